Background: an optimization exercise with open tools, aiming at small area. Do not read the settings as production practice. In this exercise RTL edits were held to simulation tests only and were not proved equivalent to the original. The runs stand in the order in which they began. Some may have run side by side, so a run need not build on the results above it, and the first need not be the original design. Some runs may be left out. An edit can pass the tests and still lose a function that they never use.

<file path="design.v">
module matmul_scheduler #(
  parameter int PE_COUNT    = 4,
  parameter int RAM_SIZE    = 128,
  parameter int QUEUE_DEPTH = 2,
  parameter int TIMEOUT     = 65535
) (
  input  logic                     clk,
  input  logic                     rst,
  input  logic                     job_valid,
  output logic                     job_ready,
  input  logic [31:0]              job_M,
  input  logic [31:0]              job_N,
  input  logic [31:0]              job_P,
  input  logic [31:0]              job_left_offset,
  input  logic [31:0]              job_right_offset,
  input  logic [31:0]              job_result_offset,
  output logic [31:0]              M,
  output logic [31:0]              N,
  output logic [31:0]              P,
  output logic [31:0]              left_offset,
  output logic [31:0]              right_offset,
  output logic [31:0]              result_offset,
  output logic [PE_COUNT-1:0][1:0] start_signal,
  input  logic [PE_COUNT-1:0]      pe_done,
  output logic                     busy,
  output logic                     job_done,
  output logic                     job_error,
  output logic [31:0]              cycle_count
);
  localparam int AW = (QUEUE_DEPTH > 1) ? $clog2(QUEUE_DEPTH) : 1;
  localparam int CW = $clog2(QUEUE_DEPTH + 1);
  typedef struct packed {
    logic [31:0] m;
    logic [31:0] n;
    logic [31:0] p;
    logic [31:0] lo;
    logic [31:0] ro;
    logic [31:0] so;
  } job_t;
  typedef enum logic [2:0] {
    S_IDLE,
    S_CHECK,
    S_START,
    S_RUN,
    S_ABORT,
    S_DONE
  } state_t;
  state_t state_q, state_d;
  logic [191:0]  mem_q [QUEUE_DEPTH];
  job_t          job_in;
  job_t          cfg_q, cfg_d;
  logic [AW-1:0] wr_q, wr_d, rd_q, rd_d;
  logic [CW-1:0] fill_q, fill_d;
  logic          push, pop, full, empty;
  logic [PE_COUNT-1:0] mask_q, mask_d, mask_next;
  logic [31:0]         run_q, run_d;
  logic [31:0]         cc_q, cc_d;
  logic                err_q, err_d;
  logic [63:0] l_end, r_end, o_end;
  logic        reject;
  function automatic logic [AW-1:0] inc(input logic [AW-1:0] a);
    logic [AW-1:0] last;
    last = QUEUE_DEPTH - 1;
    if (a == last) inc = '0;
    else           inc = a + 1'b1;
  endfunction
  assign job_in = {job_M, job_N, job_P,
                   job_left_offset, job_right_offset,
                   job_result_offset};
  localparam logic [CW-1:0] FULL_FILL = QUEUE_DEPTH;
  assign full      = (fill_q == FULL_FILL);
  assign empty     = (fill_q == '0);
  assign job_ready = !full;
  assign push      = job_valid && !full;
  always_comb begin
    l_end = {32'd0, cfg_q.lo} + ({32'd0, cfg_q.m} * {32'd0, cfg_q.n});
    r_end = {32'd0, cfg_q.ro} + ({32'd0, cfg_q.n} * {32'd0, cfg_q.p});
    o_end = {32'd0, cfg_q.so} + ({32'd0, cfg_q.m} * {32'd0, cfg_q.p});
    reject = (cfg_q.m == '0) || (cfg_q.n == '0) || (cfg_q.p == '0) ||
             (l_end > 64'(RAM_SIZE)) ||
             (r_end > 64'(RAM_SIZE)) ||
             (o_end > 64'(RAM_SIZE));
  end
  always_comb begin
    state_d      = state_q;
    cfg_d        = cfg_q;
    mask_d       = mask_q;
    mask_next    = mask_q | pe_done;
    run_d        = run_q;
    cc_d         = cc_q;
    err_d        = err_q;
    pop          = 1'b0;
    start_signal = '0;
    unique case (state_q)
      S_IDLE: begin
        if (!empty) begin
          pop     = 1'b1;
          cfg_d   = mem_q[rd_q];
          state_d = S_CHECK;
        end
      end
      S_CHECK: begin
        run_d = '0;
        if (reject) begin
          err_d   = 1'b1;
          state_d = S_DONE;
        end else begin
          state_d = S_START;
        end
      end
      S_START: begin
        for (int i = 0; i < PE_COUNT; i++) start_signal[i] = 2'b01;
        mask_d  = pe_done;
        run_d   = '0;
        state_d = S_RUN;
      end
      S_RUN: begin
        for (int i = 0; i < PE_COUNT; i++)
          start_signal[i] = mask_q[i] ? 2'b00 : 2'b10;
        mask_d = mask_next;
        run_d  = run_q + 32'd1;
        if (&mask_next)
          state_d = S_DONE;
        else if (run_q + 32'd1 == 32'(TIMEOUT))
          state_d = S_ABORT;
      end
      S_ABORT: begin
        for (int i = 0; i < PE_COUNT; i++) start_signal[i] = 2'b11;
        err_d   = 1'b1;
        state_d = S_DONE;
      end
      S_DONE: begin
        cc_d    = run_q;
        err_d   = 1'b0;
        state_d = S_IDLE;
      end
      default: state_d = S_IDLE;
    endcase
  end
  always_comb begin
    wr_d   = push ? inc(wr_q) : wr_q;
    rd_d   = pop ? inc(rd_q) : rd_q;
    fill_d = fill_q + {{(CW-1){1'b0}}, push} - {{(CW-1){1'b0}}, pop};
  end
  always_ff @(posedge clk) begin
    if (push) mem_q[wr_q] <= job_in;
  end
  always_ff @(posedge clk or posedge rst) begin
    if (rst) begin
      state_q <= S_IDLE;
      cfg_q   <= '0;
      wr_q    <= '0;
      rd_q    <= '0;
      fill_q  <= '0;
      mask_q  <= '0;
      run_q   <= '0;
      cc_q    <= '0;
      err_q   <= 1'b0;
    end else begin
      state_q <= state_d;
      cfg_q   <= cfg_d;
      wr_q    <= wr_d;
      rd_q    <= rd_d;
      fill_q  <= fill_d;
      mask_q  <= mask_d;
      run_q   <= run_d;
      cc_q    <= cc_d;
      err_q   <= err_d;
    end
  end
  assign M             = cfg_q.m;
  assign N             = cfg_q.n;
  assign P             = cfg_q.p;
  assign left_offset   = cfg_q.lo;
  assign right_offset  = cfg_q.ro;
  assign result_offset = cfg_q.so;
  assign busy          = (state_q != S_IDLE);
  assign job_done      = (state_q == S_DONE);
  assign job_error     = (state_q == S_DONE) && err_q;
  assign cycle_count   = cc_q;
endmodule
</file>
<file path="run.sh">
#!/bin/bash
# synth_recipe.tcl (not shown) runs the flow's synth.tcl, then flattens the netlist and writes it again
# the make line also repeats each setting of config.mk as NAME=value (left out here)
make -C /OpenROAD-flow-scripts/flow DESIGN_CONFIG=/design/flow/config.mk WORK_HOME=/design/flow/orfs CLKGATE_MAP_FILE= SYNTH_SCRIPT=/design/flow/synth_recipe.tcl finish
</file>
<file path="config.mk">
export PLATFORM = sky130hd
export DESIGN_NAME = matmul_scheduler
export DESIGN_NICKNAME = matmul_scheduler
export VERILOG_FILES = /design/flow/design.v
export SDC_FILE = /design/flow/constraint.sdc
export NUM_CORES = 4
export LEC_CHECK = 0
export CAP_MARGIN = 20
export CORE_MARGIN = 2
export CORE_UTILIZATION = 40
export SLEW_MARGIN = 20
</file>
<file path="constraint.sdc">
create_clock -name core_clock -period 12.0 [get_ports {clk}]
set_input_delay 2.4000 -clock core_clock [delete_from_list [all_inputs] [get_ports {clk}]]
set_output_delay 2.4000 -clock core_clock [all_outputs]
set_load 0.01 [all_outputs]
</file>
==> run summary, run 1 <==
Total GRT Usage=28.9%; top_reg_cell synth=edfxtp_1; die height=about 570 um; Synth-to-Final Area Change=8.75%; Max Cap Viol=0; peak per-stage delay on the critical path=0.97 ns; CTS tree=done; Final ANT Viol Nets=0; r2r startpoint=cfg_q[182]$_DFFE_PP0P_; hold buffers post-CTS=0; Critical Path Start Type=flip-flop; Final Max Tran Viols=0; Row Count=208; Core ar.=0.322 sq mm; cell mode on critical path=fa_1; post-route minimum period=11.43 ns; number of synthesized flops with an enable pin=384; DRT Pass-1 Iters=7; Setup TNS=0 ns; yosys warns=1; Clock Skew=0.0631 ns; Netlist cell types=94; drt drc=0; die width=573 um; Skew-Pair Late Insertion Delay=between 0.7 and 0.8 ns; htree depth=3; Final nets=17,500; ys async rst share=41.1%; I/O Pins=435; fmax=~90 MHz; Hold Crit Class=reg -> reg; Via density=roughly 5.5; Slowest cell on crit path=dfrtp_4; DR vias=between 90,000 and 100k; share of layout cells above drive strength 1=3.74%; worst-path maximum fanout=44; Starting Density=between 40% and 50%; drt wl/cell=between 20 and 30 um; number of port buffers=434; Max-slew headroom=19.0%; register area share after synthesis=14.1%; reg2reg end=state_q[0]$_DFFE_PP0P_; clk slew on worst S/H paths=roughly 0.08 ns; critical path endpoint=state_q[0]$_DFFE_PP0P_; R2R depth=28; global-route wire length before repair=~700 mm; synthesized area per cell=9.33 sq um; GR Overflow Total=0; unrepaired setup endpoints after global routing=no; vias in the first global route=105,000; R2R Setup Slk=about 0.57 ns; post-synthesis register bit count=652; outcome=finished clean; Synth Cell Area=0.129 sq mm; worst slew pin tran=1.22 ns; period utilization=95.3%; final hold vios=0; Post-CTS Setup Bufs=0; largest net degree at the start of global routing=between 150 and 200; CP startpoint=cfg_q[182]$_DFFE_PP0P_; Die ar.=0.328 sq mm; worst path required time=12.54 ns; TritonCTS buffer count=72; Mapped Cells=about 14,000; Worst EP arrival=11.97 ns; final wirelength=470 mm; Critical Path End Type=flip-flop; CTS max path bufs=3; Root Driver=clkbuf_16; # resized after CTS=0; kind of critical path=reg -> reg; final setup fails=0; clock sinks=between 600 and 700; placer congestion estimate=1.05; Iter 0 DRT Violations=8,892; Detailed Place HPWL=about 370 mm; initial antenna violation count=48
[cell type report]
class / instances / area (sq um)
Clock buffer: 97 / 1980
Multi-Input combinational cell: 9400 / 96900
Fill cell: 31500 / 181000
Clock inverter: 37 / 402
Timing Repair Buffer: 670 / 6680
Inverter: 2926 / 11000
Antenna cell: 11 / 27.5
Tap cell: 4305 / 5390
Sequential cell: 652 / 18400
[layout by cell type, fill, tap and decap left out, types with 140 or more instances in the layout]
cell             instances
nor2_1                 422
nand4_1                140
dfrtp_1                171
nand2_1               2155
fa_1                  2784
mux2i_1                209
inv_1                 2924
a21oi_1                458
o21ai_0                201
edfxtp_1               384
ha_1                   793
buf_4                  190
and2_1                1236
clkdlybuf4s50_1        434
[synthesized netlist by cell type (37+ instances only)]
library cell,count,share of area [%]
edfxtp_1,384,8.9
xor2_1,49,0.33
clkbuf_1,873,2.5
o211ai_1,37,0.21
inv_1,2925,8.5
xnor2_1,55,0.37
nand4_1,140,0.68
fa_1,2784,43
a21oi_1,459,1.8
o21a_1,51,0.30
o21ai_0,201,0.78
a211oi_1,39,0.23
mux2i_1,210,1.6
and2_1,1236,6.0
a21o_1,51,0.30
dfrtp_1,268,5.2
nor2_1,424,1.2
nor4_1,67,0.32
nand3_1,74,0.29
nor3_1,64,0.25
nand2_1,2155,6.2
ha_1,793,7.7
[state kept, by name (all words and copies together), names as in the netlist]
register and count:
fill_q 2, err_q 1, run_q 32, mask_q 4
rd_q 1, cc_q 32, mem_q 384, state_q 3
wr_q 1, cfg_q 192
[how the worst min path moves through the flow]
stage | cells past startpoint | from | endpoint | slack, ns
floorplan | 1 | wr_q$_DFFE_PP0P_ | wr_q$_DFFE_PP0P_ | 0.46
detailed placement | 1 | cc_q[28]$_DFFE_PP0P_ | cc_q[28]$_DFFE_PP0P_ | 0.49
global placement | 1 | cc_q[29]$_DFFE_PP0P_ | cc_q[29]$_DFFE_PP0P_ | 0.49
finish | 1 | cc_q[9]$_DFFE_PP0P_ | cc_q[9]$_DFFE_PP0P_ | 0.50
global route | 2 | mem_q[0][123]$_DFFE_PP_ | cfg_q[123]$_DFFE_PP0P_ | 0.52
CTS | 2 | mem_q[0][123]$_DFFE_PP_ | cfg_q[123]$_DFFE_PP0P_ | 0.50
[critical path: cells and delay by family (launching register included)]
family,cells,cell delay [ns]
fa+ha+maj,9,4.47
simple gates,8,3.14
compound gates,5,1.66
flops,1,0.97
buf+inv,6,0.84
[per-layer routing]
layer / global-route usage (%) / part of all wire (%) / vias up
li1: - / - / 41500
met3: 6.38 / 9.7 / 1043
met1: 38.4 / 40 / 51400
met2: 45.9 / 45 / 4790
met4: 11.6 / 4.8 / 18
met5: 0 / 0.027 / -
[metrics by stage]
| stage | instances | worst slack, ns | util, % | area (sq um) | hold slack (ns) |
|---|---|---|---|---|---|
| after floorplan | 13900 | 0.795 | - | 129000 | 0.461 |
| after CTS | 18100 | 0.782 | 43.8 | 141000 | 0.495 |
| after global placement | 18000 | 0.968 | 43.0 | 138000 | 0.488 |
| after detailed placement | 18000 | 0.866 | 43.0 | 138000 | 0.493 |
| final | 18100 | 0.567 | 43.8 | 141000 | 0.503 |
| after global routing | 18100 | 0.470 | 43.8 | 141000 | 0.519 |
[cells by family (layout without fill, tap and decap cells)]
kind of cell,Yosys count,after routing,synth area share [%]
multiplexers,246,246,1.94
flip-flops,652,652,14.1
AND/OR/NAND/NOR,4306,4306,15.8
AO/OA/AOI/OAI,1166,1166,5.62
XOR/XNOR,105,105,0.721
adder cells (fa/ha/maj),3577,3577,50.7
other,0,11,0
buffers and inverters,3821,3730,11.1
Power of run 1 is not shown: default switching activity piles up to over one toggle a cycle in this logic, so the estimate is an artifact.
==> run 2: changes to the inputs <==
==> design.v (replaced) <==
module matmul_scheduler #(
  parameter int PE_COUNT    = 4,
  parameter int RAM_SIZE    = 128,
  parameter int QUEUE_DEPTH = 2,
  parameter int TIMEOUT     = 65535
) (
  input  logic                     clk,
  input  logic                     rst,
  input  logic                     job_valid,
  output logic                     job_ready,
  input  logic [31:0]              job_M,
  input  logic [31:0]              job_N,
  input  logic [31:0]              job_P,
  input  logic [31:0]              job_left_offset,
  input  logic [31:0]              job_right_offset,
  input  logic [31:0]              job_result_offset,
  output logic [31:0]              M,
  output logic [31:0]              N,
  output logic [31:0]              P,
  output logic [31:0]              left_offset,
  output logic [31:0]              right_offset,
  output logic [31:0]              result_offset,
  output logic [PE_COUNT-1:0][1:0] start_signal,
  input  logic [PE_COUNT-1:0]      pe_done,
  output logic                     busy,
  output logic                     job_done,
  output logic                     job_error,
  output logic [31:0]              cycle_count
);
  localparam logic [2:0] S_IDLE  = 3'd0;
  localparam logic [2:0] S_CHECK = 3'd1;
  localparam logic [2:0] S_START = 3'd2;
  localparam logic [2:0] S_RUN   = 3'd3;
  localparam logic [2:0] S_ABORT = 3'd4;
  localparam logic [2:0] S_DONE  = 3'd5;
  logic [2:0] state_q, state_d;
  logic [191:0] slot0_q, slot1_q;
  logic         v0_q, v1_q, rd_q;
  logic         full, empty, push, pop, wsel;
  logic [191:0] job_in, head, cfg_q;
  assign job_in = {job_M, job_N, job_P,
                   job_left_offset, job_right_offset, job_result_offset};
  assign full      = v0_q & v1_q;
  assign empty     = ~v0_q & ~v1_q;
  assign job_ready = ~full;
  assign push      = job_valid & ~full;
  assign pop       = (state_q == S_IDLE) & ~empty;
  assign wsel      = empty ? rd_q : ~rd_q;
  assign head      = rd_q ? slot1_q : slot0_q;
  always_ff @(posedge clk) begin
    if (push & ~wsel) slot0_q <= job_in;
    if (push &  wsel) slot1_q <= job_in;
  end
  always_ff @(posedge clk) begin
    if (pop) rd_q <= ~rd_q;
  end
  always_ff @(posedge clk or posedge rst) begin
    if (rst) begin
      v0_q <= 1'b0;
      v1_q <= 1'b0;
    end else begin
      v0_q <= (v0_q & ~(pop & ~rd_q)) | (push & ~wsel);
      v1_q <= (v1_q & ~(pop &  rd_q)) | (push &  wsel);
    end
  end
  always_ff @(posedge clk or posedge rst) begin
    if (rst)      cfg_q <= '0;
    else if (pop) cfg_q <= head;
  end
  logic [31:0] cm, cn, cp, clo, cro, cso;
  assign {cm, cn, cp, clo, cro, cso} = cfg_q;
  function automatic logic big(input logic [31:0] x);    
    big = (|x[31:8]) | (x[7] & (|x[6:0]));
  endfunction
  function automatic logic over(input logic [7:0] a, input logic [7:0] b,
                                input logic [7:0] off);
    logic [13:0] pr;
    logic [14:0] s;
    pr = a[6:0] * b[6:0];
    s  = {1'b0, pr} + {8'd0, off[6:0]};
    over = off[7] | (a[7] & ((|b[7:1]) | (|off))) |
           (b[7] & ((|a[7:1]) | (|off))) | (s > 15'd128);
  endfunction
  logic reject;
  assign reject = (cm == '0) | (cn == '0) | (cp == '0) |
                  big(cm) | big(cn) | big(cp) | big(clo) | big(cro) | big(cso) |
                  over(cm[7:0], cn[7:0], clo[7:0]) |
                  over(cn[7:0], cp[7:0], cro[7:0]) |
                  over(cm[7:0], cp[7:0], cso[7:0]);
  logic [3:0]  mask_q, mask_next;
  logic [15:0] run_q, cc_q;
  logic        err_q;
  logic        all_done, tmo;
  assign mask_next = (state_q == S_START) ? pe_done : (mask_q | pe_done);
  assign all_done  = &mask_next;
  assign tmo       = (run_q == 16'hFFFE);
  always_comb begin
    state_d = state_q;
    case (state_q)
      S_IDLE:  if (~empty) state_d = S_CHECK;
      S_CHECK: state_d = reject ? S_DONE : S_START;
      S_START: state_d = S_RUN;
      S_RUN:   if (all_done) state_d = S_DONE;
               else if (tmo) state_d = S_ABORT;
      S_ABORT: state_d = S_DONE;
      default: state_d = S_IDLE;
    endcase
  end
  always_ff @(posedge clk or posedge rst) begin
    if (rst) state_q <= S_IDLE;
    else     state_q <= state_d;
  end
  always_ff @(posedge clk) begin
    mask_q <= mask_next;
    if (state_q == S_RUN)        run_q <= run_q + 16'd1;
    else if (state_q != S_ABORT) run_q <= '0;
    if (state_q == S_CHECK)      err_q <= reject;
    else if (state_q == S_ABORT) err_q <= 1'b1;
  end
  always_ff @(posedge clk or posedge rst) begin
    if (rst)                    cc_q <= '0;
    else if (state_q == S_DONE) cc_q <= run_q;
  end
  always_comb begin
    for (int i = 0; i < PE_COUNT; i++) begin
      case (state_q)
        S_START: start_signal[i] = 2'b01;
        S_RUN:   start_signal[i] = mask_q[i] ? 2'b00 : 2'b10;
        S_ABORT: start_signal[i] = 2'b11;
        default: start_signal[i] = 2'b00;
      endcase
    end
  end
  assign {M, N, P, left_offset, right_offset, result_offset} = cfg_q;
  assign busy        = (state_q != S_IDLE);
  assign job_done    = (state_q == S_DONE);
  assign job_error   = (state_q == S_DONE) & err_q;
  assign cycle_count = {16'd0, cc_q};
endmodule
==> run summary, run 2 <==
Mapped Cells=2,228; GR Overflow Total=0; R2R Setup Slk=between 5 and 6 ns; peak per-stage delay on the critical path=~0.63 ns; outcome=finished clean; number of synthesized flops with an enable pin=402; Netlist cell types=slightly below 70; Root Driver=clkbuf_16; Slowest cell on crit path=dfrtp_1; Final Max Tran Viols=0; Post-CTS Setup Bufs=0; hold path startpoint=mask_q[2]$_DFF_P_; # resized after CTS=0; final hold vios=0; Synth-to-Final Area Change=26.4%; Final ANT Viol Nets=0; Core ar.=0.0715 sq mm; top_reg_cell synth=edfxtp_1; period utilization=51.0%; kind of critical path=reg -> reg; worst path required time=12.35 ns; global-route wire length before repair=118 mm; top post-synthesis cells by area=edfxtp_1 42%, dfrtp_1 18%, mux2i_1 6.7%; worst slew pin tran=1.25 ns; Area after DPL=0.0340 sq mm; synth cell count leaders=402 x edfxtp_1, 234 x nor2_1, 223 x a21oi_1; Hold Path End=mask_q[2]$_DFF_P_; die height=between 200 and 300 um; Critical Path Start Type=flip-flop; cell chain of the critical path=and2_1, fa_1, inv_1, fa_1, inv_1, fa_1, inv_1, fa_1, inv_1, ha_1, nand2_1, o21ai_0, mux2_2, a2111oi_4, nand4_1, or3_4, nor4_4, nand3_1; Row Count=98; fmax=163 MHz; placer congestion estimate=between 0.8 and 0.9; R2R depth=18; final wirelength=between 70 and 80 mm; drt drc=0; die width=around 270 um; Starting Density=between 40% and 50%; largest net degree at the start of global routing=221; Final nets=between 3,000 and 4,000; Worst EP arrival=around 6.5 ns; DR WL met2=40.5 mm; Setup TNS=0 ns; drt wl/cell=roughly 21 um; number of port buffers=approximately 420; share of the synthesized area in the top cell type=a little over two fifths; clk slew on worst S/H paths=0.06 ns; most common cell after layout, fill and taps aside=clkdlybuf4s50_1; Clock Skew=~0.032 ns; most frequent cells in the layout=418 x clkdlybuf4s50_1, 402 x edfxtp_1, 233 x nor2_1, 223 x a21oi_1, 213 x dfrtp_1; share of layout cells above drive strength 1=5.98%; yosys warns=1; htree depth=3; routed metal-1 wire length=31.5 mm; leading area contributor after synthesis=edfxtp_1; DR vias=18,600; CTS tree=done; register area share after synthesis=60.5%; Via density=5.10; Iter 0 DRT Violations=1,168; Synth Cell Area=0.0289 sq mm; r2r startpoint=cfg_q[97]$_DFFE_PP0P_; CTS max path bufs=3; largest registers=cfg_q (192), slot0_q (192), slot1_q (192); post-synthesis register bit count=approximately 620; initial antenna violation count=14; Max Cap Viol=0; max layer used=met5; Min-Delay Path Depth=1; post-route minimum period=just over 6 ns; worst-path maximum fanout=17; met3 WL=3.61 mm; TritonCTS buffer count=70; Total GRT Usage=20.9%; final instance area=about 0.036 sq mm; Max-slew headroom=16.7%; cell with the most instances after synthesis=edfxtp_1; vias in the first global route=19,200; Die ar.=0.0743 sq mm; ys async rst share=34.4%; final setup fails=0; synthesized area per cell=13.0 sq um; hold buffers post-CTS=0; clock sinks=between 600 and 700; DRT Pass-1 Iters=5; I/O Pins=435; fillcell total=between 6,000 and 7,000; Detailed Place HPWL=55.0 mm; unrepaired setup endpoints after global routing=no; reg2reg end=err_q$_SDFFCE_PN1P_; Hold Crit Class=reg -> reg; Skew-Pair Late Insertion Delay=0.63 ns; Critical Path End Type=flip-flop
-- run 2: changes by cell type after synthesis, moves of 125 or more --
cell / delta
nand4_1: -125
a21oi_1: -236
ha_1: -677
o21ai_0: -172
clkbuf_1: -796
nor2_1: -190
fa_1: -2691
inv_1: -2770
and2_1: -1145
nand2_1: -2064
-- run 2: worst max path at each step --
stage                                startpoint              endpoint  cells past startpoint
after CTS                 cfg_q[97]$_DFFE_PP0P_   err_q$_SDFFCE_PN1P_                     18
after floorplan                       job_valid  slot0_q[0]$_DFFE_PP_                      1
after detailed placement  cfg_q[97]$_DFFE_PP0P_   err_q$_SDFFCE_PN1P_                     18
after global placement    cfg_q[97]$_DFFE_PP0P_   err_q$_SDFFCE_PN1P_                     18
after global routing      cfg_q[97]$_DFFE_PP0P_   err_q$_SDFFCE_PN1P_                     18
final                     cfg_q[97]$_DFFE_PP0P_   err_q$_SDFFCE_PN1P_                     18
-- run 2: kinds of logic after synthesis --
| logic type | count (synthesis) | synth area share, % |
|---|---|---|
| AND/OR/NAND/NOR | 570 | 9.66 |
| XOR/XNOR | 25 | 0.758 |
| multiplexers | 208 | 7.28 |
| flip-flops | 619 | 60.5 |
| AO/OA/AOI/OAI | 328 | 6.54 |
| adder cells (fa/ha/maj) | 209 | 11.5 |
| other | 1 | 0.0130 |
| buffers and inverters | 268 | 3.74 |
-- run 2: per-stage QoR --
| stage | worst slack [ns] | util (%) | hold slack (ns) | std cells |
|---|---|---|---|---|
| floorplan | 1.69 | - | 0.434 | 2243 |
| global placement | 5.92 | 47.5 | 0.449 | 3515 |
| detailed placement | 5.86 | 47.5 | 0.449 | 3515 |
| CTS | 5.84 | 51.0 | 0.462 | 3644 |
| global route | 5.61 | 51.0 | 0.493 | 3651 |
| finish | 5.88 | 51.0 | 0.470 | 3652 |
-- run 2: cell type report --
cell class / count / area (sq um) / area share (%)
timing repair buffer: 435 / 4340 / 11.9
antenna: 8 / 20.0 / 0.0549
multi-input combinational: 1356 / 10400 / 28.5
clock buffer: 90 / 1910 / 5.23
clock inverter: 39 / 562 / 1.54
tap: 950 / 1190 / 3.26
inverter: 155 / 589 / 1.62
sequential: 619 / 17500 / 47.9
-- run 2: per-layer routing --
layer  global-route usage (%)  vias to the layer above
li1                         -                     8713
met1                     25.9                     9348
met2                     36.6                      437
met3                     3.85                      132
met4                     7.52                       12
met5                        0                        -
-- run 2: critical path: cells and delay by family (launching register included) --
kind,cells,cell delay (ns)
AO/OA/AOI/OAI,2,0.86
adder cells (fa/ha/maj),5,2.37
buffers and inverters,4,0.21
flip-flops,1,0.63
multiplexers,1,0.43
AND/OR/NAND/NOR,6,1.34
Power of run 2 is left out for the same reason.
==> run 3: changes to the inputs <==
--- a/design.v
+++ b/design.v
@@ -36,7 +36,25 @@
   logic [2:0] state_q, state_d;
-  logic [191:0] slot0_q, slot1_q;
+  logic       st_idle, st_check, st_start, st_run, st_abort, st_done;
+  assign st_idle  = (state_q == S_IDLE);
+  assign st_check = (state_q == S_CHECK);
+  assign st_start = (state_q == S_START);
+  assign st_run   = (state_q == S_RUN);
+  assign st_abort = (state_q == S_ABORT);
+  assign st_done  = (state_q == S_DONE);
+  function automatic logic big(input logic [31:0] x);    
+    big = (|x[31:8]) | (x[7] & (|x[6:0]));
+  endfunction
+  logic in_flag, in_over;
+  over_chk u_in (.a(job_M[7:0]), .b(job_N[7:0]), .off(job_left_offset[7:0]),
+                 .fail(in_over));
+  assign in_flag = (job_M == '0) | (job_N == '0) | (job_P == '0) |
+                   big(job_M) | big(job_N) | big(job_P) |
+                   big(job_left_offset) | big(job_right_offset) |
+                   big(job_result_offset) | in_over;
+  logic [192:0] slot0_q, slot1_q;
   logic         v0_q, v1_q, rd_q;
   logic         full, empty, push, pop, wsel;
-  logic [191:0] job_in, head, cfg_q;
-  assign job_in = {job_M, job_N, job_P,
+  logic [192:0] job_in, head;
+  logic [191:0] cfg_q, cfg_d;
+  assign job_in = {in_flag, job_M, job_N, job_P,
                    job_left_offset, job_right_offset, job_result_offset};
@@ -46,3 +64,3 @@
   assign push      = job_valid & ~full;
-  assign pop       = (state_q == S_IDLE) & ~empty;
+  assign pop       = st_idle & ~empty;
   assign wsel      = empty ? rd_q : ~rd_q;
@@ -65,33 +83,21 @@
   end
-  always_ff @(posedge clk or posedge rst) begin
-    if (rst)      cfg_q <= '0;
-    else if (pop) cfg_q <= head;
-  end
-  logic [31:0] cm, cn, cp, clo, cro, cso;
-  assign {cm, cn, cp, clo, cro, cso} = cfg_q;
-  function automatic logic big(input logic [31:0] x);    
-    big = (|x[31:8]) | (x[7] & (|x[6:0]));
-  endfunction
-  function automatic logic over(input logic [7:0] a, input logic [7:0] b,
-                                input logic [7:0] off);
-    logic [13:0] pr;
-    logic [14:0] s;
-    pr = a[6:0] * b[6:0];
-    s  = {1'b0, pr} + {8'd0, off[6:0]};
-    over = off[7] | (a[7] & ((|b[7:1]) | (|off))) |
-           (b[7] & ((|a[7:1]) | (|off))) | (s > 15'd128);
-  endfunction
-  logic reject;
-  assign reject = (cm == '0) | (cn == '0) | (cp == '0) |
-                  big(cm) | big(cn) | big(cp) | big(clo) | big(cro) | big(cso) |
-                  over(cm[7:0], cn[7:0], clo[7:0]) |
-                  over(cn[7:0], cp[7:0], cro[7:0]) |
-                  over(cm[7:0], cp[7:0], cso[7:0]);
+  assign cfg_d = pop ? head[191:0] : cfg_q;
+  always_ff @(posedge clk or posedge rst) begin
+    if (rst) cfg_q <= '0;
+    else     cfg_q <= cfg_d;
+  end
+  logic [7:0] ck_a, ck_b, ck_off;
+  logic       ck_over, err_q, reject;
+  assign ck_a   = st_idle ? cfg_d[135:128] : cfg_d[167:160];
+  assign ck_b   = cfg_d[103:96];
+  assign ck_off = st_idle ? cfg_d[39:32]   : cfg_d[7:0];
+  over_chk u_cfg (.a(ck_a), .b(ck_b), .off(ck_off), .fail(ck_over));
+  assign reject = err_q | ck_over;
   logic [3:0]  mask_q, mask_next;
-  logic [15:0] run_q, cc_q;
-  logic        err_q;
+  logic [15:0] run_q, run_inc, cc_q;
   logic        all_done, tmo;
-  assign mask_next = (state_q == S_START) ? pe_done : (mask_q | pe_done);
+  assign mask_next = st_start ? pe_done : (mask_q | pe_done);
   assign all_done  = &mask_next;
   assign tmo       = (run_q == 16'hFFFE);
+  assign run_inc   = run_q + 16'd1;
   always_comb begin
@@ -114,10 +120,10 @@
     mask_q <= mask_next;
-    if (state_q == S_RUN)        run_q <= run_q + 16'd1;
-    else if (state_q != S_ABORT) run_q <= '0;
-    if (state_q == S_CHECK)      err_q <= reject;
-    else if (state_q == S_ABORT) err_q <= 1'b1;
-  end
-  always_ff @(posedge clk or posedge rst) begin
-    if (rst)                    cc_q <= '0;
-    else if (state_q == S_DONE) cc_q <= run_q;
+    run_q  <= {16{st_abort}} | ({16{st_run}} & run_inc);
+    if (pop)           err_q <= head[192] | ck_over;
+    else if (st_check) err_q <= reject;
+    else if (st_abort) err_q <= 1'b1;
+  end
+  always_ff @(posedge clk or posedge rst) begin
+    if (rst)          cc_q <= '0;
+    else if (st_done) cc_q <= run_q;
   end
@@ -125,8 +131,4 @@
     for (int i = 0; i < PE_COUNT; i++) begin
-      case (state_q)
-        S_START: start_signal[i] = 2'b01;
-        S_RUN:   start_signal[i] = mask_q[i] ? 2'b00 : 2'b10;
-        S_ABORT: start_signal[i] = 2'b11;
-        default: start_signal[i] = 2'b00;
-      endcase
+      start_signal[i][0] = st_start | st_abort;
+      start_signal[i][1] = (st_run & ~mask_q[i]) | st_abort;
     end
@@ -134,6 +136,82 @@
   assign {M, N, P, left_offset, right_offset, result_offset} = cfg_q;
-  assign busy        = (state_q != S_IDLE);
-  assign job_done    = (state_q == S_DONE);
-  assign job_error   = (state_q == S_DONE) & err_q;
+  assign busy        = ~st_idle;
+  assign job_done    = st_done;
+  assign job_error   = st_done & err_q;
   assign cycle_count = {16'd0, cc_q};
 endmodule
+module over_chk (input logic [7:0] a, input logic [7:0] b,
+  input logic [7:0] off, output logic fail);
+  logic t1, t2, t3, t4, t5, t6, t7, t8, t9, t10, t11, t12, t13, t14, t15, t16, t17, t18, t19, t20, t21, t22, t23, t24, t25, t26, t27, t28, t29, t30, t31, t32, t33, t34, t35, t36, t37, t38, t39, t40, t41, t42, t43, t44, t45, t46, t47, t48, t49, t50, t51, t52, t53, t54, t55, t56, t57, t58, t59, t60, t61, t62, t63, t64, t65, t66, t67, t68, t69, t70, t71;
+  assign t1 = (a[0] & b[0]) ^ off[0] ^ 1'b1;
+  assign t2 = ((a[0] & b[0]) & off[0]) | ((a[0] & b[0]) & 1'b1) | (off[0] & 1'b1);
+  assign t3 = (a[0] & b[1]) ^ (a[1] & b[0]) ^ off[1];
+  assign t4 = ((a[0] & b[1]) & (a[1] & b[0])) | ((a[0] & b[1]) & off[1]) | ((a[1] & b[0]) & off[1]);
+  assign t5 = (a[0] & b[2]) ^ (a[1] & b[1]) ^ (a[2] & b[0]);
+  assign t6 = ((a[0] & b[2]) & (a[1] & b[1])) | ((a[0] & b[2]) & (a[2] & b[0])) | ((a[1] & b[1]) & (a[2] & b[0]));
+  assign t7 = (a[0] & b[3]) ^ (a[1] & b[2]) ^ (a[2] & b[1]);
+  assign t8 = ((a[0] & b[3]) & (a[1] & b[2])) | ((a[0] & b[3]) & (a[2] & b[1])) | ((a[1] & b[2]) & (a[2] & b[1]));
+  assign t9 = (a[3] & b[0]) ^ off[3] ^ 1'b1;
+  assign t10 = ((a[3] & b[0]) & off[3]) | ((a[3] & b[0]) & 1'b1) | (off[3] & 1'b1);
+  assign t11 = (a[0] & b[4]) ^ (a[1] & b[3]) ^ (a[2] & b[2]);
+  assign t12 = ((a[0] & b[4]) & (a[1] & b[3])) | ((a[0] & b[4]) & (a[2] & b[2])) | ((a[1] & b[3]) & (a[2] & b[2]));
+  assign t13 = (a[3] & b[1]) ^ (a[4] & b[0]) ^ off[4];
+  assign t14 = ((a[3] & b[1]) & (a[4] & b[0])) | ((a[3] & b[1]) & off[4]) | ((a[4] & b[0]) & off[4]);
+  assign t15 = (a[0] & b[5]) ^ (a[1] & b[4]) ^ (a[2] & b[3]);
+  assign t16 = ((a[0] & b[5]) & (a[1] & b[4])) | ((a[0] & b[5]) & (a[2] & b[3])) | ((a[1] & b[4]) & (a[2] & b[3]));
+  assign t17 = (a[3] & b[2]) ^ (a[4] & b[1]) ^ (a[5] & b[0]);
+  assign t18 = ((a[3] & b[2]) & (a[4] & b[1])) | ((a[3] & b[2]) & (a[5] & b[0])) | ((a[4] & b[1]) & (a[5] & b[0]));
+  assign t19 = (a[0] & b[6]) ^ (a[1] & b[5]) ^ (a[2] & b[4]);
+  assign t20 = ((a[0] & b[6]) & (a[1] & b[5])) | ((a[0] & b[6]) & (a[2] & b[4])) | ((a[1] & b[5]) & (a[2] & b[4]));
+  assign t21 = (a[3] & b[3]) ^ (a[4] & b[2]) ^ (a[5] & b[1]);
+  assign t22 = ((a[3] & b[3]) & (a[4] & b[2])) | ((a[3] & b[3]) & (a[5] & b[1])) | ((a[4] & b[2]) & (a[5] & b[1]));
+  assign t23 = (a[6] & b[0]) ^ off[6] ^ 1'b1;
+  assign t24 = ((a[6] & b[0]) & off[6]) | ((a[6] & b[0]) & 1'b1) | (off[6] & 1'b1);
+  assign t25 = (a[0] & b[7]) ^ (a[1] & b[6]) ^ (a[2] & b[5]);
+  assign t26 = ((a[0] & b[7]) & (a[1] & b[6])) | ((a[0] & b[7]) & (a[2] & b[5])) | ((a[1] & b[6]) & (a[2] & b[5]));
+  assign t27 = (a[3] & b[4]) ^ (a[4] & b[3]) ^ (a[5] & b[2]);
+  assign t28 = ((a[3] & b[4]) & (a[4] & b[3])) | ((a[3] & b[4]) & (a[5] & b[2])) | ((a[4] & b[3]) & (a[5] & b[2]));
+  assign t29 = (a[6] & b[1]) ^ (a[7] & b[0]) ^ off[7];
+  assign t30 = ((a[6] & b[1]) & (a[7] & b[0])) | ((a[6] & b[1]) & off[7]) | ((a[7] & b[0]) & off[7]);
+  assign t31 = t2 ^ t3 ^ 1'b1;
+  assign t32 = (t2 & t3) | (t2 & 1'b1) | (t3 & 1'b1);
+  assign t33 = t4 ^ t5 ^ off[2];
+  assign t34 = (t4 & t5) | (t4 & off[2]) | (t5 & off[2]);
+  assign t35 = t6 ^ t7 ^ t9;
+  assign t36 = (t6 & t7) | (t6 & t9) | (t7 & t9);
+  assign t37 = t8 ^ t10 ^ t11;
+  assign t38 = (t8 & t10) | (t8 & t11) | (t10 & t11);
+  assign t39 = t12 ^ t14 ^ t15;
+  assign t40 = (t12 & t14) | (t12 & t15) | (t14 & t15);
+  assign t41 = t17 ^ off[5] ^ 1'b1;
+  assign t42 = (t17 & off[5]) | (t17 & 1'b1) | (off[5] & 1'b1);
+  assign t43 = t16 ^ t18 ^ t19;
+  assign t44 = (t16 & t18) | (t16 & t19) | (t18 & t19);
+  assign t45 = t20 ^ t22 ^ t24;
+  assign t46 = (t20 & t22) | (t20 & t24) | (t22 & t24);
+  assign t47 = t25 ^ t27 ^ t29;
+  assign t48 = (t25 & t27) | (t25 & t29) | (t27 & t29);
+  assign t49 = t32 ^ t33 ^ 1'b1;
+  assign t50 = (t32 & t33) | (t32 & 1'b1) | (t33 & 1'b1);
+  assign t51 = t36 ^ t37 ^ t13;
+  assign t52 = (t36 & t37) | (t36 & t13) | (t37 & t13);
+  assign t53 = t38 ^ t39 ^ t41;
+  assign t54 = (t38 & t39) | (t38 & t41) | (t39 & t41);
+  assign t55 = t40 ^ t42 ^ t43;
+  assign t56 = (t40 & t42) | (t40 & t43) | (t42 & t43);
+  assign t57 = t44 ^ t45 ^ t47;
+  assign t58 = (t44 & t45) | (t44 & t47) | (t45 & t47);
+  assign t59 = t50 ^ t34 ^ t35;
+  assign t60 = (t50 & t34) | (t50 & t35) | (t34 & t35);
+  assign t61 = t54 ^ t55 ^ t21;
+  assign t62 = (t54 & t55) | (t54 & t21) | (t55 & t21);
+  assign t63 = t60 ^ t51 ^ 1'b1;
+  assign t64 = (t60 & t51) | (t60 & 1'b1) | (t51 & 1'b1);
+  assign t65 = t62 ^ t56 ^ t57;
+  assign t66 = (t62 & t56) | (t62 & t57) | (t56 & t57);
+  assign t67 = t64 ^ t52 ^ t53;
+  assign t68 = (t64 & t52) | (t64 & t53) | (t52 & t53);
+  assign t69 = t68 ^ t61 ^ t23;
+  assign t70 = (t68 & t61) | (t68 & t23) | (t61 & t23);
+  assign t71 = t70 & t65;
+  assign fail = (a[1] & b[7]) | (a[2] & b[6]) | (a[2] & b[7]) | (a[3] & b[5]) | (a[3] & b[6]) | (a[3] & b[7]) | (a[4] & b[4]) | (a[4] & b[5]) | (a[4] & b[6]) | (a[4] & b[7]) | (a[5] & b[3]) | (a[5] & b[4]) | (a[5] & b[5]) | (a[5] & b[6]) | (a[5] & b[7]) | (a[6] & b[2]) | (a[6] & b[3]) | (a[6] & b[4]) | (a[6] & b[5]) | (a[6] & b[6]) | (a[6] & b[7]) | (a[7] & b[1]) | (a[7] & b[2]) | (a[7] & b[3]) | (a[7] & b[4]) | (a[7] & b[5]) | (a[7] & b[6]) | (a[7] & b[7]) | t26 | t28 | t30 | t46 | t48 | t58 | t66 | t71;
+endmodule
==> run summary, run 3 <==
outcome=finished clean; post-synthesis register bit count=621; Critical Path Start Type=flip-flop; Worst EP arrival=7.54 ns; post-route minimum period=7.03 ns; Critical Path End Type=flip-flop; global-route wire length before repair=98.2 mm; drt wl/cell=21.4 um; die width=approximately 250 um; synth cell count leaders=388 x edfxtp_1, 266 x nand2_1, 213 x dfrtp_1; htree depth=3; most common cell after layout, fill and taps aside=clkdlybuf4s50_1; Iter 0 DRT Violations=~1,000; clock sinks=a little over 600; Final nets=2,447; number of synthesized flops with an enable pin=388; kind of critical path=reg -> reg; worst path required time=roughly 13 ns; DRT Pass-1 Iters=5; Final Max Tran Viols=0; fillcell total=5,341; Final ANT Viol Nets=0; largest registers=slot0_q (193), slot1_q (193), cfg_q (192); placer congestion estimate=0.908; WP buf/inv=4; most frequent cells in the layout=418 x clkdlybuf4s50_1, 388 x edfxtp_1, 266 x nand2_1, 213 x dfrtp_1, 198 x mux2i_1; Skew-Pair Late Insertion Delay=about 0.6 ns; Max Cap Viol=0; Hold Crit Class=reg -> reg; leading area contributor after synthesis=edfxtp_1; register area share after synthesis=69.5%; peak per-stage delay on the critical path=0.70 ns; Starting Density=between 40% and 50%; Cell Count, Final, Fillers Out=3,089; Netlist cell types=61; die height=around 250 um; final hold vios=0; Synth Cell Area=0.0250 sq mm; final instance area=0.0323 sq mm; period utilization=58.6%; Core ar.=0.0617 sq mm; clk slew on worst S/H paths=0.06 ns; # resized after CTS=0; Die ar.=around 0.065 sq mm; initial antenna violation count=13; worst slew pin tran=1.18 ns; CTS max path bufs=3; GR Overflow Total=0; top post-synthesis cells by area=edfxtp_1 47%, dfrtp_1 21%, mux2i_1 7.9%; placed insts=2,956; cell chain of the critical path=or2_1, nand2_8, buf_12, inv_1, a21oi_1, nand2_1, fa_1, fa_1, inv_1, fa_1, inv_1, fa_1, maj3_1, a311oi_1, nand2_1, a31oi_1, nand3b_1; cell with the most instances after synthesis=edfxtp_1; Final Util=52.3%; ys async rst share=between 30% and 40%; drt drc=0; final setup fails=0; Total GRT Usage=20.5%; Slowest cell on crit path=nand2_8; fmax=142 MHz; Clock Skew=0.0158 ns; yosys warns=1; final wirelength=66.1 mm; unrepaired setup endpoints after global routing=no; share of layout cells above drive strength 1=between 6 and 7%; synthesized area per cell=14.1 sq um; CTS tree=done; vias in the first global route=15,700; cell mode on critical path=fa_1; hold buffers post-CTS=0; delay-heaviest family, CP=adder cells; Max-slew headroom=20.7%; Area after DPL=0.0300 sq mm; Post-CTS Setup Bufs=0; Row Count=91; top_reg_cell synth=edfxtp_1; Via density=5.04; Detailed Place HPWL=44.9 mm; I/O Pins=roughly 440; TritonCTS buffer count=69; share of the synthesized area in the top cell type=approximately 47%; DR vias=15,600; worst-path maximum fanout=between 200 and 250; largest net degree at the start of global routing=~230; Synth-to-Final Area Change=29.2%; Root Driver=clkbuf_16; Mapped Cells=1,777; number of port buffers=418
## run 3: cell types whose count changed after synthesis, sizes merged, moves of 16 or more
cell / delta
nor2: -210
and2: -84
fa: -43
dfxtp: +16
a21oi: -209
o21ai: +197
inv: -96
buf: +18
ha: -108
clkbuf: -29
nand2: +176
## run 3: cell type report
class	instances	area [sq um]	area share (%)
Tap cell	837	1050	3.24
Clock inverter	24	270	0.837
Clock buffer	104	2040	6.33
Inverter	59	229	0.709
Antenna cell	5	12.5	0.0387
Sequential cell	621	17400	53.8
Multi-Input combinational cell	1010	6990	21.7
Timing Repair Buffer	429	4320	13.4
## run 3: final timing paths
check                                        from                endpoint  slack, ns  cells past startpoint
max in group asynchronous                     rst   cfg_q[30]$_DFFE_PP0N_       8.13                      3
worst min-delay path            mask_q[3]$_DFF_P_       mask_q[3]$_DFF_P_       0.47                      1
worst min register to register  mask_q[3]$_DFF_P_       mask_q[3]$_DFF_P_       0.47                      1
worst max-delay path               v1_q$_DFF_PP0_  state_q[2]$_DFFE_PP0P_       4.97                     17
worst max register to register     v1_q$_DFF_PP0_  state_q[2]$_DFFE_PP0P_       4.97                     17
min in group asynchronous                     rst   cfg_q[10]$_DFFE_PP0N_       2.36                      2
## run 3: through the flow
stage	hold slack [ns]	setup WS (ns)	setup TNS [ns]
global placement	0.448	5.27	0
detailed placement	0.465	5.08	0
global route	0.510	4.53	0
finish	0.474	4.97	0
CTS	0.478	5.08	0
floorplan	0.434	-5.54	-2147.71
## run 3: per-layer routing
metal	wire (um)	vias up	track usage, %
met5	144	-	0
met1	27200	7717	26.3
li1	-	7247	-
met2	32300	454	33.1
met4	1620	18	6.62
met3	4790	123	6.31
## run 3: cell families (layout without fill, tap and decap cells)
family / count (synthesis) / count (layout) / share of synthesized area, %
AO/OA/AOI/OAI: 283 / 283 / 6.16
buffers and inverters: 161 / 616 / 2.87
multiplexers: 216 / 216 / 8.74
adder cells (fa/ha/maj): 61 / 61 / 4.52
AND/OR/NAND/NOR: 419 / 419 / 7.63
XOR/XNOR: 15 / 15 / 0.526
flip-flops: 621 / 621 / 69.5
other: 1 / 21 / 0.0150
Power of run 3 is not shown: the default activity estimate is doubtful for this run.
==> run 4: changes to the inputs <==
==> flow/run.sh (new file) <==
#!/bin/bash
# Own layout flow: the standard ORFS flow (standard.sh) with two changes.
#  1. Synthesis: the same Yosys script as standard.sh's (synth_recipe.tcl and
#     ORFS synth.tcl), but ABC maps the logic with an area-oriented script
#     (abc_area_map.script beside this file). Registers are mapped before ABC
#     runs, so they keep the standard synthesis's names and cells; this is
#     checked below and the standard netlist is used if they differ.
#  2. Port buffers: buffer_ports uses sky130_fd_sc_hd__buf_1 for every input
#     and output port instead of the default cell.
# Every tool's output goes to a log file of its own in the work folder.
set -euo pipefail
W=$PWD
F=$W/flow
RES=$W/orfs/results/$FLOW_PLATFORM/matmul_scheduler/base
export BUFFER_PORTS_ARGS="-inputs -outputs -buffer_cell sky130_fd_sc_hd__buf_1"

bash standard.sh synth > $W/log_synth_standard.log 2>&1

# own synthesis, in a separate ORFS work folder
python3 - "$FLOW_HOME/scripts/synth.tcl" "$W/own_synth.tcl" "$F/abc_area_map.script" <<'PY'
import sys
src, dst, abc = sys.argv[1:4]
s = open(src).read()
hook = "source $::env(SCRIPTS_DIR)/synth_preamble.tcl\n"
assert hook in s
s = s.replace(hook, hook + (
    "set i [lsearch $abc_args -script]\n"
    "set abc_args [lreplace $abc_args [expr {$i+1}] [expr {$i+1}] {%s}]\n" % abc), 1)
open(dst, "w").write(s)
PY
sed "s#source \$::env(SCRIPTS_DIR)/synth.tcl#source $W/own_synth.tcl#" synth_recipe.tcl > $W/own_synth_recipe.tcl
grep -q "own_synth.tcl" $W/own_synth_recipe.tcl
make -C "$FLOW_HOME" DESIGN_CONFIG=$W/config.mk WORK_HOME=$W/orfs_own CLKGATE_MAP_FILE= \
  SYNTH_SCRIPT=$W/own_synth_recipe.tcl synth > $W/log_synth_own.log 2>&1 || true
OWN=$W/orfs_own/results/$FLOW_PLATFORM/matmul_scheduler/base/1_2_yosys.v

# use the own netlist only if its registers match the standard one's
if [[ -f $OWN ]] && python3 - "$RES/1_2_yosys.v" "$OWN" > $W/log_register_check.log 2>&1 <<'PY'
import re, sys
def regs(path):
    txt = open(path).read()
    return sorted(re.findall(r"^\s*(sky130_fd_sc_hd__(?:s?e?df|dl)\w*)\s+(\S+)\s*\(", txt, re.M))
a, b = regs(sys.argv[1]), regs(sys.argv[2])
print("standard registers:", len(a), "own registers:", len(b))
sys.exit(0 if a == b and len(a) > 0 else 1)
PY
then
  echo "using own synthesis netlist" >> $W/log_register_check.log
  cp $RES/1_2_yosys.v $W/standard_1_2_yosys.v
  cp $OWN $RES/1_2_yosys.v
  rm -f $RES/1_synth.odb $RES/1_synth.sdc
else
  echo "registers differ: keeping the standard netlist" >> $W/log_register_check.log
fi

# the rest of the standard flow, up to out/final.def
bash standard.sh > $W/log_layout.log 2>&1
==> flow/abc_area_map.script (new file) <==
strash
dch -f
map -a
topo
stime -c
buffer -c
upsize -c
dnsize -c
==> standard.sh (new file) <==
#!/bin/bash
# synth_recipe.tcl (not shown) runs the flow's synth.tcl, then flattens the netlist and writes it again
# the make line also repeats each setting of config.mk as NAME=value (left out here)
make -C /OpenROAD-flow-scripts/flow DESIGN_CONFIG=/design/flow/config.mk WORK_HOME=/design/flow/orfs CLKGATE_MAP_FILE= SYNTH_SCRIPT=/design/flow/synth_recipe.tcl "${@:-finish}"
removed: run.sh
==> run summary, run 4 <==
outcome=finished clean; Setup TNS=0 ns; r2r startpoint=state_q[0]$_DFFE_PP0P_; Starting Density=40.4%; period utilization=58.5%; CTS tree=done; share of layout cells above drive strength 1=6.87%; R2R Setup Slk=around 5.0 ns; Clock Skew=approximately 0.017 ns; drt drc=0; Max Cap Viol=0; final hold vios=0; number of port buffers=roughly 420; Critical Path End Type=flip-flop; fmax=142 MHz; global-route wire length before repair=99.9 mm; cell chain of the critical path=nor2_4, nand2_4, nor2_8, inv_6, nor2_4, buf_4, a221oi_1, inv_1, nand2_1, fa_1, fa_1, inv_1, fa_1, inv_1, fa_1, fa_1, nand3_1, a2111oi_0, o2111ai_1, a21oi_2, nand2_1, a2111oi_2, o21ai_1; initial antenna violation count=15; placer congestion estimate=0.834; Area after DPL=between 0.02 and 0.03 sq mm; yosys warns=1; worst slack, placed=roughly 4.3 ns; fillcell total=5,373; CTS max path bufs=3; hold path startpoint=slot0_q[168]$_DFFE_PP_; GR Overflow Total=0; DRT Pass-1 Iters=5; Root Driver=clkbuf_16; drt wl/cell=roughly 21 um; Final Max Tran Viols=0; Hold Crit Class=reg -> reg; cell mode on critical path=fa_1; Synth Cell Area=0.0243 sq mm; R2R depth=23; post-route minimum period=7.02 ns; Mapped Cells=roughly 1,800; worst slew pin tran=about 1.3 ns; # resized after CTS=0; Max-slew headroom=12.8%; hold buffers post-CTS=0; clk slew on worst S/H paths=0.06 ns; most frequent cells in the layout=471 x nand2_1, 418 x buf_1, 388 x edfxtp_1, 213 x dfrtp_1, 171 x a22oi_1; largest registers=slot0_q (193), slot1_q (193), cfg_q (192); htree depth=3; Post-CTS Setup Bufs=0; Slowest cell on crit path=buf_4; Synth-to-Final Area Change=19.3%; largest net degree at the start of global routing=185; Core ar.=about 0.06 sq mm; Worst EP arrival=about 7.5 ns; Row Count=90; Final ANT Viol Nets=0; final instance area=0.0290 sq mm; die height=roughly 250 um; kind of critical path=reg -> reg; Min Hold Slack=0.428 ns; final setup fails=0; peak per-stage delay on the critical path=0.79 ns; Hold Path End=cfg_q[168]$_DFFE_PP0N_; worst path required time=12.43 ns; Skew-Pair Late Insertion Delay=0.61 ns; reg2reg end=state_q[0]$_DFFE_PP0P_; worst-path maximum fanout=73; vias in the first global route=16,300; Critical Path Start Type=flip-flop; Via density=approximately 5.2; TritonCTS buffer count=between 60 and 70; synthesized area per cell=13.3 sq um; post-route setup slack=4.98 ns; DR vias=16,000; die width=250 um; I/O Pins=435; clock sinks=between 600 and 700; Detailed Place HPWL=43.6 mm; Iter 0 DRT Violations=1,261; Total GRT Usage=between 20% and 30%; Die ar.=between 0.06 and 0.07 sq mm; final wirelength=66.4 mm; unrepaired setup endpoints after global routing=no; Min-Delay Path Depth=2; Final nets=2,503; most common cell after layout, fill and taps aside=nand2_1
-- run 4: worst max-delay path by stage --
| stage | start | end | slack, ns | cells past startpoint |
|---|---|---|---|---|
| after floorplan | job_valid | slot0_q[0]$_DFFE_PP_ | 0.74 | 2 |
| after global placement | state_q[1]$_DFFE_PP0P_ | state_q[0]$_DFFE_PP0P_ | 4.74 | 21 |
| after detailed placement | state_q[0]$_DFFE_PP0P_ | state_q[0]$_DFFE_PP0P_ | 4.29 | 23 |
| after CTS | state_q[0]$_DFFE_PP0P_ | state_q[0]$_DFFE_PP0P_ | 4.23 | 23 |
| after global routing | state_q[0]$_DFFE_PP0P_ | state_q[0]$_DFFE_PP0P_ | 4.45 | 23 |
| final | state_q[0]$_DFFE_PP0P_ | state_q[0]$_DFFE_PP0P_ | 4.98 | 23 |
-- run 4: through the flow --
step           instances  utilization [%]
6_report            3091             48.1
5_1_grt             3086             48.1
4_1_cts             3082             48.1
3_5_place_dp        2958             44.2
3_3_place_gp        2958             44.2
2_1_floorplan       1840                -
-- run 4: layout make-up --
| class | instances | area (sq um) | area share (%) |
|---|---|---|---|
| Clock inverter | 25 | 360 | 1.24 |
| Inverter | 124 | 478 | 1.65 |
| Tap cell | 782 | 978 | 3.38 |
| Clock buffer | 99 | 1970 | 6.80 |
| Antenna cell | 8 | 20.0 | 0.0692 |
| Timing Repair Buffer | 433 | 1730 | 5.98 |
| Sequential cell | 621 | 17400 | 60.0 |
| Multi-Input combinational cell | 999 | 6030 | 20.8 |
-- run 4: worst max-delay path: cells and delay by family (launching register included) --
kind / cells / cell delay (ns)
flops: 1 / 0.42
simple gates: 7 / 1.35
fa+ha+maj: 5 / 1.97
buf+inv: 5 / 1.42
compound gates: 6 / 1.62
-- run 4: metal layers --
metal	vias to the layer above	part of all wire (%)	wire length [um]	GRT usage, %
li1	7284	-	-	-
met1	8017	42	27600	27.6
met2	528	48	31700	33.4
met3	112	8.2	5440	6.80
met4	20	2.3	1550	6.78
met5	-	0.20	135	0
Power of run 4 is not shown: the default activity estimate is doubtful for this run.
==> run 5: changes to the inputs <==
==> design.v (replaced) <==
module matmul_scheduler #(
  parameter int PE_COUNT    = 4,
  parameter int RAM_SIZE    = 128,
  parameter int QUEUE_DEPTH = 2,
  parameter int TIMEOUT     = 65535
) (
  input  logic                     clk,
  input  logic                     rst,
  input  logic                     job_valid,
  output logic                     job_ready,
  input  logic [31:0]              job_M,
  input  logic [31:0]              job_N,
  input  logic [31:0]              job_P,
  input  logic [31:0]              job_left_offset,
  input  logic [31:0]              job_right_offset,
  input  logic [31:0]              job_result_offset,
  output logic [31:0]              M,
  output logic [31:0]              N,
  output logic [31:0]              P,
  output logic [31:0]              left_offset,
  output logic [31:0]              right_offset,
  output logic [31:0]              result_offset,
  output logic [PE_COUNT-1:0][1:0] start_signal,
  input  logic [PE_COUNT-1:0]      pe_done,
  output logic                     busy,
  output logic                     job_done,
  output logic                     job_error,
  output logic [31:0]              cycle_count
);
  localparam logic [2:0] S_IDLE  = 3'd0;
  localparam logic [2:0] S_CHECK = 3'd1;
  localparam logic [2:0] S_START = 3'd2;
  localparam logic [2:0] S_RUN   = 3'd3;
  localparam logic [2:0] S_ABORT = 3'd4;
  localparam logic [2:0] S_DONE  = 3'd5;
  logic [2:0] state_q, state_d;
  logic       st_idle, st_check, st_start, st_run, st_abort, st_done;
  assign st_idle  = (state_q == S_IDLE);
  assign st_check = (state_q == S_CHECK);
  assign st_start = (state_q == S_START);
  assign st_run   = (state_q == S_RUN);
  assign st_abort = (state_q == S_ABORT);
  assign st_done  = (state_q == S_DONE);
  logic in_flag, in_over;
  over_chk u_in (.a(job_M[7:0]), .b(job_N[7:0]), .off(job_left_offset[7:0]),
                 .fail(in_over));
  assign in_flag = (job_M[7:0] == '0) | (job_N[7:0] == '0) |
                   (job_P[7:0] == '0) |
                   (|{job_M[31:8], job_N[31:8], job_P[31:8],
                      job_left_offset[31:8], job_right_offset[31:8],
                      job_result_offset[31:8]}) | in_over;
  logic [192:0] slot0_q, slot1_q;
  logic         v0_q, v1_q, rd_q;
  logic         full, empty, push, pop, wsel;
  logic [192:0] job_in, head;
  logic [191:0] cfg_q, cfg_d;
  assign job_in = {in_flag, job_M, job_N, job_P,
                   job_left_offset, job_right_offset, job_result_offset};
  assign full      = v0_q & v1_q;
  assign empty     = ~v0_q & ~v1_q;
  assign job_ready = ~full;
  assign push      = job_valid & ~full;
  assign pop       = st_idle & ~empty;
  assign wsel      = empty ? rd_q : ~rd_q;
  assign head      = rd_q ? slot1_q : slot0_q;
  always_ff @(posedge clk) begin
    if (push & ~wsel) slot0_q <= job_in;
    if (push &  wsel) slot1_q <= job_in;
  end
  always_ff @(posedge clk) begin
    if (pop) rd_q <= ~rd_q;
  end
  always_ff @(posedge clk or posedge rst) begin
    if (rst) begin
      v0_q <= 1'b0;
      v1_q <= 1'b0;
    end else begin
      v0_q <= (v0_q & ~(pop & ~rd_q)) | (push & ~wsel);
      v1_q <= (v1_q & ~(pop &  rd_q)) | (push &  wsel);
    end
  end
  assign cfg_d = pop ? head[191:0] : cfg_q;
  always_ff @(posedge clk or posedge rst) begin
    if (rst) cfg_q <= '0;
    else     cfg_q <= cfg_d;
  end
  logic [7:0] ck_a, ck_b, ck_off;
  logic       ck_over, err_q, reject;
  assign ck_a   = st_idle ? cfg_d[135:128] : cfg_d[167:160];
  assign ck_b   = cfg_d[103:96];
  assign ck_off = st_idle ? cfg_d[39:32]   : cfg_d[7:0];
  over_chk u_cfg (.a(ck_a), .b(ck_b), .off(ck_off), .fail(ck_over));
  assign reject = err_q | ck_over;
  logic [3:0]  mask_q, mask_next;
  logic [15:0] run_q, run_inc, cc_q;
  logic        all_done, tmo;
  assign mask_next = st_start ? pe_done : (mask_q | pe_done);
  assign all_done  = &mask_next;
  assign tmo       = (run_q == 16'hFFFE);
  assign run_inc   = run_q + 16'd1;
  always_comb begin
    state_d = state_q;
    case (state_q)
      S_IDLE:  if (~empty) state_d = S_CHECK;
      S_CHECK: state_d = reject ? S_DONE : S_START;
      S_START: state_d = S_RUN;
      S_RUN:   if (all_done) state_d = S_DONE;
               else if (tmo) state_d = S_ABORT;
      S_ABORT: state_d = S_DONE;
      default: state_d = S_IDLE;
    endcase
  end
  always_ff @(posedge clk or posedge rst) begin
    if (rst) state_q <= S_IDLE;
    else     state_q <= state_d;
  end
  always_ff @(posedge clk) begin
    mask_q <= mask_next;
    run_q  <= {16{st_abort}} | ({16{st_run}} & run_inc);
    if (pop)           err_q <= head[192] | ck_over;
    else if (st_check) err_q <= reject;
    else if (st_abort) err_q <= 1'b1;
  end
  always_ff @(posedge clk or posedge rst) begin
    if (rst)          cc_q <= '0;
    else if (st_done) cc_q <= run_q;
  end
  always_comb begin
    for (int i = 0; i < PE_COUNT; i++) begin
      start_signal[i][0] = st_start | st_abort;
      start_signal[i][1] = (st_run & ~mask_q[i]) | st_abort;
    end
  end
  assign {M, N, P, left_offset, right_offset, result_offset} = cfg_q;
  assign busy        = ~st_idle;
  assign job_done    = st_done;
  assign job_error   = st_done & err_q;
  assign cycle_count = {16'd0, cc_q};
endmodule
module over_chk (input logic [7:0] a, input logic [7:0] b,
  input logic [7:0] off, output logic fail);
  logic t1, t2, t3, t4, t5, t6, t7, t8, t9, t10, t11, t12, t13, t14, t15, t16, t17, t18, t19, t20, t21, t22, t23, t24, t25, t26, t27, t28, t29, t30, t31, t32, t33, t34, t35, t36, t37, t38, t39, t40, t41, t42, t43, t44, t45, t46, t47, t48, t49, t50, t51, t52, t53, t54, t55, t56, t57, t58, t59, t60, t61, t62, t63, t64, t65, t66, t67, t68, t69, t70, t71;
  assign t1 = (a[0] & b[1]) ^ (a[1] & b[0]) ^ off[1];
  assign t2 = ((a[0] & b[1]) & (a[1] & b[0])) | ((a[0] & b[1]) & off[1]) | ((a[1] & b[0]) & off[1]);
  assign t3 = (a[0] & b[2]) ^ (a[1] & b[1]) ^ (a[2] & b[0]);
  assign t4 = ((a[0] & b[2]) & (a[1] & b[1])) | ((a[0] & b[2]) & (a[2] & b[0])) | ((a[1] & b[1]) & (a[2] & b[0]));
  assign t5 = (a[0] & b[3]) ^ (a[1] & b[2]) ^ (a[2] & b[1]);
  assign t6 = ((a[0] & b[3]) & (a[1] & b[2])) | ((a[0] & b[3]) & (a[2] & b[1])) | ((a[1] & b[2]) & (a[2] & b[1]));
  assign t7 = (a[0] & b[4]) ^ (a[1] & b[3]) ^ (a[2] & b[2]);
  assign t8 = ((a[0] & b[4]) & (a[1] & b[3])) | ((a[0] & b[4]) & (a[2] & b[2])) | ((a[1] & b[3]) & (a[2] & b[2]));
  assign t9 = (a[3] & b[1]) ^ (a[4] & b[0]) ^ off[4];
  assign t10 = ((a[3] & b[1]) & (a[4] & b[0])) | ((a[3] & b[1]) & off[4]) | ((a[4] & b[0]) & off[4]);
  assign t11 = (a[0] & b[5]) ^ (a[1] & b[4]) ^ (a[2] & b[3]);
  assign t12 = ((a[0] & b[5]) & (a[1] & b[4])) | ((a[0] & b[5]) & (a[2] & b[3])) | ((a[1] & b[4]) & (a[2] & b[3]));
  assign t13 = (a[3] & b[2]) ^ (a[4] & b[1]) ^ (a[5] & b[0]);
  assign t14 = ((a[3] & b[2]) & (a[4] & b[1])) | ((a[3] & b[2]) & (a[5] & b[0])) | ((a[4] & b[1]) & (a[5] & b[0]));
  assign t15 = (a[0] & b[6]) ^ (a[1] & b[5]) ^ (a[2] & b[4]);
  assign t16 = ((a[0] & b[6]) & (a[1] & b[5])) | ((a[0] & b[6]) & (a[2] & b[4])) | ((a[1] & b[5]) & (a[2] & b[4]));
  assign t17 = (a[3] & b[3]) ^ (a[4] & b[2]) ^ (a[5] & b[1]);
  assign t18 = ((a[3] & b[3]) & (a[4] & b[2])) | ((a[3] & b[3]) & (a[5] & b[1])) | ((a[4] & b[2]) & (a[5] & b[1]));
  assign t19 = (a[0] & b[7]) ^ (a[1] & b[6]) ^ (a[2] & b[5]);
  assign t20 = ((a[0] & b[7]) & (a[1] & b[6])) | ((a[0] & b[7]) & (a[2] & b[5])) | ((a[1] & b[6]) & (a[2] & b[5]));
  assign t21 = (a[3] & b[4]) ^ (a[4] & b[3]) ^ (a[5] & b[2]);
  assign t22 = ((a[3] & b[4]) & (a[4] & b[3])) | ((a[3] & b[4]) & (a[5] & b[2])) | ((a[4] & b[3]) & (a[5] & b[2]));
  assign t23 = (a[6] & b[1]) ^ (a[7] & b[0]) ^ off[7];
  assign t24 = ((a[6] & b[1]) & (a[7] & b[0])) | ((a[6] & b[1]) & off[7]) | ((a[7] & b[0]) & off[7]);
  assign t25 = t2 ^ t3 ^ off[2];
  assign t26 = (t2 & t3) | (t2 & off[2]) | (t3 & off[2]);
  assign t27 = t4 ^ t5 ^ (a[3] & b[0]);
  assign t28 = (t4 & t5) | (t4 & (a[3] & b[0])) | (t5 & (a[3] & b[0]));
  assign t29 = t6 ^ t7 ^ t9;
  assign t30 = (t6 & t7) | (t6 & t9) | (t7 & t9);
  assign t31 = t8 ^ t10 ^ t11;
  assign t32 = (t8 & t10) | (t8 & t11) | (t10 & t11);
  assign t33 = t12 ^ t14 ^ t15;
  assign t34 = (t12 & t14) | (t12 & t15) | (t14 & t15);
  assign t35 = t17 ^ (a[6] & b[0]) ^ off[6];
  assign t36 = (t17 & (a[6] & b[0])) | (t17 & off[6]) | ((a[6] & b[0]) & off[6]);
  assign t37 = t16 ^ t18 ^ t19;
  assign t38 = (t16 & t18) | (t16 & t19) | (t18 & t19);
  assign t39 = t26 ^ t27 ^ off[3];
  assign t40 = (t26 & t27) | (t26 & off[3]) | (t27 & off[3]);
  assign t41 = t30 ^ t31 ^ t13;
  assign t42 = (t30 & t31) | (t30 & t13) | (t31 & t13);
  assign t43 = t32 ^ t33 ^ t35;
  assign t44 = (t32 & t33) | (t32 & t35) | (t33 & t35);
  assign t45 = t34 ^ t36 ^ t37;
  assign t46 = (t34 & t36) | (t34 & t37) | (t36 & t37);
  assign t47 = t40 ^ t28 ^ t29;
  assign t48 = (t40 & t28) | (t40 & t29) | (t28 & t29);
  assign t49 = t44 ^ t45 ^ t21;
  assign t50 = (t44 & t45) | (t44 & t21) | (t45 & t21);
  assign t51 = t48 ^ t41 ^ off[5];
  assign t52 = (t48 & t41) | (t48 & off[5]) | (t41 & off[5]);
  assign t53 = t52 ^ t42 ^ t43;
  assign t54 = (t52 & t42) | (t52 & t43) | (t42 & t43);
  assign t55 = t54 ^ t49 ^ t23;
  assign t56 = (t54 & t49) | (t54 & t23) | (t49 & t23);
  assign t57 = ~((a[0] & b[0]) ^ off[0]);
  assign t58 = (a[0] & b[0]) | off[0];
  assign t59 = ~t1;
  assign t60 = ~t25;
  assign t61 = ~t39;
  assign t62 = ~t47;
  assign t63 = ~t51;
  assign t64 = ~t53;
  assign t65 = t58 & t59;
  assign t66 = (t1 & t60) | (t1 & t65) | (t60 & t65);
  assign t67 = (t25 & t61) | (t25 & t66) | (t61 & t66);
  assign t68 = (t39 & t62) | (t39 & t67) | (t62 & t67);
  assign t69 = (t47 & t63) | (t47 & t68) | (t63 & t68);
  assign t70 = (t51 & t64) | (t51 & t69) | (t64 & t69);
  assign t71 = (t53 & t55) | (t53 & t70) | (t55 & t70);
  assign fail = (a[1] & b[7]) | (a[2] & b[6]) | (a[2] & b[7]) | (a[3] & b[5]) | (a[3] & b[6]) | (a[3] & b[7]) | (a[4] & b[4]) | (a[4] & b[5]) | (a[4] & b[6]) | (a[4] & b[7]) | (a[5] & b[3]) | (a[5] & b[4]) | (a[5] & b[5]) | (a[5] & b[6]) | (a[5] & b[7]) | (a[6] & b[2]) | (a[6] & b[3]) | (a[6] & b[4]) | (a[6] & b[5]) | (a[6] & b[6]) | (a[6] & b[7]) | (a[7] & b[1]) | (a[7] & b[2]) | (a[7] & b[3]) | (a[7] & b[4]) | (a[7] & b[5]) | (a[7] & b[6]) | (a[7] & b[7]) | t20 | t22 | t24 | t38 | t46 | t50 | t56 | t71;
endmodule
--- a/flow/run.sh
+++ b/flow/run.sh
@@ -7,2 +7,3 @@
 #     checked below and the standard netlist is used if they differ.
+#     The buffers Yosys puts on pass-through outputs are buf_1.
 #  2. Port buffers: buffer_ports uses sky130_fd_sc_hd__buf_1 for every input
@@ -49,3 +50,4 @@
   cp $RES/1_2_yosys.v $W/standard_1_2_yosys.v
-  cp $OWN $RES/1_2_yosys.v
+  # pass-through buffers (outputs tied together or to a constant) as buf_1
+  sed 's/^\(\s*\)sky130_fd_sc_hd__buf_4 /\1sky130_fd_sc_hd__buf_1 /' $OWN > $RES/1_2_yosys.v
   rm -f $RES/1_synth.odb $RES/1_synth.sdc
==> flow/abc_area_map.script (replaced) <==
strash
dch -f
&get -n
&nf -R 1000 -p
&put
topo
--- a/config.mk
+++ b/config.mk
@@ -9,3 +9,6 @@
 export CORE_MARGIN = 2
-export CORE_UTILIZATION = 40
+export CORE_UTILIZATION = 70
+export CTS_BUF_LIST = sky130_fd_sc_hd__clkbuf_8
+export CTS_CLUSTER_DIAMETER = 60
+export CTS_CLUSTER_SIZE = 16
 export SLEW_MARGIN = 20
==> run summary, run 5 <==
R2R depth=25; I/O Pins=435; worst slew pin tran=~1.2 ns; Iter 0 DRT Violations=2,318; Min Hold Slack=0.455 ns; Row Count=66; Max Cap Viol=0; outcome=finished clean; most frequent cells in the layout=418 x buf_1, 388 x edfxtp_1, 217 x clkinv_1, 213 x dfrtp_1, 174 x a222oi_1; drt wl/cell=23.3 um; Final ANT Viol Nets=0; DRT Pass-1 Iters=14; Core ar.=0.0326 sq mm; Worst EP arrival=7.94 ns; unrepaired setup endpoints after global routing=no; CTS max path bufs=3; footprint of the multi-input gates=0.00508 sq mm; post-route setup slack=4.53 ns; worst path required time=around 12 ns; final instance area=0.0264 sq mm; kind of critical path=reg -> reg; largest registers=slot0_q (193), slot1_q (193), cfg_q (192); Critical Path Start Type=flip-flop; Final nets=2,188; GR Overflow Total=0; Min-Delay Path Depth=2; clk slew on worst S/H paths=0.11 ns; Via density=6.27; Area after DPL=0.0255 sq mm; post-route minimum period=7.47 ns; Register Area=~0.017 sq mm; Die ar.=between 0.03 and 0.04 sq mm; final setup fails=0; share of layout cells above drive strength 1=under 10%; Clock Skew=0.0215 ns; Hold Crit Class=reg -> reg; Final Max Tran Viols=0; fillcell total=1,866; initial antenna violation count=7; Max-slew headroom=~23%; htree depth=2; fmax=134 MHz; most common cell after layout, fill and taps aside=buf_1; worst-path maximum fanout=about 180; Cell Count, Final, Fillers Out=2,415; Root Driver=clkbuf_8; hold buffers post-CTS=0; Total GRT Usage=32.4%; die height=186 um; drt drc=0; final wirelength=56.3 mm; Critical Path End Type=flip-flop; Synth-to-Final Area Change=13.6%; worst slack, placed=about 4.6 ns; placed insts=about 2,300; global-route wire length before repair=83.8 mm; yosys warns=1; Detailed Place HPWL=36.9 mm; # resized after CTS=0; largest net degree at the start of global routing=192; vias in the first global route=14,900; period utilization=62.3%; Post-CTS Setup Bufs=0; Mapped Cells=1,456; Synth Cell Area=about 0.023 sq mm; TritonCTS buffer count=46; placer congestion estimate=0.898; DR vias=15,100; clock sinks=621; synthesized area per cell=16.0 sq um; die width=186 um; final hold vios=0; CTS tree=done; Starting Density=roughly 71%; number of port buffers=418; Skew-Pair Late Insertion Delay=0.60 ns
==> run 5: path summary, 6_finish.rpt <==
| check | startpoint | end | slack [ns] |
|---|---|---|---|
| max in group asynchronous | rst | cfg_q[181]$_DFFE_PP0N_ | 8.54 |
| min in group asynchronous | rst | cfg_q[141]$_DFFE_PP0N_ | 1.97 |
| max | state_q[0]$_DFFE_PP0P_ | state_q[0]$_DFFE_PP0P_ | 4.53 |
| max reg2reg | state_q[0]$_DFFE_PP0P_ | state_q[0]$_DFFE_PP0P_ | 4.53 |
| min reg2reg | slot1_q[144]$_DFFE_PP_ | cfg_q[144]$_DFFE_PP0N_ | 0.46 |
| min | slot1_q[144]$_DFFE_PP_ | cfg_q[144]$_DFFE_PP0N_ | 0.46 |
==> run 5: through the flow <==
stage | TNS (ns) | util (%)
5_1_grt | 0 | 80.9
3_3_place_gp | 0 | 78.3
4_1_cts | 0 | 80.9
3_5_place_dp | 0 | 78.3
2_1_floorplan | -3029.20 | -
6_report | 0 | 80.9
==> run 5: final cells by class <==
type	count	share of cell area, %
clock buffer	47	2.45
inverter	221	3.18
antenna	6	0.0569
multi-input combinational	610	19.2
sequential	621	65.8
clock inverter	37	0.730
tap	442	2.09
timing repair buffer	431	6.41
==> run 5: critical path, cell delays in order, from the launching register on <==
cell and delay [ns]:
dfrtp_1 0.48, nor3_2 0.26, clkinv_1 0.39, nor3_2 0.56
buf_12 0.67, a222oi_1 0.29, mux2i_2 0.54, nand2_1 0.15
fa_1 0.50, fa_1 0.51, clkinv_2 0.06, fa_2 0.33
clkinv_2 0.06, fa_2 0.19, clkinv_2 0.06, fa_2 0.43
nor4b_1 0.33, o2111ai_1 0.16, a221oi_1 0.22, nor2_1 0.08
nor2_1 0.09, nand4_1 0.15, nor2_1 0.14, nor2_1 0.08
a2111oi_0 0.41, o21ai_0 0.12
==> run 5: routing by layer <==
metal / vias up / GRT usage, % / part of all wire, %
met1: 7587 / 42.5 / 36
met5: - / 0 / 0.053
met3: 128 / 8.84 / 10
met2: 857 / 51.6 / 49
met4: 4 / 14.7 / 4.2
li1: 6566 / - / -
Power of run 5 is not shown: the default activity estimate is doubtful for this run.
==> run 6: changes to the inputs <==
--- a/design.v
+++ b/design.v
@@ -141,75 +141,51 @@
   input logic [7:0] off, output logic fail);
-  logic t1, t2, t3, t4, t5, t6, t7, t8, t9, t10, t11, t12, t13, t14, t15, t16, t17, t18, t19, t20, t21, t22, t23, t24, t25, t26, t27, t28, t29, t30, t31, t32, t33, t34, t35, t36, t37, t38, t39, t40, t41, t42, t43, t44, t45, t46, t47, t48, t49, t50, t51, t52, t53, t54, t55, t56, t57, t58, t59, t60, t61, t62, t63, t64, t65, t66, t67, t68, t69, t70, t71;
-  assign t1 = (a[0] & b[1]) ^ (a[1] & b[0]) ^ off[1];
-  assign t2 = ((a[0] & b[1]) & (a[1] & b[0])) | ((a[0] & b[1]) & off[1]) | ((a[1] & b[0]) & off[1]);
-  assign t3 = (a[0] & b[2]) ^ (a[1] & b[1]) ^ (a[2] & b[0]);
-  assign t4 = ((a[0] & b[2]) & (a[1] & b[1])) | ((a[0] & b[2]) & (a[2] & b[0])) | ((a[1] & b[1]) & (a[2] & b[0]));
-  assign t5 = (a[0] & b[3]) ^ (a[1] & b[2]) ^ (a[2] & b[1]);
-  assign t6 = ((a[0] & b[3]) & (a[1] & b[2])) | ((a[0] & b[3]) & (a[2] & b[1])) | ((a[1] & b[2]) & (a[2] & b[1]));
-  assign t7 = (a[0] & b[4]) ^ (a[1] & b[3]) ^ (a[2] & b[2]);
-  assign t8 = ((a[0] & b[4]) & (a[1] & b[3])) | ((a[0] & b[4]) & (a[2] & b[2])) | ((a[1] & b[3]) & (a[2] & b[2]));
-  assign t9 = (a[3] & b[1]) ^ (a[4] & b[0]) ^ off[4];
-  assign t10 = ((a[3] & b[1]) & (a[4] & b[0])) | ((a[3] & b[1]) & off[4]) | ((a[4] & b[0]) & off[4]);
-  assign t11 = (a[0] & b[5]) ^ (a[1] & b[4]) ^ (a[2] & b[3]);
-  assign t12 = ((a[0] & b[5]) & (a[1] & b[4])) | ((a[0] & b[5]) & (a[2] & b[3])) | ((a[1] & b[4]) & (a[2] & b[3]));
-  assign t13 = (a[3] & b[2]) ^ (a[4] & b[1]) ^ (a[5] & b[0]);
-  assign t14 = ((a[3] & b[2]) & (a[4] & b[1])) | ((a[3] & b[2]) & (a[5] & b[0])) | ((a[4] & b[1]) & (a[5] & b[0]));
-  assign t15 = (a[0] & b[6]) ^ (a[1] & b[5]) ^ (a[2] & b[4]);
-  assign t16 = ((a[0] & b[6]) & (a[1] & b[5])) | ((a[0] & b[6]) & (a[2] & b[4])) | ((a[1] & b[5]) & (a[2] & b[4]));
-  assign t17 = (a[3] & b[3]) ^ (a[4] & b[2]) ^ (a[5] & b[1]);
-  assign t18 = ((a[3] & b[3]) & (a[4] & b[2])) | ((a[3] & b[3]) & (a[5] & b[1])) | ((a[4] & b[2]) & (a[5] & b[1]));
-  assign t19 = (a[0] & b[7]) ^ (a[1] & b[6]) ^ (a[2] & b[5]);
-  assign t20 = ((a[0] & b[7]) & (a[1] & b[6])) | ((a[0] & b[7]) & (a[2] & b[5])) | ((a[1] & b[6]) & (a[2] & b[5]));
-  assign t21 = (a[3] & b[4]) ^ (a[4] & b[3]) ^ (a[5] & b[2]);
-  assign t22 = ((a[3] & b[4]) & (a[4] & b[3])) | ((a[3] & b[4]) & (a[5] & b[2])) | ((a[4] & b[3]) & (a[5] & b[2]));
-  assign t23 = (a[6] & b[1]) ^ (a[7] & b[0]) ^ off[7];
-  assign t24 = ((a[6] & b[1]) & (a[7] & b[0])) | ((a[6] & b[1]) & off[7]) | ((a[7] & b[0]) & off[7]);
-  assign t25 = t2 ^ t3 ^ off[2];
-  assign t26 = (t2 & t3) | (t2 & off[2]) | (t3 & off[2]);
-  assign t27 = t4 ^ t5 ^ (a[3] & b[0]);
-  assign t28 = (t4 & t5) | (t4 & (a[3] & b[0])) | (t5 & (a[3] & b[0]));
-  assign t29 = t6 ^ t7 ^ t9;
-  assign t30 = (t6 & t7) | (t6 & t9) | (t7 & t9);
-  assign t31 = t8 ^ t10 ^ t11;
-  assign t32 = (t8 & t10) | (t8 & t11) | (t10 & t11);
-  assign t33 = t12 ^ t14 ^ t15;
-  assign t34 = (t12 & t14) | (t12 & t15) | (t14 & t15);
-  assign t35 = t17 ^ (a[6] & b[0]) ^ off[6];
-  assign t36 = (t17 & (a[6] & b[0])) | (t17 & off[6]) | ((a[6] & b[0]) & off[6]);
-  assign t37 = t16 ^ t18 ^ t19;
-  assign t38 = (t16 & t18) | (t16 & t19) | (t18 & t19);
-  assign t39 = t26 ^ t27 ^ off[3];
-  assign t40 = (t26 & t27) | (t26 & off[3]) | (t27 & off[3]);
-  assign t41 = t30 ^ t31 ^ t13;
-  assign t42 = (t30 & t31) | (t30 & t13) | (t31 & t13);
-  assign t43 = t32 ^ t33 ^ t35;
-  assign t44 = (t32 & t33) | (t32 & t35) | (t33 & t35);
-  assign t45 = t34 ^ t36 ^ t37;
-  assign t46 = (t34 & t36) | (t34 & t37) | (t36 & t37);
-  assign t47 = t40 ^ t28 ^ t29;
-  assign t48 = (t40 & t28) | (t40 & t29) | (t28 & t29);
-  assign t49 = t44 ^ t45 ^ t21;
-  assign t50 = (t44 & t45) | (t44 & t21) | (t45 & t21);
-  assign t51 = t48 ^ t41 ^ off[5];
-  assign t52 = (t48 & t41) | (t48 & off[5]) | (t41 & off[5]);
-  assign t53 = t52 ^ t42 ^ t43;
-  assign t54 = (t52 & t42) | (t52 & t43) | (t42 & t43);
-  assign t55 = t54 ^ t49 ^ t23;
-  assign t56 = (t54 & t49) | (t54 & t23) | (t49 & t23);
-  assign t57 = ~((a[0] & b[0]) ^ off[0]);
-  assign t58 = (a[0] & b[0]) | off[0];
-  assign t59 = ~t1;
-  assign t60 = ~t25;
-  assign t61 = ~t39;
-  assign t62 = ~t47;
-  assign t63 = ~t51;
-  assign t64 = ~t53;
-  assign t65 = t58 & t59;
-  assign t66 = (t1 & t60) | (t1 & t65) | (t60 & t65);
-  assign t67 = (t25 & t61) | (t25 & t66) | (t61 & t66);
-  assign t68 = (t39 & t62) | (t39 & t67) | (t62 & t67);
-  assign t69 = (t47 & t63) | (t47 & t68) | (t63 & t68);
-  assign t70 = (t51 & t64) | (t51 & t69) | (t64 & t69);
-  assign t71 = (t53 & t55) | (t53 & t70) | (t55 & t70);
-  assign fail = (a[1] & b[7]) | (a[2] & b[6]) | (a[2] & b[7]) | (a[3] & b[5]) | (a[3] & b[6]) | (a[3] & b[7]) | (a[4] & b[4]) | (a[4] & b[5]) | (a[4] & b[6]) | (a[4] & b[7]) | (a[5] & b[3]) | (a[5] & b[4]) | (a[5] & b[5]) | (a[5] & b[6]) | (a[5] & b[7]) | (a[6] & b[2]) | (a[6] & b[3]) | (a[6] & b[4]) | (a[6] & b[5]) | (a[6] & b[6]) | (a[6] & b[7]) | (a[7] & b[1]) | (a[7] & b[2]) | (a[7] & b[3]) | (a[7] & b[4]) | (a[7] & b[5]) | (a[7] & b[6]) | (a[7] & b[7]) | t20 | t22 | t24 | t38 | t46 | t50 | t56 | t71;
+  logic t1, t2, t3, t4, t5, t6, t7, t8, t9, t10, t11, t12, t13, t14, t15, t16, t17, t18, t19, t20, t21, t22, t23, t24, t25, t26, t27, t28, t29, t30, t31, t32, t33, t34, t35, t36, t37, t38, t39, t40, t41, t42, t43, t44, t45, t46, t47;
+  assign t1 = ((a[0] & b[1])) ^ ((a[1] & b[0])) ^ off[1];
+  assign t2 = (((a[0] & b[1])) & ((a[1] & b[0]))) | (((a[0] & b[1])) & off[1]) | (((a[1] & b[0])) & off[1]);
+  assign t3 = ((a[0] & b[2])) ^ ((a[1] & b[1])) ^ ((a[2] & b[0]));
+  assign t4 = (((a[0] & b[2])) & ((a[1] & b[1]))) | (((a[0] & b[2])) & ((a[2] & b[0]))) | (((a[1] & b[1])) & ((a[2] & b[0])));
+  assign t5 = ((a[0] & b[3])) ^ ((a[1] & b[2])) ^ ((a[2] & b[1]));
+  assign t6 = (((a[0] & b[3])) & ((a[1] & b[2]))) | (((a[0] & b[3])) & ((a[2] & b[1]))) | (((a[1] & b[2])) & ((a[2] & b[1])));
+  assign t7 = ((a[0] & b[4]) | (a[4] & b[0])) ^ ((a[1] & b[3])) ^ ((a[2] & b[2]));
+  assign t8 = (((a[0] & b[4]) | (a[4] & b[0])) & ((a[1] & b[3]))) | (((a[0] & b[4]) | (a[4] & b[0])) & ((a[2] & b[2]))) | (((a[1] & b[3])) & ((a[2] & b[2])));
+  assign t9 = ((a[0] & b[5]) | (a[3] & b[2])) ^ ((a[1] & b[4]) | (a[4] & b[1])) ^ ((a[2] & b[3]) | (a[5] & b[0]));
+  assign t10 = (((a[0] & b[5]) | (a[3] & b[2])) & ((a[1] & b[4]) | (a[4] & b[1]))) | (((a[0] & b[5]) | (a[3] & b[2])) & ((a[2] & b[3]) | (a[5] & b[0]))) | (((a[1] & b[4]) | (a[4] & b[1])) & ((a[2] & b[3]) | (a[5] & b[0])));
+  assign t11 = ((a[0] & b[6]) | (a[2] & b[4]) | (a[4] & b[2]) | (a[6] & b[0])) ^ ((a[1] & b[5]) | (a[3] & b[3]) | (a[5] & b[1])) ^ off[6];
+  assign t12 = (((a[0] & b[6]) | (a[2] & b[4]) | (a[4] & b[2]) | (a[6] & b[0])) & ((a[1] & b[5]) | (a[3] & b[3]) | (a[5] & b[1]))) | (((a[0] & b[6]) | (a[2] & b[4]) | (a[4] & b[2]) | (a[6] & b[0])) & off[6]) | (((a[1] & b[5]) | (a[3] & b[3]) | (a[5] & b[1])) & off[6]);
+  assign t13 = t2 ^ t3 ^ off[2];
+  assign t14 = (t2 & t3) | (t2 & off[2]) | (t3 & off[2]);
+  assign t15 = t4 ^ t5 ^ ((a[3] & b[0]));
+  assign t16 = (t4 & t5) | (t4 & ((a[3] & b[0]))) | (t5 & ((a[3] & b[0])));
+  assign t17 = t6 ^ t7 ^ ((a[3] & b[1]));
+  assign t18 = (t6 & t7) | (t6 & ((a[3] & b[1]))) | (t7 & ((a[3] & b[1])));
+  assign t19 = t8 ^ t9 ^ off[5];
+  assign t20 = (t8 & t9) | (t8 & off[5]) | (t9 & off[5]);
+  assign t21 = t14 ^ t15 ^ off[3];
+  assign t22 = (t14 & t15) | (t14 & off[3]) | (t15 & off[3]);
+  assign t23 = t16 ^ t17 ^ off[4];
+  assign t24 = (t16 & t17) | (t16 & off[4]) | (t17 & off[4]);
+  assign t25 = t20 ^ t10 ^ t11;
+  assign t26 = (t20 & t10) | (t20 & t11) | (t10 & t11);
+  assign t27 = t24 ^ t18 ^ t19;
+  assign t28 = (t24 & t18) | (t24 & t19) | (t18 & t19);
+  assign t29 = t26 ^ t12 ^ ((a[0] & b[7]) | (a[1] & b[6]) | (a[2] & b[5]) | (a[3] & b[4]) | (a[4] & b[3]) | (a[5] & b[2]) | (a[6] & b[1]) | (a[7] & b[0]));
+  assign t30 = (t26 & t12) | (t26 & ((a[0] & b[7]) | (a[1] & b[6]) | (a[2] & b[5]) | (a[3] & b[4]) | (a[4] & b[3]) | (a[5] & b[2]) | (a[6] & b[1]) | (a[7] & b[0]))) | (t12 & ((a[0] & b[7]) | (a[1] & b[6]) | (a[2] & b[5]) | (a[3] & b[4]) | (a[4] & b[3]) | (a[5] & b[2]) | (a[6] & b[1]) | (a[7] & b[0])));
+  assign t31 = ~(((a[0] & b[0])) ^ off[0]);
+  assign t32 = ((a[0] & b[0])) | off[0];
+  assign t33 = ~t1;
+  assign t34 = ~t13;
+  assign t35 = ~t21;
+  assign t36 = ~(t22 ^ t23);
+  assign t37 = t22 | t23;
+  assign t38 = ~t27;
+  assign t39 = ~(t28 ^ t25);
+  assign t40 = t28 | t25;
+  assign t41 = t32 & t33;
+  assign t42 = (t1 & t34) | (t1 & t41) | (t34 & t41);
+  assign t43 = (t13 & t35) | (t13 & t42) | (t35 & t42);
+  assign t44 = (t21 & t36) | (t21 & t43) | (t36 & t43);
+  assign t45 = (t37 & t38) | (t37 & t44) | (t38 & t44);
+  assign t46 = (t27 & t39) | (t27 & t45) | (t39 & t45);
+  assign t47 = (t40 & t29) | (t40 & t46) | (t29 & t46);
+  assign fail = (a[1] & b[7]) | (a[2] & b[6]) | (a[2] & b[7]) | (a[3] & b[5]) | (a[3] & b[6]) | (a[3] & b[7]) | (a[4] & b[4]) | (a[4] & b[5]) | (a[4] & b[6]) | (a[4] & b[7]) | (a[5] & b[3]) | (a[5] & b[4]) | (a[5] & b[5]) | (a[5] & b[6]) | (a[5] & b[7]) | (a[6] & b[2]) | (a[6] & b[3]) | (a[6] & b[4]) | (a[6] & b[5]) | (a[6] & b[6]) | (a[6] & b[7]) | (a[7] & b[1]) | (a[7] & b[2]) | (a[7] & b[3]) | (a[7] & b[4]) | (a[7] & b[5]) | (a[7] & b[6]) | (a[7] & b[7]) | off[7] | t30 | t47;
 endmodule
==> run summary, run 6 <==
Setup TNS=0 ns; Final nets=2,113; worst path required time=between 10 and 15 ns; final wirelength=53.1 mm; drt drc=0; largest registers=slot0_q (193), slot1_q (193), cfg_q (192); post-route minimum period=7.55 ns; vias in the first global route=14,500; htree depth=2; hold buffers post-CTS=0; global-route wire length before repair=80.5 mm; Min Hold Slack=0.462 ns; Synth-to-Final Area Change=13.8%; Starting Density=70.5%; Hold Crit Class=reg -> reg; placer congestion estimate=0.875; yosys warns=1; peak per-stage delay on the critical path=~0.95 ns; Final Util=80.2%; fmax=133 MHz; Row Count=66; number of port buffers=418; Root Driver=clkbuf_8; Max Cap Viol=0; Mapped Cells=1,407; CTS max path bufs=3; Max-slew headroom=23.6%; final hold vios=0; Die ar.=0.0340 sq mm; Final ANT Viol Nets=0; Final Max Tran Viols=0; I/O Pins=435; DRT Pass-1 Iters=8; clock sinks=approximately 620; TritonCTS buffer count=between 40 and 50; final setup fails=0; die width=184 um; Worst EP arrival=between 7 and 8 ns; kind of critical path=reg -> reg; worst-path maximum fanout=71; R2R Setup Slk=4.45 ns; unrepaired setup endpoints after global routing=no; Critical Path Start Type=flip-flop; Skew-Pair Late Insertion Delay=0.61 ns; largest net degree at the start of global routing=between 150 and 200; Detailed Place HPWL=34.0 mm; share of layout cells above drive strength 1=3.92%; Post-CTS Setup Bufs=0; initial antenna violation count=11; period utilization=62.9%; worst slew pin tran=1.13 ns; most frequent cells in the layout=418 x buf_1, 388 x edfxtp_1, 213 x dfrtp_1, 200 x clkinv_1, 175 x a222oi_1; clk slew on worst S/H paths=~0.1 ns; Clock Skew=0.0205 ns; Iter 0 DRT Violations=approximately 2,200; # resized after CTS=0; drt wl/cell=about 22 um; Via density=about 6.3; GR Overflow Total=0; Total GRT Usage=31.2%; cell chain of the critical path=nor3_2, buf_4, o21ai_4, nor2_4, buf_16, buf_4, a222oi_1, o21ai_0, nand2_1, fa_1, fa_1, fa_1, nand2_1, a2111oi_0, nor2_1, o21ai_1, maj3_2, nand2_1, or3_1, o31a_1; CTS tree=done; synthesized area per cell=between 15 and 20 sq um; Slowest cell on crit path=o21ai_0; Critical Path End Type=flip-flop; most common cell after layout, fill and taps aside=buf_1; outcome=finished clean; die height=184 um; DR vias=between 10,000 and 15,000; Core ar.=0.0323 sq mm; Synth Cell Area=~0.023 sq mm
## run 6: path summary, 6_finish.rpt
kind                                        startpoint                     end  cells past startpoint
worst max-delay path            state_q[0]$_DFFE_PP0P_         err_q$_DFFE_PP_                     20
worst min-delay path            slot1_q[168]$_DFFE_PP_  cfg_q[168]$_DFFE_PP0N_                      2
worst max register to register  state_q[0]$_DFFE_PP0P_         err_q$_DFFE_PP_                     20
worst min register to register  slot1_q[168]$_DFFE_PP_  cfg_q[168]$_DFFE_PP0N_                      2
max in group asynchronous                          rst  cfg_q[136]$_DFFE_PP0N_                      3
min in group asynchronous                          rst  cfg_q[121]$_DFFE_PP0N_                      2
## run 6: layer usage
metal / wire length [um] / track usage (%) / share of wire [%]
met5: 27 / 0 / 0.051
met4: 1780 / 11.5 / 3.3
met3: 5430 / 7.61 / 10
met2: 25600 / 48.4 / 48
met1: 20200 / 44.0 / 38
## run 6: final cells by class
cell class | count | area [sq um]
Multi-Input combinational cell | 578 | 4660
Tap cell | 442 | 553
Inverter | 204 | 777
Sequential cell | 621 | 17400
Timing Repair Buffer | 429 | 1710
Antenna cell | 11 | 27.5
Clock buffer | 46 | 633
Clock inverter | 36 | 140
Fill cell | 1918 | 6400
## run 6: worst max-delay path: cells and delay by family (launching register included)
family | cells | cell delay, ns
simple gates | 7 | 1.51
flops | 1 | 0.47
buf+inv | 3 | 1.25
compound gates | 6 | 2.23
fa+ha+maj | 4 | 1.78
## run 6: per-stage QoR
stage,instances,cell area [sq um],setup slack (ns)
final,2367,25900,4.45
after global routing,2364,25900,4.00
after CTS,2355,25800,4.28
after detailed placement,2273,25100,4.32
after global placement,2273,25100,4.57
after floorplan,1422,22800,-19.92
Power of run 6 is not shown: the default activity estimate is doubtful for this run.
==> run 7: changes to the inputs <==
--- a/flow/run.sh
+++ b/flow/run.sh
@@ -10,2 +10,3 @@
 #     and output port instead of the default cell.
+#  3. Clock tree synthesis inserts no dummy loads.
 # Every tool's output goes to a log file of its own in the work folder.
@@ -16,2 +17,5 @@
 export BUFFER_PORTS_ARGS="-inputs -outputs -buffer_cell sky130_fd_sc_hd__buf_1"
+# clock tree: ORFS's CTS arguments with config.mk's buffer and clustering
+# settings, plus -dont_use_dummy_load (no load-balancing dummy inverters)
+export CTS_ARGS="-sink_clustering_enable -repair_clock_nets -sink_clustering_size 16 -sink_clustering_max_diameter 60 -buf_list sky130_fd_sc_hd__clkbuf_8 -dont_use_dummy_load"
 
==> run summary, run 7 <==
outcome=finished clean; post-route setup slack=roughly 4.5 ns; synthesized area per cell=between 15 and 20 sq um; worst path required time=12.33 ns; CTS tree=done; Final Util=79.6%; hold path startpoint=slot1_q[190]$_DFFE_PP_; WP buf/inv=3; clock sinks=~620; clk slew on worst S/H paths=0.10 ns; global-route wire length before repair=roughly 80 mm; final wirelength=53.0 mm; initial antenna violation count=11; delay-heaviest family, CP=compound AO/OA/AOI/OAI gates; I/O Pins=435; Iter 0 DRT Violations=2,091; Final ANT Viol Nets=0; Skew-Pair Late Insertion Delay=0.60 ns; r2r startpoint=state_q[0]$_DFFE_PP0P_; kind of critical path=reg -> reg; final setup fails=0; unrepaired setup endpoints after global routing=no; Total GRT Usage=31.1%; placer congestion estimate=0.875; Mapped Cells=1,407; hold buffers post-CTS=0; Starting Density=between 70% and 80%; cell chain of the critical path=nor3_2, buf_4, o21ai_4, nor2_4, buf_16, buf_4, a222oi_1, o21ai_0, nand2_1, fa_1, fa_1, fa_1, nand2_1, a2111oi_0, nor2_1, o21ai_1, maj3_2, nand2_1, or3_1, o31a_1; period utilization=62.8%; footprint of the multi-input gates=~0.0047 sq mm; Slowest cell on crit path=o21ai_0; die width=184 um; GR Overflow Total=0; htree depth=2; Root Driver=clkbuf_8; Register Area=0.0174 sq mm; Post-CTS Setup Bufs=0; TritonCTS buffer count=44; Synth Cell Area=roughly 0.023 sq mm; Critical Path Start Type=flip-flop; Critical Path End Type=flip-flop; Min Hold Slack=0.460 ns; Die ar.=0.0340 sq mm; Max-slew headroom=26.5%; drt wl/cell=22.8 um; Final nets=2,113; drt drc=0; Detailed Place HPWL=34.0 mm; fillcell total=1,951; CTS max path bufs=3; largest registers=slot0_q (193), slot1_q (193), cfg_q (192); Final Max Tran Viols=0; largest net degree at the start of global routing=189; Synth-to-Final Area Change=13.0%; Setup TNS=0 ns; worst slack, placed=4.32 ns; DRT Pass-1 Iters=9; # resized after CTS=0; Core ar.=0.0323 sq mm; vias in the first global route=14,500; Worst EP arrival=7.87 ns; CP startpoint=state_q[0]$_DFFE_PP0P_; Clock Skew=about 0.034 ns; most frequent cells in the layout=418 x buf_1, 388 x edfxtp_1, 213 x dfrtp_1, 200 x clkinv_1, 175 x a222oi_1; Via density=6.38; die height=184 um; post-route minimum period=7.53 ns; fmax=133 MHz; worst-path maximum fanout=71; DR vias=roughly 15,000; worst slew pin tran=1.10 ns; yosys warns=1; most common cell after layout, fill and taps aside=buf_1; final hold vios=0; peak per-stage delay on the critical path=between 0.9 and 1 ns; Max Cap Viol=0; share of layout cells above drive strength 1=3.84%; Row Count=between 60 and 70; number of port buffers=around 420; Hold Crit Class=reg -> reg
-- run 7: changes by cell type in the layout (fill, tap and decap cells not counted) --
cell      delta
clkbuf_8     -2
diode_2      -1
inv_6        -1
inv_1       -35
-- run 7: final timing paths --
kind                       cells past startpoint  slack, ns                endpoint
max                                           20       4.47         err_q$_DFFE_PP_
min                                            2       0.46  cfg_q[190]$_DFFE_PP0N_
max reg2reg                                   20       4.47         err_q$_DFFE_PP_
min reg2reg                                    2       0.46  cfg_q[190]$_DFFE_PP0N_
max in group asynchronous                      3       8.73  cfg_q[136]$_DFFE_PP0N_
min in group asynchronous                      2       1.90  cfg_q[121]$_DFFE_PP0N_
-- run 7: per-stage QoR --
stage | cell area, sq um | instances
3_3_place_gp | 25100 | 2273
3_5_place_dp | 25100 | 2273
6_report | 25700 | 2328
5_1_grt | 25700 | 2326
2_1_floorplan | 22800 | 1422
4_1_cts | 25700 | 2317
-- run 7: worst min-delay path: cells and delay by family (launching register included) --
| kind | cells | cell delay, ns |
|---|---|---|
| AO/OA/AOI/OAI | 1 | 0.07 |
| flip-flops | 1 | 0.33 |
| buffers and inverters | 1 | 0.05 |
-- run 7: layout make-up --
cell class	instances	area share, %
antenna	10	0.0973
clock buffer	44	2.35
inverter	204	3.02
multi-input combinational	578	18.1
sequential	621	67.6
tap	442	2.15
timing repair buffer	429	6.65
-- run 7: metal layers --
| metal | track usage [%] | vias up | part of all wire [%] |
|---|---|---|---|
| met4 | 12.6 | 4 | 3.7 |
| met2 | 48.5 | 845 | 48 |
| met1 | 43.6 | 7434 | 38 |
| met5 | 0 | - | 0.051 |
| met3 | 7.11 | 115 | 10 |
| li1 | - | 6464 | - |
Power of run 7 is not shown: the default activity estimate is doubtful for this run.
==> run 8: changes to the inputs <==
==> run.sh (new file) <==
#!/bin/bash
# synth_recipe.tcl (not shown) runs the flow's synth.tcl, then flattens the netlist and writes it again
# the make line also repeats each setting of config.mk as NAME=value (left out here)
make -C /OpenROAD-flow-scripts/flow DESIGN_CONFIG=/design/flow/config.mk WORK_HOME=/design/flow/orfs CLKGATE_MAP_FILE= SYNTH_SCRIPT=/design/flow/synth_recipe.tcl finish
removed: flow/run.sh
removed: flow/abc_area_map.script
removed: standard.sh
==> run summary, run 8 <==
number of synthesized flops with an enable pin=388; largest registers=slot0_q (193), slot1_q (193), cfg_q (192); ys async rst share=around a third; CTS tree=done; Synth Cell Area=~0.024 sq mm; htree depth=2; outcome=finished clean; most frequent cells in the layout=418 x clkdlybuf4s50_1, 388 x edfxtp_1, 229 x nand2_1, 218 x o21ai_0, 213 x dfrtp_1; Clock Skew=around 0.035 ns; Root Driver=clkbuf_8; cell chain of the critical path=buf_4, buf_4, mux2i_1, a21oi_1, a21oi_1, o22ai_1, fa_1, inv_1, fa_1, inv_1, fa_1, inv_1, fa_1, ha_1, a21oi_1, a2111oi_0, o221ai_1, o21ai_0, and4_4, o21ai_1; Max-slew headroom=22.5%; Min Hold Slack=0.475 ns; peak per-stage delay on the critical path=slightly below 0.8 ns; # resized after CTS=0; leading area contributor after synthesis=edfxtp_1; initial antenna violation count=11; unrepaired setup endpoints after global routing=no; DR vias=15,800; post-synthesis register bit count=approximately 620; Final nets=2,325; Final ANT Viol Nets=0; kind of critical path=reg -> reg; clock sinks=621; most common cell after layout, fill and taps aside=clkdlybuf4s50_1; Area after DPL=approximately 0.029 sq mm; Die ar.=0.0364 sq mm; Mapped Cells=1,701; synthesized area per cell=14.4 sq um; post-route minimum period=6.10 ns; GR Overflow Total=0; Synth-to-Final Area Change=21.5%; die width=191 um; yosys warns=1; fillcell total=1,653; placer congestion estimate=0.894; Total GRT Usage=between 30 and 40%; Starting Density=between 70% and 80%; Iter 0 DRT Violations=1,316; Max Cap Viol=0; I/O Pins=435; DRT Pass-1 Iters=7; die height=191 um; Via density=6.12; vias in the first global route=roughly 16,000; placed insts=2,497; Core ar.=approximately 0.034 sq mm; Netlist cell types=63; Worst EP arrival=around 6.5 ns; hold buffers post-CTS=0; drt wl/cell=between 20 and 25 um; worst path required time=12.38 ns; top_reg_cell synth=edfxtp_1; register area share after synthesis=between 70% and 80%; Skew-Pair Late Insertion Delay=roughly 0.65 ns; worst slew pin tran=approximately 1.2 ns; Row Count=68; largest net degree at the start of global routing=around 280; worst-path maximum fanout=48; top post-synthesis cells by area=edfxtp_1 48%, dfrtp_1 22%, mux2i_1 7.9%; footprint of the multi-input gates=0.00643 sq mm; TritonCTS buffer count=46; drt drc=0; final setup fails=0; Slowest cell on crit path=buf_4; period utilization=50.9%; CTS max path bufs=3; final instance area=a little under 0.03 sq mm; Critical Path Start Type=flip-flop; Register Area=0.0174 sq mm; final hold vios=0; Cell Count, Final, Fillers Out=around 2,600; cell with the most instances after synthesis=edfxtp_1; fmax=164 MHz; share of layout cells above drive strength 1=4.75%; Post-CTS Setup Bufs=0; synth cell count leaders=388 x edfxtp_1, 229 x nand2_1, 218 x o21ai_0; final wirelength=62.0 mm; Hold Crit Class=reg -> reg; Critical Path End Type=flip-flop; Detailed Place HPWL=41.0 mm; global-route wire length before repair=92.3 mm; cell mode on critical path=fa_1; share of the synthesized area in the top cell type=47.7%; number of port buffers=roughly 420; Setup TNS=0 ns; Final Max Tran Viols=0; clk slew on worst S/H paths=0.10 ns
-- run 8: area by class of cell --
| type | count | area share (%) |
|---|---|---|
| antenna | 7 | 0.0590 |
| timing repair buffer | 431 | 14.5 |
| multi-input combinational | 949 | 21.6 |
| clock inverter | 37 | 0.565 |
| clock buffer | 48 | 2.22 |
| tap | 455 | 1.92 |
| inverter | 41 | 0.544 |
| sequential | 621 | 58.5 |
-- run 8: routing by layer --
metal / share of wire [%] / routed length [um] / vias to the layer above / GRT usage, %
met5: 0.076 / 47 / - / 0
met4: 4.7 / 2920 / 8 / 16.0
met3: 8.8 / 5460 / 152 / 8.76
met2: 51 / 31800 / 731 / 57.6
met1: 35 / 21800 / 7987 / 41.6
li1: - / - / 6960 / -
-- run 8: final timing paths --
kind / to / start / cells past startpoint / slack (ns)
worst max register to register: err_q$_DFFE_PP_ / rd_q$_DFFE_PN_ / 20 / 5.90
worst min register to register: mask_q[3]$_DFF_P_ / mask_q[3]$_DFF_P_ / 1 / 0.47
worst min-delay path: mask_q[3]$_DFF_P_ / mask_q[3]$_DFF_P_ / 1 / 0.47
worst max-delay path: err_q$_DFFE_PP_ / rd_q$_DFFE_PN_ / 20 / 5.90
max in group asynchronous: cfg_q[162]$_DFF_PP0_ / rst / 3 / 8.23
min in group asynchronous: cfg_q[28]$_DFFE_PP0N_ / rst / 2 / 2.30
-- run 8: cells by family after synthesis --
kind of cell | after synthesis | share of synthesized area, %
and+or+nand+nor | 358 | 6.60
other | 1 | 0.0153
DFF | 621 | 71.1
adders and majority gates | 36 | 2.76
muxes | 213 | 8.82
xor gates and xnor gates | 16 | 0.573
AOI/OAI and AO/OA | 310 | 7.15
buffers and inverters | 146 | 2.94
-- run 8: critical path, delay by kind of cell, from the launching register on --
kind                       cells  cell delay [ns]
adders and majority gates      5             1.81
DFF                            1             0.43
AOI/OAI and AO/OA              8             1.49
buffers and inverters          5             1.45
muxes                          1             0.34
and+or+nand+nor                1             0.30
-- run 8: stage by stage --
stage	setup slack (ns)	util (%)
floorplan	-5.54	-
global route	5.58	86.2
global placement	5.84	83.7
CTS	5.96	86.1
finish	5.90	86.2
detailed placement	5.78	83.7
Power of run 8 is not shown: the default activity estimate is doubtful for this run.
==> run 9: changes to the inputs <==
--- a/design.v
+++ b/design.v
@@ -29,8 +29,8 @@
 );
-  localparam logic [2:0] S_IDLE  = 3'd0;
-  localparam logic [2:0] S_CHECK = 3'd1;
-  localparam logic [2:0] S_START = 3'd2;
-  localparam logic [2:0] S_RUN   = 3'd3;
-  localparam logic [2:0] S_ABORT = 3'd4;
-  localparam logic [2:0] S_DONE  = 3'd5;
+  localparam logic [2:0] S_IDLE  = 3'b000;
+  localparam logic [2:0] S_CHECK = 3'b001;
+  localparam logic [2:0] S_START = 3'b011;
+  localparam logic [2:0] S_RUN   = 3'b010;
+  localparam logic [2:0] S_ABORT = 3'b110;
+  localparam logic [2:0] S_DONE  = 3'b100;
   logic [2:0] state_q, state_d;
@@ -38,7 +38,7 @@
   assign st_idle  = (state_q == S_IDLE);
-  assign st_check = (state_q == S_CHECK);
-  assign st_start = (state_q == S_START);
+  assign st_check = ~state_q[1] & state_q[0];
+  assign st_start = state_q[1] & state_q[0];
   assign st_run   = (state_q == S_RUN);
-  assign st_abort = (state_q == S_ABORT);
-  assign st_done  = (state_q == S_DONE);
+  assign st_abort = state_q[2] & state_q[1];
+  assign st_done  = state_q[2] & ~state_q[1];
   logic in_flag, in_over;
@@ -102,11 +102,9 @@
     state_d = state_q;
-    case (state_q)
-      S_IDLE:  if (~empty) state_d = S_CHECK;
-      S_CHECK: state_d = reject ? S_DONE : S_START;
-      S_START: state_d = S_RUN;
-      S_RUN:   if (all_done) state_d = S_DONE;
-               else if (tmo) state_d = S_ABORT;
-      S_ABORT: state_d = S_DONE;
-      default: state_d = S_IDLE;
-    endcase
+    if (st_idle & ~empty)       state_d = S_CHECK;
+    else if (st_check)          state_d = reject ? S_DONE : S_START;
+    else if (st_start)          state_d = S_RUN;
+    else if (st_run)            state_d = all_done ? S_DONE :
+                                          (tmo ? S_ABORT : S_RUN);
+    else if (st_abort)          state_d = S_DONE;
+    else if (st_done)           state_d = S_IDLE;
   end
==> flow/run.sh: back to that of run 7 <==
==> flow/abc_area_map.script (new file) <==
strash
dch -f
&get -n
&nf -R 1000 -p
&put
topo
==> standard.sh (new file) <==
#!/bin/bash
# synth_recipe.tcl (not shown) runs the flow's synth.tcl, then flattens the netlist and writes it again
# the make line also repeats each setting of config.mk as NAME=value (left out here)
make -C /OpenROAD-flow-scripts/flow DESIGN_CONFIG=/design/flow/config.mk WORK_HOME=/design/flow/orfs CLKGATE_MAP_FILE= SYNTH_SCRIPT=/design/flow/synth_recipe.tcl "${@:-finish}"
removed: run.sh
==> run summary, run 9 <==
outcome=finished clean; Iter 0 DRT Violations=2,001; Min-Delay Path Depth=2; Final ANT Viol Nets=0; I/O Pins=435; Register Area=0.0174 sq mm; fmax=150 MHz; Critical Path End Type=flip-flop; final setup fails=0; CTS max path bufs=3; drt wl/cell=23.2 um; TritonCTS buffer count=45; Clock Skew=approximately 0.049 ns; clk slew on worst S/H paths=roughly 0.11 ns; initial antenna violation count=11; Skew-Pair Late Insertion Delay=0.61 ns; clock sinks=between 600 and 700; DRT Pass-1 Iters=9; drt drc=0; Slowest cell on crit path=buf_4; Starting Density=71.6%; Max-slew headroom=about a quarter; unrepaired setup endpoints after global routing=no; worst-path maximum fanout=73; Synth Cell Area=0.0227 sq mm; Row Count=65; Synth-to-Final Area Change=13.1%; reg2reg end=err_q$_DFFE_PP_; Final Util=between 80 and 90%; post-route setup slack=about 5.3 ns; Worst EP arrival=just over 7 ns; peak per-stage delay on the critical path=0.69 ns; most frequent cells in the layout=418 x buf_1, 388 x edfxtp_1, 213 x dfrtp_1, 194 x clkinv_1, 165 x a222oi_1; die height=184 um; Root Driver=clkbuf_8; M2 GR Usage=50.8%; share of layout cells above drive strength 1=4.16%; kind of critical path=reg -> reg; worst path required time=12.35 ns; vias in the first global route=14,700; hold path startpoint=slot1_q[52]$_DFFE_PP_; DR vias=14,800; footprint of the multi-input gates=0.00463 sq mm; post-route minimum period=6.68 ns; r2r startpoint=state_q[1]$_DFFE_PP0P_; hold buffers post-CTS=0; GR Overflow Total=0; cell chain of the critical path=nor3_2, buf_4, o21ai_4, nor2_4, buf_4, a222oi_1, o21ai_0, nand2_1, fa_1, clkinv_1, fa_1, clkinv_1, fa_1, nand2_1, a2111oi_0, nor2_1, o21ai_1, maj3_2, nand2_2, or3_1, o31a_1; # resized after CTS=0; placer congestion estimate=0.874; Critical Path Start Type=flip-flop; htree depth=2; final hold vios=0; Total GRT Usage=about a third; die width=approximately 180 um; Hold Crit Class=reg -> reg; Most Used Layer, Global Route=met2; largest net degree at the start of global routing=161; Hold Path End=cfg_q[52]$_DFFE_PP0N_; cell mode on critical path=fa_1; met3 global-route usage=between 8 and 9%; worst slack, placed=between 5 and 6 ns; Post-CTS Setup Bufs=0; synthesized area per cell=16.0 sq um; Detailed Place HPWL=35.3 mm; Core ar.=0.0317 sq mm; most common cell after layout, fill and taps aside=buf_1; period utilization=about 56%; CTS tree=done; global-route wire length before repair=slightly above 80 mm; Max Cap Viol=0; R2R Setup Slk=between 5 and 6 ns; worst slew pin tran=1.13 ns; grt met1 use=42.4%; Via density=6.41; Mapped Cells=1,420; largest registers=slot0_q (193), slot1_q (193), cfg_q (192); Final nets=2,134; final wirelength=53.7 mm; fillcell total=1,835; Final Max Tran Viols=0; yosys warns=1; Die ar.=0.0339 sq mm; R2R depth=21; number of port buffers=between 400 and 500
## run 9: area by class of cell
cell class	count	area share (%)
Sequential cell	621	67.7
Multi-Input combinational cell	597	18.0
Timing Repair Buffer	436	6.87
Inverter	198	2.94
Clock buffer	45	2.41
Tap cell	402	1.96
Antenna cell	12	0.117
## run 9: worst max-delay path by stage
| stage | slack, ns | depth (start not counted) | to | startpoint |
|---|---|---|---|---|
| after CTS | 5.32 | 18 | err_q$_DFFE_PP_ | v0_q$_DFF_PP0_ |
| after floorplan | -20.74 | 17 | state_q[0]$_DFFE_PP0P_ | v1_q$_DFF_PP0_ |
| after global routing | 4.81 | 21 | err_q$_DFFE_PP_ | state_q[1]$_DFFE_PP0P_ |
| after global placement | 5.45 | 18 | err_q$_DFFE_PP_ | v0_q$_DFF_PP0_ |
| final | 5.32 | 21 | err_q$_DFFE_PP_ | state_q[1]$_DFFE_PP0P_ |
| after detailed placement | 5.33 | 21 | err_q$_DFFE_PP_ | state_q[0]$_DFFE_PP0P_ |
## run 9: critical path: cells and delay by family, from the launching register on
family / cells / cell delay (ns)
AND/OR/NAND/NOR: 7 / 1.16
AO/OA/AOI/OAI: 6 / 1.88
adder cells (fa/ha/maj): 4 / 1.74
buffers and inverters: 4 / 1.21
flip-flops: 1 / 0.45
## run 9: per-stage QoR
step / area (sq um) / hold slack, ns / TNS (ns) / std cells
floorplan: 22800 / 0.415 / -3195.10 / 1435
global placement: 25000 / 0.419 / 0 / 2252
detailed placement: 25000 / 0.427 / 0 / 2252
CTS: 25600 / 0.440 / 0 / 2297
global route: 25700 / 0.454 / 0 / 2307
finish: 25700 / 0.447 / 0 / 2311
## run 9: layer usage
layer,share of wire [%],vias to the layer above
met4,4.1,4
met1,37,7394
met5,0.048,-
met3,9.5,142
met2,50,799
li1,-,6475
Power of run 9 is not shown: the default activity estimate is doubtful for this run.
==> run 10: changes to the inputs <==
--- a/config.mk
+++ b/config.mk
@@ -9,3 +9,3 @@
 export CORE_MARGIN = 2
-export CORE_UTILIZATION = 70
+export CORE_UTILIZATION = 80
 export CTS_BUF_LIST = sky130_fd_sc_hd__clkbuf_8
==> run summary, run 10 <==
outcome=finished clean; Detailed Place HPWL=38.0 mm; Hold Crit Class=reg -> reg; Crit path depth=24; worst-path maximum fanout=~200; Mapped Cells=1,420; Iter 0 DRT Violations=3,078; kind of critical path=reg -> reg; Critical Path End Type=flip-flop; I/O Pins=between 400 and 500; Starting Density=about four fifths; largest registers=slot0_q (193), slot1_q (193), cfg_q (192); final hold vios=0; Area after DPL=0.0250 sq mm; R2R Setup Slk=approximately 5.3 ns; fillcell total=955; drt drc=0; Clock Skew=approximately 0.031 ns; Post-CTS Setup Bufs=0; post-route minimum period=6.66 ns; unrepaired setup endpoints after global routing=no; Row Count=61; die width=172 um; critical path endpoint=err_q$_DFFE_PP_; Skew-Pair Late Insertion Delay=0.60 ns; Max Cap Viol=0; Root Driver=clkbuf_8; final setup fails=0; final instance area=approximately 0.026 sq mm; peak per-stage delay on the critical path=roughly 0.65 ns; Via density=6.96; Synth-to-Final Area Change=12.6%; r2r startpoint=state_q[1]$_DFFE_PP0P_; Slowest cell on crit path=buf_12; initial antenna violation count=7; reg2reg end=err_q$_DFFE_PP_; synthesized area per cell=16.0 sq um; Max-slew headroom=32.3%; Critical Path Start Type=flip-flop; die height=172 um; Synth Cell Area=0.0227 sq mm; most common cell after layout, fill and taps aside=buf_1; Die ar.=0.0297 sq mm; period utilization=approximately 55%; hold buffers post-CTS=0; WP buf/inv=5; final wirelength=slightly above 60 mm; Worst EP arrival=6.99 ns; global-route wire length before repair=89.6 mm; cell mode on critical path=nand2_1; yosys warns=1; Final nets=approximately 2,100; number of port buffers=418; fmax=between 150 and 200 MHz; Min Hold Slack=0.449 ns; htree depth=2; CTS tree=done; CP startpoint=state_q[1]$_DFFE_PP0P_; clock sinks=~620; worst path required time=12.33 ns; Final ANT Viol Nets=0; worst slew pin tran=1.01 ns; Final Max Tran Viols=0; vias in the first global route=15,700; Core ar.=0.0279 sq mm; placer congestion estimate=0.964; # resized after CTS=0; most frequent cells in the layout=418 x buf_1, 388 x edfxtp_1, 213 x dfrtp_1, 194 x clkinv_1, 165 x a222oi_1; CTS max path bufs=3; delay-heaviest family, CP=adder cells; clk slew on worst S/H paths=0.09 ns; TritonCTS buffer count=44; cell chain of the critical path=nor3_2, buf_4, o21ai_4, buf_12, nor2_4, buf_12, nand2_1, nand2_1, nand2_1, o21ai_0, nand2_1, fa_1, clkinv_1, fa_1, clkinv_1, fa_1, nand2_1, a2111oi_0, nor2_1, o21ai_1, maj3_2, nand2_2, or3_1, o31a_1; DR vias=about 16,000; GR Overflow Total=0; drt wl/cell=26.7 um; largest net degree at the start of global routing=202; DRT Pass-1 Iters=14; Total GRT Usage=41.1%; share of layout cells above drive strength 1=roughly 3.8%; R2R depth=24
==> run 10: final cells by class <==
class / count / area (sq um) / share of cell area [%]
flip-flops and latches: 621 / 17400 / 68.0
multi-input cells: 597 / 4630 / 18.1
repair buffers: 430 / 1710 / 6.68
inverters: 198 / 754 / 2.95
clock buffers: 44 / 606 / 2.37
well taps: 378 / 473 / 1.85
diodes: 7 / 17.5 / 0.0685
==> run 10: through the flow <==
step | setup WS [ns] | util [%] | setup TNS [ns] | instances
3_5_place_dp | 5.44 | 89.6 | 0 | 2224
2_1_floorplan | -20.74 | - | -3195.10 | 1435
3_3_place_gp | 5.55 | 89.6 | 0 | 2224
6_report | 5.34 | 91.8 | 0 | 2275
4_1_cts | 5.35 | 91.7 | 0 | 2268
5_1_grt | 5.02 | 91.8 | 0 | 2274
==> run 10: per-layer routing <==
metal | track usage (%) | routed length, um
met5 | 0 | 0
met4 | 21.0 | 3580
met3 | 10.3 | 7770
met2 | 66.2 | 30100
met1 | 53.0 | 19300
==> run 10: worst min path at each step <==
stage                      startpoint                endpoint  slack, ns  cells after the start
2_1_floorplan  slot0_q[164]$_DFFE_PP_    cfg_q[164]$_DFF_PP0_       0.41                      2
3_3_place_gp   slot0_q[165]$_DFFE_PP_    cfg_q[165]$_DFF_PP0_       0.42                      2
3_5_place_dp   slot0_q[166]$_DFFE_PP_    cfg_q[166]$_DFF_PP0_       0.43                      2
4_1_cts        slot1_q[178]$_DFFE_PP_  cfg_q[178]$_DFFE_PP0N_       0.45                      2
5_1_grt        slot1_q[178]$_DFFE_PP_  cfg_q[178]$_DFFE_PP0N_       0.45                      2
6_report       slot1_q[178]$_DFFE_PP_  cfg_q[178]$_DFFE_PP0N_       0.45                      2
==> run 10: worst register-to-register path: cells and delay by family (launching register included) <==
kind	cells	cell delay [ns]
fa+ha+maj	4	1.73
flops	1	0.45
simple gates	10	1.67
compound gates	5	1.08
buf+inv	5	1.49
Power of run 10 is not shown: the default activity estimate is doubtful for this run.

==> port drivers added, routing unchanged <==
The flow's constraints put no driver on any port. The routed layouts listed below were extracted and timed again, unchanged, in two steps. Step 1 (the two cells are an assumption about what drives the block):
set clk [get_ports {clk}]
set_driving_cell -lib_cell sky130_fd_sc_hd__clkbuf_16 $clk
set_driving_cell -lib_cell sky130_fd_sc_hd__buf_2 [delete_from_list [all_inputs] $clk]
Step 2 also shifts input and output timing later by t, the mid clock arrival at the registers, as if the neighbouring blocks saw the same clock. Slacks: no drivers / after step 1 / after step 2; pairs: no drivers / after step 1.
run | t, ns | setup slack, ns | hold WS [ns] | worst setup path at the end | clock arrival spread, ns
run 1 | 0.825 | 0.567 / 0.567 / 0.567 | 0.503 / 0.503 / 0.503 | register to register | 0.085 / 0.084
run 2 | 0.679 | 5.878 / 5.878 / 5.878 | 0.470 / 0.470 / 0.470 | register to register | 0.044 / 0.044
run 3 | 0.652 | 4.966 / 4.966 / 4.966 | 0.474 / 0.474 / 0.474 | register to register | 0.018 / 0.018
run 4 | 0.658 | 4.979 / 4.979 / 4.979 | 0.428 / 0.428 / 0.428 | register to register | 0.025 / 0.026
run 5 | 0.638 | 4.526 / 4.526 / 4.526 | 0.455 / 0.455 / 0.455 | register to register | 0.029 / 0.030
run 6 | 0.649 | 4.453 / 4.453 / 4.453 | 0.462 / 0.462 / 0.462 | register to register | 0.021 / 0.021
run 7 | 0.634 | 4.468 / 4.468 / 4.468 | 0.460 / 0.460 / 0.460 | register to register | 0.036 / 0.036
run 8 | 0.679 | 5.896 / 5.896 / 5.740 | 0.475 / 0.475 / 0.475 | input to register | 0.049 / 0.050
run 9 | 0.637 | 5.316 / 5.316 / 5.316 | 0.447 / 0.447 / 0.447 | register to register | 0.050 / 0.050
run 10 | 0.637 | 5.344 / 5.344 / 5.344 | 0.449 / 0.449 / 0.449 | register to register | 0.034 / 0.034
After both steps every run listed still meets setup and hold. The setup slack of run 8, which loses most, moves by 0.000 ns with the drivers and by -0.156 ns with both steps.
